This is an optimization exercise on Yosys and OpenROAD, whose aim is a short achievable clock period and few clock cycles per item, not a production implementation.
Where RTL was checked, it was by simulation tests only, not by an equivalence proof against the original.
The runs stand in the order in which they began. Some may have run side by side, so a run need not build on the results above it, and the first need not be the original design.
The series may have gaps, and a smaller design here may also do less where the tests do not look.
Function not checked in runs 1 and 2: the RTL went through the layout flow alone.
Power and IR drop assume default switching activity.

## design/flow/run.sh

```bash
#!/bin/bash
# synth_recipe.tcl (not shown) runs the flow's synth.tcl, then flattens the netlist and writes it again
# the make line also repeats each setting of config.mk as NAME=value (left out here)
make -C /OpenROAD-flow-scripts/flow DESIGN_CONFIG=/design/flow/config.mk WORK_HOME=/design/flow/orfs CLKGATE_MAP_FILE= SYNTH_SCRIPT=/design/flow/synth_recipe.tcl finish
```

## design/flow/config.mk

```make
export PLATFORM = sky130hd
export DESIGN_NAME = fu_top
export DESIGN_NICKNAME = fu_top
export VERILOG_FILES = /design/flow/design.v
export SDC_FILE = /design/flow/constraint.sdc
export NUM_CORES = 4
export LEC_CHECK = 0
export ABC_CLOCK_PERIOD_IN_PS = 2500
export CAP_MARGIN = 20
export CORE_MARGIN = 2
export CORE_UTILIZATION = 40
export SETUP_SLACK_MARGIN = 5
export SLEW_MARGIN = 20
```

## design/flow/constraint.sdc

```tcl
create_clock -name core_clock -period 8.5 [get_ports {clk}]
set_input_delay 1.7000 -clock core_clock [delete_from_list [all_inputs] [get_ports {clk}]]
set_output_delay 1.7000 -clock core_clock [all_outputs]
set_load 0.01 [all_outputs]
```

## design/flow/design.v

```verilog
package fu_pkg;
    localparam int XLEN       = 32;
    localparam int REG_ADDR_W = 5;
    localparam int INSN_BYTES = 4;
    localparam int BYTE_LANES = XLEN / 8;
    typedef enum logic [3:0] {
        op_add, op_sub, op_slt, op_sltu, op_and, op_nor, op_or, op_xor,
        op_sll, op_srl, op_sra, op_lui, op_mul, op_eq, op_ne
    } alu_op_e;
    typedef enum logic [2:0] {
        br_none, br_b, br_bl, br_jirl, br_cond
    } br_kind_e;
    typedef enum logic [1:0] {
        mem_none, mem_load_word, mem_store_word, mem_store_byte
    } mem_op_e;
    typedef struct packed {
        alu_op_e                op;
        logic [XLEN-1:0]        src1;
        logic [XLEN-1:0]        src2;
        logic [XLEN-1:0]        store_data;
        logic [XLEN-1:0]        pc;
        br_kind_e               br_kind;
        logic                   pred_taken;
        logic [XLEN-1:0]        br_offset;
        logic [REG_ADDR_W-1:0]  dest;
        logic                   gr_we;
        mem_op_e                mem_op;
    } fu_req_t;
    typedef struct packed {
        logic                   valid;
        logic [XLEN-1:0]        result;
        logic [XLEN-1:0]        store_data;
        logic [BYTE_LANES-1:0]  sel_n;
        mem_op_e                mem_op;
        logic [REG_ADDR_W-1:0]  dest;
        logic                   gr_we;
    } ex_mem_t;
    typedef struct packed {
        logic                   mispredict;
        logic [XLEN-1:0]        target;
    } redirect_t;
    typedef struct packed {
        logic                   valid;
        logic [REG_ADDR_W-1:0]  dest;
        logic [XLEN-1:0]        data;
    } wb_t;
    typedef struct packed {
        logic                   ce;
        logic                   we_n;
        logic [BYTE_LANES-1:0]  sel_n;
        logic [XLEN-1:0]        addr;
        logic [XLEN-1:0]        wdata;
    } mem_req_t;
endpackage
`timescale 1ns/1ns
module fu_alu (
    input  fu_pkg::alu_op_e         op_i,
    input  logic [fu_pkg::XLEN-1:0] src1_i,
    input  logic [fu_pkg::XLEN-1:0] src2_i,
    output logic [fu_pkg::XLEN-1:0] result_o
);
    logic [4:0] shamt;
    logic       slt_cond;
    logic       sltu_cond;
    assign shamt     = src2_i[4:0];
    assign slt_cond  = $signed(src1_i) < $signed(src2_i);
    assign sltu_cond = src1_i < src2_i;
    always_comb begin
        case (op_i)
            fu_pkg::op_add:  result_o = src1_i + src2_i;
            fu_pkg::op_sub:  result_o = src1_i - src2_i;
            fu_pkg::op_slt:  result_o = {{(fu_pkg::XLEN-1){1'b0}}, slt_cond};
            fu_pkg::op_sltu: result_o = {{(fu_pkg::XLEN-1){1'b0}}, sltu_cond};
            fu_pkg::op_and:  result_o = src1_i & src2_i;
            fu_pkg::op_nor:  result_o = ~(src1_i | src2_i);
            fu_pkg::op_or:   result_o = src1_i | src2_i;
            fu_pkg::op_xor:  result_o = src1_i ^ src2_i;
            fu_pkg::op_sll:  result_o = src1_i << shamt;
            fu_pkg::op_srl:  result_o = src1_i >> shamt;
            fu_pkg::op_sra:  result_o = $signed(src1_i) >>> shamt;
            fu_pkg::op_lui:  result_o = {src2_i[19:0], 12'b0};
            fu_pkg::op_mul:  result_o = src1_i * src2_i;
            fu_pkg::op_eq: begin
                result_o = {{(fu_pkg::XLEN-1){1'b0}}, src1_i == src2_i};
            end
            fu_pkg::op_ne: begin
                result_o = {{(fu_pkg::XLEN-1){1'b0}}, src1_i != src2_i};
            end
            default:         result_o = '0;
        endcase
    end
endmodule
`timescale 1ns/1ns
module fu_branch_unit (
    input  logic [fu_pkg::XLEN-1:0] pc_i,
    input  fu_pkg::br_kind_e        kind_i,
    input  fu_pkg::alu_op_e         op_i,
    input  logic [fu_pkg::XLEN-1:0] src1_i,
    input  logic [fu_pkg::XLEN-1:0] src2_i,
    input  logic [fu_pkg::XLEN-1:0] offset_i,
    input  logic                    pred_taken_i,
    output fu_pkg::redirect_t       redirect_o
);
    logic                    actual_taken;
    logic [fu_pkg::XLEN-1:0] actual_target;
    logic [fu_pkg::XLEN-1:0] pc_next;
    logic                    cond_met;
    assign pc_next  = pc_i + fu_pkg::XLEN'(fu_pkg::INSN_BYTES);
    assign cond_met = ((op_i == fu_pkg::op_eq) && (src1_i == src2_i)) ||
                      ((op_i == fu_pkg::op_ne) && (src1_i != src2_i));
    always_comb begin
        actual_taken  = 1'b0;
        actual_target = pc_i + offset_i;
        case (kind_i)
            fu_pkg::br_b, fu_pkg::br_bl: begin
                actual_taken = 1'b1;
            end
            fu_pkg::br_jirl: begin
                actual_taken  = 1'b1;
                actual_target = src1_i + offset_i;
            end
            fu_pkg::br_cond: begin
                actual_taken = cond_met;
            end
            default: begin
                actual_taken = 1'b0;
            end
        endcase
    end
    always_comb begin
        if (actual_taken != pred_taken_i) begin
            redirect_o.mispredict = 1'b1;
            redirect_o.target     = actual_taken ? actual_target : pc_next;
        end else begin
            redirect_o.mispredict = 1'b0;
            redirect_o.target     = '0;
        end
    end
endmodule
`timescale 1ns/1ns
module fu_issue_stage (
    input  logic            clk,
    input  logic            rst,
    input  logic            valid_i,
    input  fu_pkg::fu_req_t req_i,
    input  logic            stall_i,
    output logic            ready_o,
    output logic            ex_valid_o,
    output fu_pkg::fu_req_t ex_req_o
);
    logic            valid_q;
    fu_pkg::fu_req_t req_q;
    assign ready_o = !stall_i;
    always_ff @(posedge clk or posedge rst) begin
        if (rst) begin
            valid_q <= 1'b0;
        end else if (!stall_i) begin
            valid_q <= valid_i;
        end
    end
    always_ff @(posedge clk) begin
        if (!stall_i && valid_i) begin
            req_q <= req_i;
        end
    end
    assign ex_valid_o = valid_q;
    assign ex_req_o   = req_q;
endmodule
`timescale 1ns/1ns
module fu_ex_stage (
    input  logic              clk,
    input  logic              rst,
    input  logic              ex_valid_i,
    input  fu_pkg::fu_req_t   ex_req_i,
    input  logic              stall_i,
    output fu_pkg::ex_mem_t   ex_mem_o,
    output fu_pkg::redirect_t redirect_o
);
    logic [fu_pkg::XLEN-1:0]       alu_result;
    logic [fu_pkg::XLEN-1:0]       link_addr;
    logic [fu_pkg::XLEN-1:0]       result;
    logic                          is_link;
    logic [fu_pkg::BYTE_LANES-1:0] sel_n;
    fu_pkg::redirect_t             br_redirect;
    logic                          valid_q;
    logic [fu_pkg::XLEN-1:0]       result_q;
    logic [fu_pkg::XLEN-1:0]       store_data_q;
    logic [fu_pkg::BYTE_LANES-1:0] sel_n_q;
    fu_pkg::mem_op_e               mem_op_q;
    logic [fu_pkg::REG_ADDR_W-1:0] dest_q;
    logic                          gr_we_q;
    fu_pkg::redirect_t             redirect_q;
    fu_alu u_alu (
        .op_i     (ex_req_i.op),
        .src1_i   (ex_req_i.src1),
        .src2_i   (ex_req_i.src2),
        .result_o (alu_result)
    );
    fu_branch_unit u_branch_unit (
        .pc_i         (ex_req_i.pc),
        .kind_i       (ex_req_i.br_kind),
        .op_i         (ex_req_i.op),
        .src1_i       (ex_req_i.src1),
        .src2_i       (ex_req_i.src2),
        .offset_i     (ex_req_i.br_offset),
        .pred_taken_i (ex_req_i.pred_taken),
        .redirect_o   (br_redirect)
    );
    assign is_link   = (ex_req_i.br_kind == fu_pkg::br_bl) ||
                       (ex_req_i.br_kind == fu_pkg::br_jirl);
    assign link_addr = ex_req_i.pc + fu_pkg::XLEN'(fu_pkg::INSN_BYTES);
    assign result    = is_link ? link_addr : alu_result;
    always_comb begin
        case (ex_req_i.mem_op)
            fu_pkg::mem_store_byte: begin
                sel_n = ~(fu_pkg::BYTE_LANES'(1) << alu_result[1:0]);
            end
            fu_pkg::mem_load_word, fu_pkg::mem_store_word: sel_n = '0;
            default:                                        sel_n = '1;
        endcase
    end
    always_ff @(posedge clk or posedge rst) begin
        if (rst) begin
            valid_q    <= 1'b0;
            redirect_q <= '0;
        end else if (!stall_i) begin
            valid_q    <= ex_valid_i;
            redirect_q <= ex_valid_i ? br_redirect : '0;
        end else begin
            redirect_q <= '0;
        end
    end
    always_ff @(posedge clk) begin
        if (!stall_i) begin
            result_q     <= result;
            store_data_q <= ex_req_i.store_data;
            sel_n_q      <= sel_n;
            mem_op_q     <= ex_req_i.mem_op;
            dest_q       <= ex_req_i.dest;
            gr_we_q      <= ex_req_i.gr_we;
        end
    end
    assign ex_mem_o.valid      = valid_q;
    assign ex_mem_o.result     = result_q;
    assign ex_mem_o.store_data = store_data_q;
    assign ex_mem_o.sel_n      = sel_n_q;
    assign ex_mem_o.mem_op     = mem_op_q;
    assign ex_mem_o.dest       = dest_q;
    assign ex_mem_o.gr_we      = gr_we_q;
    assign redirect_o          = redirect_q;
endmodule
`timescale 1ns/1ns
module fu_mem_stage #(
    parameter int MEM_WAIT_CYCLES = 4
) (
    input  logic                    clk,
    input  logic                    rst,
    input  fu_pkg::ex_mem_t         ex_mem_i,
    output logic                    mem_busy_o,
    output fu_pkg::mem_req_t        mem_req_o,
    input  logic [fu_pkg::XLEN-1:0] mem_rdata_i,
    output logic                    mem_ready_o,
    output fu_pkg::wb_t             wb_o
);
    localparam int CNT_W = $clog2(MEM_WAIT_CYCLES + 1);
    typedef enum logic [1:0] {
        st_idle,
        st_wait,
        st_done
    } mem_state_e;
    mem_state_e                    state_q;
    mem_state_e                    state_d;
    logic [CNT_W-1:0]              cnt_q;
    logic [CNT_W-1:0]              cnt_d;
    logic                          is_mem;
    logic                          is_store;
    logic                          is_load;
    logic                          wb_valid_d;
    logic [fu_pkg::XLEN-1:0]       wb_data_d;
    logic                          wb_valid_q;
    logic [fu_pkg::REG_ADDR_W-1:0] wb_dest_q;
    logic [fu_pkg::XLEN-1:0]       wb_data_q;
    assign is_mem   = ex_mem_i.valid && (ex_mem_i.mem_op != fu_pkg::mem_none);
    assign is_store = is_mem && ((ex_mem_i.mem_op == fu_pkg::mem_store_word) ||
                                 (ex_mem_i.mem_op == fu_pkg::mem_store_byte));
    assign is_load  = is_mem && (ex_mem_i.mem_op == fu_pkg::mem_load_word);
    always_comb begin
        state_d = state_q;
        cnt_d   = cnt_q;
        case (state_q)
            st_idle: begin
                if (is_mem) begin
                    state_d = st_wait;
                    cnt_d   = CNT_W'(1);
                end
            end
            st_wait: begin
                if (cnt_q == CNT_W'(MEM_WAIT_CYCLES)) begin
                    state_d = st_done;
                end else begin
                    cnt_d = cnt_q + CNT_W'(1);
                end
            end
            st_done: begin
                state_d = st_idle;
            end
            default: begin
                state_d = st_idle;
            end
        endcase
    end
    always_ff @(posedge clk or posedge rst) begin
        if (rst) begin
            state_q <= st_idle;
            cnt_q   <= '0;
        end else begin
            state_q <= state_d;
            cnt_q   <= cnt_d;
        end
    end
    assign mem_busy_o  = (state_q == st_wait) || ((state_q == st_idle) && is_mem);
    assign mem_ready_o = (state_q == st_done);
    always_comb begin
        mem_req_o.ce    = is_mem;
        mem_req_o.we_n  = !is_store;
        mem_req_o.sel_n = is_mem ? ex_mem_i.sel_n : '1;
        mem_req_o.addr  = ex_mem_i.result;
        if (!is_store) begin
            mem_req_o.wdata = '0;
        end else if (ex_mem_i.mem_op == fu_pkg::mem_store_byte) begin
            mem_req_o.wdata = {fu_pkg::BYTE_LANES{ex_mem_i.store_data[7:0]}};
        end else begin
            mem_req_o.wdata = ex_mem_i.store_data;
        end
    end
    assign wb_valid_d = ex_mem_i.valid && ex_mem_i.gr_we && !is_store && !mem_busy_o;
    assign wb_data_d  = is_load ? mem_rdata_i : ex_mem_i.result;
    always_ff @(posedge clk or posedge rst) begin
        if (rst) begin
            wb_valid_q <= 1'b0;
        end else begin
            wb_valid_q <= wb_valid_d;
        end
    end
    always_ff @(posedge clk) begin
        wb_dest_q <= ex_mem_i.dest;
        wb_data_q <= wb_data_d;
    end
    assign wb_o.valid = wb_valid_q;
    assign wb_o.dest  = wb_dest_q;
    assign wb_o.data  = wb_data_q;
endmodule
`timescale 1ns/1ns
module fu_top (
    input  logic        clk,
    input  logic        rst,
    input  logic        valid_i,
    input  logic [3:0]  req_op_i,
    input  logic [31:0] req_src1_i,
    input  logic [31:0] req_src2_i,
    input  logic [31:0] req_store_data_i,
    input  logic [31:0] req_pc_i,
    input  logic [2:0]  req_br_kind_i,
    input  logic        req_pred_taken_i,
    input  logic [31:0] req_br_offset_i,
    input  logic [4:0]  req_dest_i,
    input  logic        req_gr_we_i,
    input  logic [1:0]  req_mem_op_i,
    output logic        ready_o,
    output logic        redirect_mispredict_o,
    output logic [31:0] redirect_target_o,
    output logic        mem_ce_o,
    output logic        mem_we_n_o,
    output logic [3:0]  mem_sel_n_o,
    output logic [31:0] mem_addr_o,
    output logic [31:0] mem_wdata_o,
    input  logic [31:0] mem_rdata_i,
    output logic        mem_ready_o,
    output logic        wb_valid_o,
    output logic [4:0]  wb_dest_o,
    output logic [31:0] wb_data_o
);
    localparam int WB_DEPTH = 32;    
    localparam int MQ_DEPTH = 16;    
    localparam int LQ_DEPTH = 8;     
    localparam int WB_AW    = $clog2(WB_DEPTH);
    localparam int MQ_AW    = $clog2(MQ_DEPTH);
    localparam int LQ_AW    = $clog2(LQ_DEPTH);
    localparam int MEM_CYCLES = 6;
    logic        ready_q;
    logic        v0;
    logic [3:0]  op0;
    logic [31:0] a0, b0, sd0, pc0, off0;
    logic [2:0]  bk0;
    logic        pt0;
    logic [4:0]  dst0;
    logic        we0;
    logic [1:0]  mop0;
    always_ff @(posedge clk or posedge rst) begin
        if (rst) v0 <= 1'b0;
        else     v0 <= valid_i & ready_q;
    end
    always_ff @(posedge clk) begin
        op0  <= req_op_i;
        a0   <= req_src1_i;
        b0   <= req_src2_i;
        sd0  <= req_store_data_i;
        pc0  <= req_pc_i;
        bk0  <= req_br_kind_i;
        pt0  <= req_pred_taken_i;
        off0 <= req_br_offset_i;
        dst0 <= req_dest_i;
        we0  <= req_gr_we_i;
        mop0 <= req_mem_op_i;
    end
    assign ready_o = ready_q;
    logic        v1;
    logic [3:0]  op1;
    logic [2:0]  bk1;
    logic        pt1;
    logic [4:0]  dst1;
    logic        wb1;        
    logic        mem1;       
    logic        ld1;        
    logic        wen1;       
    logic [3:0]  seln1;
    logic [31:0] wdata1;
    logic [31:0] sum1;
    logic [32:0] dif1;
    logic        sgn1;       
    logic        a31_1;
    logic [31:0] lg1, sh1;
    logic [19:0] lui1;
    logic        eq1;
    logic [31:0] tpc1, trs1, pc4_1;
    logic [31:0] lg_c, sh_c;
    logic [1:0]  lo_addr;
    logic [3:0]  seln_c;
    always_comb begin
        case (op0[1:0])
            2'd0:    lg_c = a0 & b0;
            2'd1:    lg_c = ~(a0 | b0);
            2'd2:    lg_c = a0 | b0;
            default: lg_c = a0 ^ b0;
        endcase
    end
    always_comb begin
        case (op0[1:0])
            2'd0:    sh_c = a0 << b0[4:0];
            2'd1:    sh_c = a0 >> b0[4:0];
            default: sh_c = $unsigned($signed(a0) >>> b0[4:0]);
        endcase
    end
    assign lo_addr = a0[1:0] + b0[1:0];
    always_comb begin
        case (mop0)
            2'd3:    seln_c = ~(4'b0001 << lo_addr);
            default: seln_c = 4'b0000;
        endcase
    end
    always_ff @(posedge clk or posedge rst) begin
        if (rst) v1 <= 1'b0;
        else     v1 <= v0;
    end
    always_ff @(posedge clk) begin
        op1    <= op0;
        bk1    <= bk0;
        pt1    <= pt0;
        dst1   <= dst0;
        wb1    <= we0 && (mop0 != 2'd2) && (mop0 != 2'd3);
        mem1   <= (mop0 != 2'd0);
        ld1    <= (mop0 == 2'd1) && we0;
        wen1   <= (mop0 == 2'd1) || (mop0 == 2'd0);
        seln1  <= seln_c;
        wdata1 <= (mop0 == 2'd3) ? {4{sd0[7:0]}} : sd0;
        sum1   <= a0 + b0;
        dif1   <= {1'b0, a0} - {1'b0, b0};
        sgn1   <= a0[31] ^ b0[31];
        a31_1  <= a0[31];
        lg1    <= lg_c;
        sh1    <= sh_c;
        lui1   <= b0[19:0];
        eq1    <= (a0 == b0);
        tpc1   <= pc0 + off0;
        trs1   <= a0 + off0;
        pc4_1  <= pc0 + 32'd4;
    end
    logic [31:0][31:0] pp;
    logic [9:0][31:0]  mt1_c;
    logic [9:0][31:0]  mt1;
    logic [3:0][31:0]  mt2_c;
    logic [3:0][31:0]  mt2;
    logic [1:0][31:0]  mt3_c;
    logic [1:0][31:0]  mt3;
    always_comb begin
        for (int i = 0; i < 32; i++) pp[i] = b0[i] ? (a0 << i) : 32'd0;
    end
    logic [21:0][31:0] mt1_a;
    logic [14:0][31:0] mt1_b;
    logic [6:0][31:0]  mt2_a;
    logic [4:0][31:0]  mt2_b;
    logic [2:0][31:0]  mt3_a;
    fu_csa_level #(.N_IN(32)) u_l1 (.rows_i(pp),    .rows_o(mt1_a));
    fu_csa_level #(.N_IN(22)) u_l2 (.rows_i(mt1_a), .rows_o(mt1_b));
    fu_csa_level #(.N_IN(15)) u_l3 (.rows_i(mt1_b), .rows_o(mt1_c));
    fu_csa_level #(.N_IN(10)) u_l4 (.rows_i(mt1),   .rows_o(mt2_a));
    fu_csa_level #(.N_IN(7))  u_l5 (.rows_i(mt2_a), .rows_o(mt2_b));
    fu_csa_level #(.N_IN(5))  u_l6 (.rows_i(mt2_b), .rows_o(mt2_c));
    fu_csa_level #(.N_IN(4))  u_l7 (.rows_i(mt2),   .rows_o(mt3_a));
    fu_csa_level #(.N_IN(3))  u_l8 (.rows_i(mt3_a), .rows_o(mt3_c));
    always_ff @(posedge clk) begin
        mt1 <= mt1_c;
        mt2 <= mt2_c;
        mt3 <= mt3_c;
    end
    logic        v2;
    logic        mul2;
    logic        wb2;
    logic [4:0]  dst2;
    logic [31:0] res2;
    logic [31:0] res_c;
    logic        taken_c;
    logic        cond_c;
    logic        rd_v_q;
    logic [31:0] rd_t_q;
    always_comb begin
        if ((bk1 == 3'd2) || (bk1 == 3'd3)) begin
            res_c = pc4_1;
        end else begin
            case (op1)
                4'd0:    res_c = sum1;
                4'd1:    res_c = dif1[31:0];
                4'd2:    res_c = {31'd0, sgn1 ? a31_1 : dif1[31]};
                4'd3:    res_c = {31'd0, dif1[32]};
                4'd4, 4'd5, 4'd6, 4'd7: res_c = lg1;
                4'd8, 4'd9, 4'd10:      res_c = sh1;
                4'd11:   res_c = {lui1, 12'd0};
                4'd13:   res_c = {31'd0, eq1};
                4'd14:   res_c = {31'd0, !eq1};
                default: res_c = 32'd0;
            endcase
        end
    end
    assign cond_c = ((op1 == 4'd13) && eq1) || ((op1 == 4'd14) && !eq1);
    always_comb begin
        case (bk1)
            3'd1, 3'd2, 3'd3: taken_c = 1'b1;
            3'd4:             taken_c = cond_c;
            default:          taken_c = 1'b0;
        endcase
    end
    always_ff @(posedge clk or posedge rst) begin
        if (rst) begin
            v2     <= 1'b0;
            rd_v_q <= 1'b0;
        end else begin
            v2     <= v1;
            rd_v_q <= v1 && (taken_c != pt1);
        end
    end
    always_ff @(posedge clk) begin
        mul2   <= (op1 == 4'd12) && (bk1 != 3'd2) && (bk1 != 3'd3);
        wb2    <= wb1;
        dst2   <= dst1;
        res2   <= res_c;
        rd_t_q <= !taken_c ? pc4_1 : (bk1 == 3'd3) ? trs1 : tpc1;
    end
    assign redirect_mispredict_o = rd_v_q;
    assign redirect_target_o     = rd_t_q;
    logic        v3, v4;
    logic        mul3, wb3, wb4;
    logic [4:0]  dst3, dst4;
    logic [31:0] res3, res4;
    always_ff @(posedge clk or posedge rst) begin
        if (rst) begin
            v3 <= 1'b0;
            v4 <= 1'b0;
        end else begin
            v3 <= v2;
            v4 <= v3;
        end
    end
    always_ff @(posedge clk) begin
        mul3 <= mul2;
        wb3  <= wb2;
        dst3 <= dst2;
        res3 <= res2;
        wb4  <= wb3;
        dst4 <= dst3;
        res4 <= mul3 ? (mt3[0] + mt3[1]) : res3;
    end
    logic [69:0]       mq_mem [MQ_DEPTH];    
    logic [MQ_AW:0]    mq_wp, mq_rp;
    logic              mq_push, mq_pop, mq_nempty;
    logic [69:0]       mq_head;
    assign mq_push   = v1 && mem1;
    assign mq_nempty = (mq_wp != mq_rp);
    assign mq_head   = mq_mem[mq_rp[MQ_AW-1:0]];
    always_ff @(posedge clk) begin
        if (mq_push) mq_mem[mq_wp[MQ_AW-1:0]] <= {ld1, wen1, seln1, sum1, wdata1};
    end
    always_ff @(posedge clk or posedge rst) begin
        if (rst) begin
            mq_wp <= '0;
            mq_rp <= '0;
        end else begin
            if (mq_push) mq_wp <= mq_wp + 1'b1;
            if (mq_pop)  mq_rp <= mq_rp + 1'b1;
        end
    end
    logic        mce_q, mrdy_q, mld_q;
    logic [2:0]  mcnt_q;
    logic        mwen_q;
    logic [3:0]  mseln_q;
    logic [31:0] maddr_q, mwdata_q;
    logic        mfree;
    logic [LQ_AW:0] lcred_q;      
    assign mfree  = !mce_q || mrdy_q;
    assign mq_pop = mfree && mq_nempty && (lcred_q < LQ_DEPTH);
    always_ff @(posedge clk or posedge rst) begin
        if (rst) begin
            mce_q  <= 1'b0;
            mrdy_q <= 1'b0;
            mcnt_q <= '0;
        end else if (mq_pop) begin
            mce_q  <= 1'b1;
            mrdy_q <= 1'b0;
            mcnt_q <= 3'd1;
        end else if (mfree) begin
            mce_q  <= 1'b0;
            mrdy_q <= 1'b0;
        end else begin
            mcnt_q <= mcnt_q + 3'd1;
            mrdy_q <= (mcnt_q == 3'(MEM_CYCLES - 1));
        end
    end
    always_ff @(posedge clk) begin
        if (mq_pop) {mld_q, mwen_q, mseln_q, maddr_q, mwdata_q} <= mq_head;
    end
    assign mem_ce_o    = mce_q;
    assign mem_we_n_o  = mwen_q;
    assign mem_sel_n_o = mseln_q;
    assign mem_addr_o  = maddr_q;
    assign mem_wdata_o = mwdata_q;
    assign mem_ready_o = mrdy_q;
    logic [31:0]    rdata_q;
    logic           lpush_q;
    logic [31:0]    lq_mem [LQ_DEPTH];
    logic [LQ_AW:0] lq_wp, lq_rp;
    logic           lq_nempty, lq_pop;
    always_ff @(posedge clk) rdata_q <= mem_rdata_i;
    always_ff @(posedge clk or posedge rst) begin
        if (rst) lpush_q <= 1'b0;
        else     lpush_q <= mrdy_q && mld_q;
    end
    always_ff @(posedge clk) begin
        if (lpush_q) lq_mem[lq_wp[LQ_AW-1:0]] <= rdata_q;
    end
    assign lq_nempty = (lq_wp != lq_rp);
    always_ff @(posedge clk or posedge rst) begin
        if (rst) begin
            lq_wp   <= '0;
            lq_rp   <= '0;
            lcred_q <= '0;
        end else begin
            if (lpush_q) lq_wp <= lq_wp + 1'b1;
            if (lq_pop)  lq_rp <= lq_rp + 1'b1;
            lcred_q <= lcred_q + (LQ_AW+1)'(mq_pop && mq_head[69]) - (LQ_AW+1)'(lq_pop);
        end
    end
    logic [37:0]    wq_mem [WB_DEPTH];    
    logic [WB_AW:0] wq_wp, wq_rp;
    logic           wq_push, wq_pop, wq_nempty;
    logic [37:0]    wq_head;
    logic           wbv_q;
    logic [4:0]     wbd_q;
    logic [31:0]    wbx_q;
    logic ld2, ld3, ld4;
    always_ff @(posedge clk) begin
        ld2 <= ld1;
        ld3 <= ld2;
        ld4 <= ld3;
    end
    assign wq_push   = v4 && wb4;
    assign wq_nempty = (wq_wp != wq_rp);
    assign wq_head   = wq_mem[wq_rp[WB_AW-1:0]];
    assign wq_pop    = wq_nempty && (!wq_head[37] || lq_nempty);
    assign lq_pop    = wq_pop && wq_head[37];
    always_ff @(posedge clk) begin
        if (wq_push) wq_mem[wq_wp[WB_AW-1:0]] <= {ld4, dst4, res4};
    end
    always_ff @(posedge clk or posedge rst) begin
        if (rst) begin
            wq_wp <= '0;
            wq_rp <= '0;
            wbv_q <= 1'b0;
        end else begin
            if (wq_push) wq_wp <= wq_wp + 1'b1;
            if (wq_pop)  wq_rp <= wq_rp + 1'b1;
            wbv_q <= wq_pop;
        end
    end
    always_ff @(posedge clk) begin
        wbd_q <= wq_head[36:32];
        wbx_q <= wq_head[37] ? lq_mem[lq_rp[LQ_AW-1:0]] : wq_head[31:0];
    end
    assign wb_valid_o = wbv_q;
    assign wb_dest_o  = wbd_q;
    assign wb_data_o  = wbx_q;
    logic [WB_AW:0] wcred_q;
    logic [MQ_AW:0] mcred_q;
    always_ff @(posedge clk or posedge rst) begin
        if (rst) begin
            wcred_q <= '0;
            mcred_q <= '0;
            ready_q <= 1'b0;
        end else begin
            wcred_q <= wcred_q + (WB_AW+1)'(v0 && we0 && (mop0 != 2'd2) && (mop0 != 2'd3))
                               - (WB_AW+1)'(wq_pop);
            mcred_q <= mcred_q + (MQ_AW+1)'(v0 && (mop0 != 2'd0)) - (MQ_AW+1)'(mq_pop);
            ready_q <= (wcred_q <= (WB_AW+1)'(WB_DEPTH - 3)) &&
                       (mcred_q <= (MQ_AW+1)'(MQ_DEPTH - 3));
        end
    end
endmodule
module fu_csa_level #(
    parameter int N_IN = 3
) (
    input  logic [N_IN-1:0][31:0]                       rows_i,
    output logic [2*(N_IN/3)+(N_IN%3)-1:0][31:0]        rows_o
);
    for (genvar g = 0; g < N_IN / 3; g++) begin : g_csa
        assign rows_o[2*g]   = rows_i[3*g] ^ rows_i[3*g+1] ^ rows_i[3*g+2];
        assign rows_o[2*g+1] = ((rows_i[3*g] & rows_i[3*g+1]) |
                                (rows_i[3*g] & rows_i[3*g+2]) |
                                (rows_i[3*g+1] & rows_i[3*g+2])) << 1;
    end
    for (genvar r = 0; r < N_IN % 3; r++) begin : g_pass
        assign rows_o[2*(N_IN/3)+r] = rows_i[3*(N_IN/3)+r];
    end
endmodule
```

==> impl_results.md, run 1 <==
- Cell leakage power: 63.0 nW
- Area added between synthesis and finish: 16.2%
- Global-route total usage across every layer: 0.232
- Post-DP HPWL: 277000 um
- Cell variety after synth: 95
- Most frequent cells in the layout: sky130_fd_sc_hd__edfxtp_1 (2662), sky130_fd_sc_hd__dfxtp_1 (951), sky130_fd_sc_hd__mux4_2 (814)
- Worst-path fanout max: 13
- Worst path cell trace: buf_4, clkinvlp_4, ha_2, clkinvlp_4, o211ai_1, a21oi_1, o21bai_1, nand4_1, o311a_1, a31oi_1, nor4_1, a211o_1
- Pre-CTS setup slack: 3.80 ns
- Share of the clock period used by the worst path after layout: 0.412
- Final standard cell area without fillers: 177000 sq um
- Cell repeated most along the worst path: sky130_fd_sc_hd__clkinvlp_4
- Async S/R FF share, synth: 0.0159
- Mean instance size in the synthesized netlist: 16.8 sq um
- Combinational share of power: 0.269
- Area of the die: 386000 sq um
- Number of setup violations in the final report: 0
- Max transition margin: 0.200
- Residual DRC: 0
- Antenna violations before repair: 45
- Number of synthesized flops with an enable pin: 2662
- Number of buffers created by CTS: 387
- Die Y-Extent: 621 um
- H-Tree Depth: 5
- Setup slack of the critical path after layout: 4.99 ns
- Final hold violation count: 0
- Unrepaired setup endpoints after global routing: true
- Root buffer cell: sky130_fd_sc_hd__clkbuf_16
- Placed Area: 162000 sq um
- Avg WL per Cell: 30.1 um
- Time the worst path needs with I/O delays and setup: 3.51 ns
- Min-Delay Path Class: reg -> reg
- Clock insertion delay at the later pin of the skew report: 0.99 ns
- Post-synthesis register bit count: 3705
- Element type at the critical path end: register
- Number of global-route vias before repair: 85500
- Number of sinks driven by the clock tree: 3705
- Maximum Capacitance Violations: 0
- Total power density per cell area: 309 nW/um^2
- Wire length on met1: 181000 um
- Top Layer Used: met5
- Arrival @ worst endpoint: 4.30 ns
- Relative contribution of the clock network to total power: 0.312
- Net switching power: 0.0164 W
- Global-route wire length before repair: 636000 um
- Post-DRT Antenna Nets: 0
- Starting utilization of the core area: 0.402
- Num ports: 354
- First-pass iteration count of the detailed router: 9
- Routability Congestion: 0.941
- Post-DR vias/cell: 5.57
- Sequential cell area fraction in the yosys report: 0.664
- Fill cell instance count of the final layout: 32200
- Share of total power in sequential cells: 0.419
- Final net count: 10500
- Result of the run: finished clean
- Ratio of cells with drive above 1 in the final layout: 0.197
- Max Fclk: 285 MHz
- Type of origin of the critical path: register
- Area of combinational cells with multiple inputs: 48100 sq um
- Nets in the synthesized netlist: 9984
- Delay-heaviest family, CP: compound AO/OA/AOI/OAI gates
- Core Rows: 226
- Sequential cell area in the final layout: 101000 sq um
- Largest net degree at the start of global routing: 102
- Data required time at the worst endpoint: 9.29 ns
- Placeable core region: 379000 sq um
- Internal: 0.0383 W
- Overflow after GRT: 0
- Overall routed net length: 453000 um
- Number of max-slew violations in the final report: 0
- DIE WIDTH: 621 um
- Sum of met2 wire segment lengths after detailed routing: 220000 um
- Worst IR Drop VDD: 0.000242 V
- CTS tree: done
- CTS Hold Bufs: 0
- Classification of the worst setup path: reg -> reg
- Met3 wire length: 32500 um
- Number of buffers inserted by port buffering: 353
- Crit path buffers/inverters: 3
- Leading cell type in the layout, fill and taps excluded: sky130_fd_sc_hd__edfxtp_1
- CTS Buffer Depth: 4
- Summed instance area of the synthesized netlist: 152000 sq um
- Worst Max-Slew Pin Slew: 1.19 ns
- Setup_tns: 0 ns
- Critical Path Max Stage Delay: 0.54 ns
- Gate count of the mapped netlist: 9040
- Clock input transition at the sequential cells of the worst setup and hold paths: 0.06 ns
- Number of warnings reported in the yosys synthesis log: 1
- DR iter-0 viols: 9093
- Total via count in the routed design: 83800
- Post-Route Skew: 0.112 ns
- Cell at the slowest stage of the critical path: sky130_fd_sc_hd__ha_2
- Switching Fraction: 0.300
- Most instantiated flip-flop cell in the synthesis netlist: sky130_fd_sc_hd__edfxtp_1
-- routing by layer --
metal  track usage  up-vias
li1              -    35100
met3        0.0386      824
met2         0.384     3445
met1         0.307    44400
met4        0.0893       20
met5             0        -
-- power by group through the flow --
stage,Sequential [W],Clock (W),Combinational [W]
3_5_place_dp,0.0235,0,0.0143
6_report,0.0229,0.0171,0.0147
4_1_cts,0.0230,0.0174,0.0148
3_3_place_gp,0.0235,0,0.0141
2_1_floorplan,0.0226,0,0.00991
5_1_grt,0.0231,0.0181,0.0160
-- cell usage after synthesis (59+ instances only) --
| library cell | instances | area [sq um] |
|---|---|---|
| sky130_fd_sc_hd__edfxtp_1 | 2662 | 79900 |
| sky130_fd_sc_hd__dfxtp_1 | 984 | 19700 |
| sky130_fd_sc_hd__mux4_2 | 814 | 18300 |
| sky130_fd_sc_hd__nor2_1 | 675 | 2530 |
| sky130_fd_sc_hd__inv_1 | 559 | 2100 |
| sky130_fd_sc_hd__fa_1 | 421 | 8430 |
| sky130_fd_sc_hd__nand2_1 | 325 | 1220 |
| sky130_fd_sc_hd__ha_1 | 312 | 3900 |
| sky130_fd_sc_hd__a21oi_1 | 310 | 1550 |
| sky130_fd_sc_hd__clkbuf_1 | 288 | 1080 |
| sky130_fd_sc_hd__xnor2_1 | 207 | 1810 |
| sky130_fd_sc_hd__o21ai_0 | 176 | 881 |
| sky130_fd_sc_hd__mux2i_1 | 167 | 1670 |
| sky130_fd_sc_hd__a21o_1 | 119 | 893 |
| sky130_fd_sc_hd__buf_1 | 85 | 319 |
| sky130_fd_sc_hd__buf_2 | 63 | 315 |
| sky130_fd_sc_hd__dfrtp_1 | 59 | 1480 |
| sky130_fd_sc_hd__nor3_1 | 59 | 295 |
| sky130_fd_sc_hd__xor2_1 | 59 | 517 |
-- kinds of logic (layout without fill, tap and decap cells) --
| group | count (synthesis) | in the layout | synth area share |
|---|---|---|---|
| DFF | 3705 | 3705 | 0.664 |
| and+or+nand+nor | 1308 | 1308 | 0.0368 |
| muxes | 1032 | 1032 | 0.135 |
| adders and majority gates | 733 | 733 | 0.0810 |
| xor gates and xnor gates | 266 | 266 | 0.0153 |
| buffers and inverters | 1023 | 1910 | 0.0260 |
| other | 0 | 94 | 0 |
| AOI/OAI and AO/OA | 973 | 973 | 0.0416 |
-- flip-flops by register name (all words and copies together), names as in the netlist, 33 cells and up --
name and count:
lq_mem 256, mt2 68, mq_mem 1120, mt3 55, dif1 33, wq_mem 1216, mt1 165
-- final timing paths --
kind / start / end / slack [ns] / cells after the start
max: a0[15] / dif1[29] / 4.99 / 12
min: res2[12] / res3[12] / 0.31 / 0
max in group asynchronous: rst / mq_rp[1] / 6.45 / 3
max reg2reg: a0[15] / dif1[29] / 4.99 / 12
min reg2reg: res2[12] / res3[12] / 0.31 / 0
min in group asynchronous: rst / lcred_q[3] / 1.31 / 3
-- layout make-up --
type                    count  share of cell area
flip-flops and latches   3705               0.572
multi-input cells        4312               0.272
clock buffers             547              0.0616
well taps                5016              0.0355
repair buffers            607              0.0335
inverters                 577              0.0130
clock inverters           176              0.0109
diodes                     94             0.00133
repair inverters            3           0.0000849
-- timing repair --
action                                  CTS  global route
gates cloned                              8             2
setup buffers                            36            26
endpoints found under the setup margin  490           104
gates resized for setup                 296            62
pin swaps                                 6            16
-- stage by stage --
step / total power, W / instances / hold slack (ns) / util
after floorplan: 0.0325 / 9040 / 0.310 / -
after global placement: 0.0376 / 14100 / 0.310 / 0.429
after detailed placement: 0.0378 / 14100 / 0.312 / 0.429
after CTS: 0.0552 / 14900 / 0.312 / 0.465
after global routing: 0.0572 / 15000 / 0.316 / 0.467
final: 0.0547 / 15000 / 0.314 / 0.467
==> inputs of run 2 (changes only) <==
--- a/design/flow/design.v
+++ b/design/flow/design.v
@@ -381,15 +381,12 @@
     output logic [31:0] wb_data_o
 );
-    localparam int WB_DEPTH = 32;    
-    localparam int MQ_DEPTH = 16;    
-    localparam int LQ_DEPTH = 8;     
-    localparam int WB_AW    = $clog2(WB_DEPTH);
-    localparam int MQ_AW    = $clog2(MQ_DEPTH);
-    localparam int LQ_AW    = $clog2(LQ_DEPTH);
+    localparam int WB_DEPTH = 24;    
+    localparam int MQ_DEPTH = 8;     
+    localparam int LQ_DEPTH = 3;     
     localparam int MEM_CYCLES = 6;
     logic        ready_q;
     logic        v0;
     logic [3:0]  op0;
-    logic [31:0] a0, b0, sd0, pc0, off0;
+    logic [31:0] a0, b0, am0, bm0, sd0, pc0, off0;
     logic [2:0]  bk0;
     logic        pt0;
@@ -405,4 +402,6 @@
         a0   <= req_src1_i;
         b0   <= req_src2_i;
+        am0  <= req_src1_i;
+        bm0  <= req_src2_i;
         sd0  <= req_store_data_i;
         pc0  <= req_pc_i;
@@ -426,6 +425,7 @@
     logic [3:0]  seln1;
     logic [31:0] wdata1;
-    logic [31:0] sum1;
-    logic [32:0] dif1;
+    logic [16:0] sum_lo1, dif_lo1, tpc_lo1, trs_lo1;
+    logic [15:0] sum_h0_1, sum_h1_1, tpc_h0_1, tpc_h1_1, trs_h0_1, trs_h1_1;
+    logic [16:0] dif_h0_1, dif_h1_1;    
     logic        sgn1;       
     logic        a31_1;
@@ -433,5 +433,7 @@
     logic [19:0] lui1;
     logic        eq1;
-    logic [31:0] tpc1, trs1, pc4_1;
+    logic [31:0] pc4_1;
+    logic        link1;      
+    logic        mul1;
     logic [31:0] lg_c, sh_c;
     logic [1:0]  lo_addr;
@@ -464,41 +466,53 @@
     end
     always_ff @(posedge clk) begin
-        op1    <= op0;
-        bk1    <= bk0;
-        pt1    <= pt0;
-        dst1   <= dst0;
-        wb1    <= we0 && (mop0 != 2'd2) && (mop0 != 2'd3);
-        mem1   <= (mop0 != 2'd0);
-        ld1    <= (mop0 == 2'd1) && we0;
-        wen1   <= (mop0 == 2'd1) || (mop0 == 2'd0);
-        seln1  <= seln_c;
-        wdata1 <= (mop0 == 2'd3) ? {4{sd0[7:0]}} : sd0;
-        sum1   <= a0 + b0;
-        dif1   <= {1'b0, a0} - {1'b0, b0};
-        sgn1   <= a0[31] ^ b0[31];
-        a31_1  <= a0[31];
-        lg1    <= lg_c;
-        sh1    <= sh_c;
-        lui1   <= b0[19:0];
-        eq1    <= (a0 == b0);
-        tpc1   <= pc0 + off0;
-        trs1   <= a0 + off0;
-        pc4_1  <= pc0 + 32'd4;
+        op1      <= op0;
+        bk1      <= bk0;
+        pt1      <= pt0;
+        dst1     <= dst0;
+        wb1      <= we0 && (mop0 != 2'd2) && (mop0 != 2'd3);
+        mem1     <= (mop0 != 2'd0);
+        ld1      <= (mop0 == 2'd1) && we0;
+        wen1     <= (mop0 == 2'd1) || (mop0 == 2'd0);
+        seln1    <= seln_c;
+        wdata1   <= (mop0 == 2'd3) ? {4{sd0[7:0]}} : sd0;
+        sum_lo1  <= {1'b0, a0[15:0]} + {1'b0, b0[15:0]};
+        sum_h0_1 <= a0[31:16] + b0[31:16];
+        sum_h1_1 <= a0[31:16] + b0[31:16] + 16'd1;
+        dif_lo1  <= {1'b0, a0[15:0]} + {1'b0, ~b0[15:0]} + 17'd1;
+        dif_h0_1 <= {1'b0, a0[31:16]} + {1'b0, ~b0[31:16]};
+        dif_h1_1 <= {1'b0, a0[31:16]} + {1'b0, ~b0[31:16]} + 17'd1;
+        tpc_lo1  <= {1'b0, pc0[15:0]} + {1'b0, off0[15:0]};
+        tpc_h0_1 <= pc0[31:16] + off0[31:16];
+        tpc_h1_1 <= pc0[31:16] + off0[31:16] + 16'd1;
+        trs_lo1  <= {1'b0, a0[15:0]} + {1'b0, off0[15:0]};
+        trs_h0_1 <= a0[31:16] + off0[31:16];
+        trs_h1_1 <= a0[31:16] + off0[31:16] + 16'd1;
+        sgn1     <= a0[31] ^ b0[31];
+        a31_1    <= a0[31];
+        lg1      <= lg_c;
+        sh1      <= sh_c;
+        lui1     <= b0[19:0];
+        eq1      <= (a0 == b0);
+        pc4_1    <= pc0 + 32'd4;
+        link1    <= (bk0 == 3'd2) || (bk0 == 3'd3);
+        mul1     <= (op0 == 4'd12);
     end
     logic [31:0][31:0] pp;
+    logic [21:0][31:0] mt1_a;
+    logic [14:0][31:0] mt1_b;
     logic [9:0][31:0]  mt1_c;
     logic [9:0][31:0]  mt1;
+    logic [6:0][31:0]  mt2_a;
+    logic [4:0][31:0]  mt2_b;
     logic [3:0][31:0]  mt2_c;
     logic [3:0][31:0]  mt2;
+    logic [2:0][31:0]  mt3_a;
     logic [1:0][31:0]  mt3_c;
     logic [1:0][31:0]  mt3;
+    logic [16:0]       ml4;
+    logic [15:0]       mh0_4, mh1_4;
     always_comb begin
-        for (int i = 0; i < 32; i++) pp[i] = b0[i] ? (a0 << i) : 32'd0;
+        for (int i = 0; i < 32; i++) pp[i] = bm0[i] ? (am0 << i) : 32'd0;
     end
-    logic [21:0][31:0] mt1_a;
-    logic [14:0][31:0] mt1_b;
-    logic [6:0][31:0]  mt2_a;
-    logic [4:0][31:0]  mt2_b;
-    logic [2:0][31:0]  mt3_a;
     fu_csa_level #(.N_IN(32)) u_l1 (.rows_i(pp),    .rows_o(mt1_a));
     fu_csa_level #(.N_IN(22)) u_l2 (.rows_i(mt1_a), .rows_o(mt1_b));
@@ -510,27 +524,38 @@
     fu_csa_level #(.N_IN(3))  u_l8 (.rows_i(mt3_a), .rows_o(mt3_c));
     always_ff @(posedge clk) begin
-        mt1 <= mt1_c;
-        mt2 <= mt2_c;
-        mt3 <= mt3_c;
+        mt1   <= mt1_c;
+        mt2   <= mt2_c;
+        mt3   <= mt3_c;
+        ml4   <= {1'b0, mt3[0][15:0]} + {1'b0, mt3[1][15:0]};
+        mh0_4 <= mt3[0][31:16] + mt3[1][31:16];
+        mh1_4 <= mt3[0][31:16] + mt3[1][31:16] + 16'd1;
     end
     logic        v2;
     logic        mul2;
     logic        wb2;
+    logic        ld2;
     logic [4:0]  dst2;
     logic [31:0] res2;
     logic [31:0] res_c;
+    logic [31:0] sum_c, dif_c, tpc_c, trs_c;
+    logic        borrow_c;
     logic        taken_c;
     logic        cond_c;
     logic        rd_v_q;
     logic [31:0] rd_t_q;
+    assign sum_c    = {sum_lo1[16] ? sum_h1_1 : sum_h0_1, sum_lo1[15:0]};
+    assign dif_c    = {dif_lo1[16] ? dif_h1_1[15:0] : dif_h0_1[15:0], dif_lo1[15:0]};
+    assign borrow_c = !(dif_lo1[16] ? dif_h1_1[16] : dif_h0_1[16]);
+    assign tpc_c    = {tpc_lo1[16] ? tpc_h1_1 : tpc_h0_1, tpc_lo1[15:0]};
+    assign trs_c    = {trs_lo1[16] ? trs_h1_1 : trs_h0_1, trs_lo1[15:0]};
     always_comb begin
-        if ((bk1 == 3'd2) || (bk1 == 3'd3)) begin
+        if (link1) begin
             res_c = pc4_1;
         end else begin
             case (op1)
-                4'd0:    res_c = sum1;
-                4'd1:    res_c = dif1[31:0];
-                4'd2:    res_c = {31'd0, sgn1 ? a31_1 : dif1[31]};
-                4'd3:    res_c = {31'd0, dif1[32]};
+                4'd0:    res_c = sum_c;
+                4'd1:    res_c = dif_c;
+                4'd2:    res_c = {31'd0, sgn1 ? a31_1 : dif_c[31]};
+                4'd3:    res_c = {31'd0, borrow_c};
                 4'd4, 4'd5, 4'd6, 4'd7: res_c = lg1;
                 4'd8, 4'd9, 4'd10:      res_c = sh1;
@@ -560,23 +585,28 @@
     end
     always_ff @(posedge clk) begin
-        mul2   <= (op1 == 4'd12) && (bk1 != 3'd2) && (bk1 != 3'd3);
+        mul2   <= mul1 && !link1;
         wb2    <= wb1;
+        ld2    <= ld1;
         dst2   <= dst1;
         res2   <= res_c;
-        rd_t_q <= !taken_c ? pc4_1 : (bk1 == 3'd3) ? trs1 : tpc1;
+        rd_t_q <= !taken_c ? pc4_1 : (bk1 == 3'd3) ? trs_c : tpc_c;
     end
     assign redirect_mispredict_o = rd_v_q;
     assign redirect_target_o     = rd_t_q;
-    logic        v3, v4;
-    logic        mul3, wb3, wb4;
-    logic [4:0]  dst3, dst4;
-    logic [31:0] res3, res4;
+    logic        v3, v4, v5;
+    logic        mul3, mul4;
+    logic        wb3, wb4, wb5;
+    logic        ld3, ld4, ld5;
+    logic [4:0]  dst3, dst4, dst5;
+    logic [31:0] res3, res4, res5;
     always_ff @(posedge clk or posedge rst) begin
         if (rst) begin
             v3 <= 1'b0;
             v4 <= 1'b0;
+            v5 <= 1'b0;
         end else begin
             v3 <= v2;
             v4 <= v3;
+            v5 <= v4;
         end
     end
@@ -584,29 +614,32 @@
         mul3 <= mul2;
         wb3  <= wb2;
+        ld3  <= ld2;
         dst3 <= dst2;
         res3 <= res2;
+        mul4 <= mul3;
         wb4  <= wb3;
+        ld4  <= ld3;
         dst4 <= dst3;
-        res4 <= mul3 ? (mt3[0] + mt3[1]) : res3;
-    end
-    logic [69:0]       mq_mem [MQ_DEPTH];    
-    logic [MQ_AW:0]    mq_wp, mq_rp;
-    logic              mq_push, mq_pop, mq_nempty;
-    logic [69:0]       mq_head;
-    assign mq_push   = v1 && mem1;
-    assign mq_nempty = (mq_wp != mq_rp);
-    assign mq_head   = mq_mem[mq_rp[MQ_AW-1:0]];
-    always_ff @(posedge clk) begin
-        if (mq_push) mq_mem[mq_wp[MQ_AW-1:0]] <= {ld1, wen1, seln1, sum1, wdata1};
-    end
-    always_ff @(posedge clk or posedge rst) begin
-        if (rst) begin
-            mq_wp <= '0;
-            mq_rp <= '0;
-        end else begin
-            if (mq_push) mq_wp <= mq_wp + 1'b1;
-            if (mq_pop)  mq_rp <= mq_rp + 1'b1;
-        end
-    end
+        res4 <= res3;
+        wb5  <= wb4;
+        ld5  <= ld4;
+        dst5 <= dst4;
+        res5 <= mul4 ? {ml4[16] ? mh1_4 : mh0_4, ml4[15:0]} : res4;
+    end
+    logic        mq_push, mq_pop, mq_hv;
+    logic [69:0] mq_head;    
+    logic [69:0] mq_new;
+    logic        mbyp;       
+    assign mq_new  = {ld1, wen1, seln1, sum_c, wdata1};
+    assign mq_push = v1 && mem1 && !mbyp;
+    fu_shift_fifo #(.W(70), .D(MQ_DEPTH)) u_mq (
+        .clk     (clk),
+        .rst     (rst),
+        .push_i  (mq_push),
+        .data_i  (mq_new),
+        .pop_i   (mq_pop),
+        .valid_o (mq_hv),
+        .data_o  (mq_head)
+    );
     logic        mce_q, mrdy_q, mld_q;
     logic [2:0]  mcnt_q;
@@ -615,7 +648,13 @@
     logic [31:0] maddr_q, mwdata_q;
     logic        mfree;
-    logic [LQ_AW:0] lcred_q;      
-    assign mfree  = !mce_q || mrdy_q;
-    assign mq_pop = mfree && mq_nempty && (lcred_q < LQ_DEPTH);
+    logic [2:0]  lcred_q;      
+    logic        lq_pop;
+    logic        lq_room;
+    logic        mstart;
+    assign mfree   = !mce_q || mrdy_q;
+    assign lq_room = (lcred_q != 3'(LQ_DEPTH));
+    assign mq_pop  = mfree && mq_hv && lq_room;
+    assign mbyp    = mfree && !mq_hv && lq_room && v1 && mem1;
+    assign mstart  = mq_pop || mbyp;
     always_ff @(posedge clk or posedge rst) begin
         if (rst) begin
@@ -623,5 +662,5 @@
             mrdy_q <= 1'b0;
             mcnt_q <= '0;
-        end else if (mq_pop) begin
+        end else if (mstart) begin
             mce_q  <= 1'b1;
             mrdy_q <= 1'b0;
@@ -635,6 +674,19 @@
         end
     end
+    logic [69:0] mreq_new;
+    logic        mwen_h;
+    logic [3:0]  mseln_h;
+    logic [31:0] maddr_h, mwdata_h;
+    assign mreq_new = mq_hv ? mq_head : mq_new;
     always_ff @(posedge clk) begin
-        if (mq_pop) {mld_q, mwen_q, mseln_q, maddr_q, mwdata_q} <= mq_head;
+        if (mstart) {mld_q, mwen_h, mseln_h, maddr_h, mwdata_h} <= mreq_new;
+    end
+    always_ff @(posedge clk) begin
+        {mwen_q, mseln_q, maddr_q, mwdata_q} <= mstart ? mreq_new[68:0]
+                                                       : {mwen_h, mseln_h, maddr_h, mwdata_h};
+    end
+    always_ff @(posedge clk or posedge rst) begin
+        if (rst) lcred_q <= '0;
+        else     lcred_q <= lcred_q + 3'(mstart && (mq_hv ? mq_head[69] : ld1)) - 3'(lq_pop);
     end
     assign mem_ce_o    = mce_q;
@@ -644,9 +696,8 @@
     assign mem_wdata_o = mwdata_q;
     assign mem_ready_o = mrdy_q;
-    logic [31:0]    rdata_q;
-    logic           lpush_q;
-    logic [31:0]    lq_mem [LQ_DEPTH];
-    logic [LQ_AW:0] lq_wp, lq_rp;
-    logic           lq_nempty, lq_pop;
+    logic [31:0] rdata_q;
+    logic        lpush_q;
+    logic        lq_hv;
+    logic [31:0] lq_head;
     always_ff @(posedge clk) rdata_q <= mem_rdata_i;
     always_ff @(posedge clk or posedge rst) begin
@@ -654,60 +705,43 @@
         else     lpush_q <= mrdy_q && mld_q;
     end
-    always_ff @(posedge clk) begin
-        if (lpush_q) lq_mem[lq_wp[LQ_AW-1:0]] <= rdata_q;
-    end
-    assign lq_nempty = (lq_wp != lq_rp);
-    always_ff @(posedge clk or posedge rst) begin
-        if (rst) begin
-            lq_wp   <= '0;
-            lq_rp   <= '0;
-            lcred_q <= '0;
-        end else begin
-            if (lpush_q) lq_wp <= lq_wp + 1'b1;
-            if (lq_pop)  lq_rp <= lq_rp + 1'b1;
-            lcred_q <= lcred_q + (LQ_AW+1)'(mq_pop && mq_head[69]) - (LQ_AW+1)'(lq_pop);
-        end
-    end
-    logic [37:0]    wq_mem [WB_DEPTH];    
-    logic [WB_AW:0] wq_wp, wq_rp;
-    logic           wq_push, wq_pop, wq_nempty;
-    logic [37:0]    wq_head;
-    logic           wbv_q;
-    logic [4:0]     wbd_q;
-    logic [31:0]    wbx_q;
-    logic ld2, ld3, ld4;
-    always_ff @(posedge clk) begin
-        ld2 <= ld1;
-        ld3 <= ld2;
-        ld4 <= ld3;
-    end
-    assign wq_push   = v4 && wb4;
-    assign wq_nempty = (wq_wp != wq_rp);
-    assign wq_head   = wq_mem[wq_rp[WB_AW-1:0]];
-    assign wq_pop    = wq_nempty && (!wq_head[37] || lq_nempty);
-    assign lq_pop    = wq_pop && wq_head[37];
-    always_ff @(posedge clk) begin
-        if (wq_push) wq_mem[wq_wp[WB_AW-1:0]] <= {ld4, dst4, res4};
-    end
+    fu_shift_fifo #(.W(32), .D(LQ_DEPTH)) u_lq (
+        .clk     (clk),
+        .rst     (rst),
+        .push_i  (lpush_q),
+        .data_i  (rdata_q),
+        .pop_i   (lq_pop),
+        .valid_o (lq_hv),
+        .data_o  (lq_head)
+    );
+    logic        wq_push, wq_pop, wq_hv;
+    logic [37:0] wq_head;    
+    logic        wbv_q;
+    logic [4:0]  wbd_q;
+    logic [31:0] wbx_q;
+    assign wq_push = v5 && wb5;
+    assign wq_pop  = wq_hv && (!wq_head[37] || lq_hv);
+    assign lq_pop  = wq_pop && wq_head[37];
+    fu_shift_fifo #(.W(38), .D(WB_DEPTH)) u_wq (
+        .clk     (clk),
+        .rst     (rst),
+        .push_i  (wq_push),
+        .data_i  ({ld5, dst5, res5}),
+        .pop_i   (wq_pop),
+        .valid_o (wq_hv),
+        .data_o  (wq_head)
+    );
     always_ff @(posedge clk or posedge rst) begin
-        if (rst) begin
-            wq_wp <= '0;
-            wq_rp <= '0;
-            wbv_q <= 1'b0;
-        end else begin
-            if (wq_push) wq_wp <= wq_wp + 1'b1;
-            if (wq_pop)  wq_rp <= wq_rp + 1'b1;
-            wbv_q <= wq_pop;
-        end
+        if (rst) wbv_q <= 1'b0;
+        else     wbv_q <= wq_pop;
     end
     always_ff @(posedge clk) begin
         wbd_q <= wq_head[36:32];
-        wbx_q <= wq_head[37] ? lq_mem[lq_rp[LQ_AW-1:0]] : wq_head[31:0];
+        wbx_q <= wq_head[37] ? lq_head : wq_head[31:0];
     end
     assign wb_valid_o = wbv_q;
     assign wb_dest_o  = wbd_q;
     assign wb_data_o  = wbx_q;
-    logic [WB_AW:0] wcred_q;
-    logic [MQ_AW:0] mcred_q;
+    logic [5:0] wcred_q;
+    logic [3:0] mcred_q;
     always_ff @(posedge clk or posedge rst) begin
         if (rst) begin
@@ -716,17 +750,63 @@
             ready_q <= 1'b0;
         end else begin
-            wcred_q <= wcred_q + (WB_AW+1)'(v0 && we0 && (mop0 != 2'd2) && (mop0 != 2'd3))
-                               - (WB_AW+1)'(wq_pop);
-            mcred_q <= mcred_q + (MQ_AW+1)'(v0 && (mop0 != 2'd0)) - (MQ_AW+1)'(mq_pop);
-            ready_q <= (wcred_q <= (WB_AW+1)'(WB_DEPTH - 3)) &&
-                       (mcred_q <= (MQ_AW+1)'(MQ_DEPTH - 3));
+            wcred_q <= wcred_q + 6'(v0 && we0 && (mop0 != 2'd2) && (mop0 != 2'd3))
+                               - 6'(wq_pop);
+            mcred_q <= mcred_q + 4'(v0 && (mop0 != 2'd0)) - 4'(mstart);
+            ready_q <= (wcred_q <= 6'(WB_DEPTH - 3)) && (mcred_q <= 4'(MQ_DEPTH - 3));
+        end
+    end
+endmodule
+module fu_shift_fifo #(
+    parameter int W = 32,
+    parameter int D = 4
+) (
+    input  logic         clk,
+    input  logic         rst,
+    input  logic         push_i,
+    input  logic [W-1:0] data_i,
+    input  logic         pop_i,
+    output logic         valid_o,
+    output logic [W-1:0] data_o
+);
+    logic [D-1:0] v_q;       
+    logic [W-1:0] e_q [D];
+    always_ff @(posedge clk or posedge rst) begin
+        if (rst) begin
+            v_q <= '0;
+        end else if (pop_i && !push_i) begin
+            v_q <= v_q >> 1;
+        end else if (push_i && !pop_i) begin
+            v_q <= {v_q[D-2:0], 1'b1};
+        end
+    end
+    for (genvar i = 0; i < D; i++) begin : g_e
+        logic last;     
+        logic first;    
+        logic [W-1:0] nxt;
+        if (i == D - 1) begin : g_top
+            assign last  = v_q[i];
+            assign nxt   = e_q[i];
+        end else begin : g_mid
+            assign last  = v_q[i] && !v_q[i+1];
+            assign nxt   = e_q[i+1];
+        end
+        if (i == 0) begin : g_bot
+            assign first = !v_q[0];
+        end else begin : g_up
+            assign first = !v_q[i] && v_q[i-1];
+        end
+        always_ff @(posedge clk) begin
+            if (pop_i) e_q[i] <= (push_i && last) ? data_i : nxt;
+            else if (push_i && first) e_q[i] <= data_i;
         end
     end
+    assign valid_o = v_q[0];
+    assign data_o  = e_q[0];
 endmodule
 module fu_csa_level #(
     parameter int N_IN = 3
 ) (
-    input  logic [N_IN-1:0][31:0]                       rows_i,
-    output logic [2*(N_IN/3)+(N_IN%3)-1:0][31:0]        rows_o
+    input  logic [N_IN-1:0][31:0]                rows_i,
+    output logic [2*(N_IN/3)+(N_IN%3)-1:0][31:0] rows_o
 );
     for (genvar g = 0; g < N_IN / 3; g++) begin : g_csa
==> design/flow/flow/run.sh (new file) <==
#!/bin/bash
set -euo pipefail
EXTRA="SETUP_SLACK_MARGIN=$(cat flow/margin.txt)"
sed "s|\"\${@:-finish}\"|$EXTRA \"\${@:-finish}\"|" standard.sh > my_standard.sh
grep -q "$EXTRA" my_standard.sh
bash my_standard.sh > make_flow.log 2>&1
==> design/flow/flow/margin.txt (new file) <==
6
==> design/flow/standard.sh (new file) <==
#!/bin/bash
# synth_recipe.tcl (not shown) runs the flow's synth.tcl, then flattens the netlist and writes it again
# the make line also repeats each setting of config.mk as NAME=value (left out here)
make -C /OpenROAD-flow-scripts/flow DESIGN_CONFIG=/design/flow/config.mk WORK_HOME=/design/flow/orfs CLKGATE_MAP_FILE= SYNTH_SCRIPT=/design/flow/synth_recipe.tcl "${@:-finish}"
--- a/design/flow/config.mk
+++ b/design/flow/config.mk
@@ -9,5 +9,7 @@
 export CAP_MARGIN = 20
 export CORE_MARGIN = 2
-export CORE_UTILIZATION = 40
+export CORE_UTILIZATION = 55
+export CTS_CLUSTER_DIAMETER = 80
+export CTS_CLUSTER_SIZE = 30
 export SETUP_SLACK_MARGIN = 5
 export SLEW_MARGIN = 20
removed: design/flow/run.sh
==> impl_results.md, run 2 <==
- CTS tree: done
- Setup_tns: 0 ns (unchanged)
- Overall routed net length: 437000 um (-3.4%)
- Worst path cell trace: buf_6
- Clock insertion delay at the later pin of the skew report: 0.87 ns (-0.12 ns)
- Arrival @ worst endpoint: 1.49 ns (-2.81 ns)
- CP startpoint: rd_v_q
- Root buffer cell: sky130_fd_sc_hd__clkbuf_16
- Avg WL per Cell: 27.3 um (-9.1%)
- Post-DR vias/cell: 6.16 (+11%)
- Cell variety after synth: 95 (unchanged)
- Min-Delay Path Class: reg -> reg
- Element type at the critical path end: output pin
- Residual DRC: 0 (unchanged)
- Power, Total: 0.0539 W (-1.6%)
- Worst r2r dst: dif_h1_1[16]
- Cell leakage power: 62.2 nW (-1.3%)
- Result of the run: finished clean
- Fill cell instance count of the final layout: 16100 (-50%)
- Global-route total usage across every layer: 0.348 (+0.116)
- Number of synthesized flops with an enable pin: 350 (-87%)
- Summed instance area of the synthesized netlist: 121000 sq um (-21%)
- Post-synthesis register bit count: 2912 (-21%)
- Largest net degree at the start of global routing: 84 (-18%)
- Critical path destination: redirect_mispredict_o
- Count leader, synth: sky130_fd_sc_hd__nor2_1
- Antenna violations before repair: 44 (-2.2%)
- Unrepaired setup endpoints after global routing: true
- Fraction of post-synthesis cell area in the top cell type by area: 0.414 (-0.111)
- Placeable core region: 219000 sq um (-42%)
- Post-Route Skew: 0.0494 ns (-0.0626 ns)
- DIE WIDTH: 473 um (-24%)
- Overflow after GRT: 0 (unchanged)
- Number of global-route vias before repair: 91200 (+6.7%)
- CTS Buffer Depth: 3 (-1)
- Max Fclk: 313 MHz (+9.8%)
- Clock input transition at the sequential cells of the worst setup and hold paths: 0.11 ns (+0.05 ns)
- Top post-synthesis cells by count: sky130_fd_sc_hd__nor2_1 (2904), sky130_fd_sc_hd__dfxtp_1 (2499), sky130_fd_sc_hd__o22ai_1 (1148), sky130_fd_sc_hd__nand2_1 (741), sky130_fd_sc_hd__clkbuf_1 (721)
- Starting utilization of the core area: 0.552 (+0.150)
- Logic depth of the worst register-to-register path: 10 (-2)
- Number of warnings reported in the yosys synthesis log: 7 (+6)
- Total stage count of the critical path: 1 (-11)
- Number of setup violations in the final report: 0 (unchanged)
- Worst Max-Slew Pin Slew: 1.18 ns (-0.00333 ns)
- Most instantiated flip-flop cell in the synthesis netlist: sky130_fd_sc_hd__dfxtp_1
- Mean instance size in the synthesized netlist: 9.81 sq um (-42%)
- Number of sinks driven by the clock tree: 2912 (-21%)
- Cell taking the most area after synthesis: sky130_fd_sc_hd__dfxtp_1
- DR iter-0 viols: 10800 (+19%)
- Max FFs per register: 912 (-25%)
- Cell at the slowest stage of the critical path: sky130_fd_sc_hd__dfrtp_2
- Gate count of the mapped netlist: 12300 (+36%)
- Leading cell types by total area after synthesis: sky130_fd_sc_hd__dfxtp_1 (41%), sky130_fd_sc_hd__nor2_1 (9.0%), sky130_fd_sc_hd__edfxtp_1 (8.7%), sky130_fd_sc_hd__fa_1 (7.1%), sky130_fd_sc_hd__o22ai_1 (5.9%)
- Nets in the synthesized netlist: 13300 (+33%)
- Die Y-Extent: 473 um (-24%)
- Final standard cell area without fillers: 151000 sq um (-15%)
- First-pass iteration count of the detailed router: 8 (-1)
- Time the worst path needs with I/O delays and setup: 3.19 ns (-0.313 ns)
- Final hold violation count: 0 (unchanged)
- H-Tree Depth: 4 (-1)
- Placed Area: 127000 sq um (-22%)
- Number of max-slew violations in the final report: 0 (unchanged)
- Crit path buffers/inverters: 1 (-2)
- Share of the clock period used by the worst path after layout: 0.376 (-0.0368)
- Global-route wire length before repair: 589000 um (-7.3%)
- Final net count: 13900 (+32%)
- Worst IR Drop VDD: 0.000320 V (+32%)
- Post-DRT Antenna Nets: 0 (unchanged)
- Area of the die: 224000 sq um (-42%)
- Ratio of cells with drive above 1 in the final layout: 0.252 (+0.0553)
- Sequential cell area fraction in the yosys report: 0.514 (-0.151)
- Total via count in the routed design: 98500 (+18%)
- Maximum Capacitance Violations: 0 (unchanged)
- Classification of the worst setup path: reg -> out
- Number of buffers created by CTS: 139 (-64%)
- Num ports: 354 (unchanged)
- Critical Path Max Stage Delay: 0.50 ns (-0.04 ns)
- Leading cell type in the layout, fill and taps excluded: sky130_fd_sc_hd__nor2_1
- Type of origin of the critical path: register
- Routability Congestion: 0.937 (-0.47%)
- Core Rows: 172 (-24%)
- Launch point of the worst reg-to-reg path: am0[19]
- Worst-path fanout max: 1 (-12)
- Area added between synthesis and finish: 24.9%
- Final design utilization: 0.689 (+0.222)
- Post-DP HPWL: 247000 um (-11%)
- Most frequent cells in the layout: sky130_fd_sc_hd__nor2_1 (2553), sky130_fd_sc_hd__dfxtp_1 (2337), sky130_fd_sc_hd__o22ai_1 (1099)
- Max transition margin: 0.202 (+0.00224)
- Total power density per cell area: 357 nW/um^2 (+15%)
- Number of buffers inserted by port buffering: 353 (unchanged)
- Delay-heaviest family, CP: flip-flops
- Setup slack, reg-to-reg: 5.47 ns (+0.48 ns)
- Async S/R FF share, synth: 0.0216 (+0.00571)
- Data required time at the worst endpoint: 6.80 ns (-2.49 ns)
run 2: where the power goes:
part	total, W	switching [W]	internal, W	leakage, nW
Sequential	0.0225	0.00292	0.0196	25.1
Clock	0.00847	0.00484	0.00363	2.38
Combinational	0.0229	0.0132	0.00963	34.7
run 2: stage by stage:
step | hold WS [ns] | std cells | setup WS (ns)
after floorplan | 0.310 | 12300 | 5.62
after global placement | 0.310 | 14900 | 4.41
after detailed placement | 0.312 | 14900 | 4.40
after CTS | 0.304 | 15600 | 5.26
after global routing | 0.302 | 16000 | 5.26
final | 0.319 | 16000 | 5.31
run 2: cell type report:
type / count / area (sq um) / share of cell area
sequential: 2912 / 62400 / 0.413
multi-input combinational: 8010 / 60600 / 0.402
timing repair buffer: 1365 / 16800 / 0.111
clock buffer: 189 / 4040 / 0.0268
tap: 2871 / 3590 / 0.0238
inverter: 529 / 2400 / 0.0159
clock inverter: 65 / 871 / 0.00577
timing repair inverter: 7 / 113 / 0.000746
antenna: 30 / 75.1 / 0.000497
run 2: how the worst min path moves through the flow:
stage | startpoint | to | slack (ns) | cells after the start
floorplan | bk0[0] | bk1[0] | 0.31 | 0
finish | mt1[0] | mt2[0] | 0.32 | 0
global route | mt1[0] | mt2[0] | 0.30 | 0
CTS | mt1[0] | mt2[0] | 0.30 | 0
global placement | dst0[0] | dst1[0] | 0.31 | 0
detailed placement | dst4[2] | dst5[2] | 0.31 | 0
run 2: layer usage:
| layer | vias to the layer above | global-route usage | wire, um |
|---|---|---|---|
| met5 | - | 0.00411 | 316 |
| met2 | 5601 | 0.539 | 191000 |
| met4 | 26 | 0.183 | 29500 |
| met1 | 48200 | 0.450 | 166000 |
| li1 | 43200 | - | - |
| met3 | 1492 | 0.0885 | 50300 |
run 2: repair_timing:
action	CTS	global route
hold buffers	0	0
cloned	73	108
setup buffers	421	236
pin swaps	289	486
gates resized for setup	1774	1395
endpoints found under the setup margin	2428	1349
run 2: cells by family (layout without fill, tap and decap cells):
family,Yosys count,count (layout),share of synthesized area
XOR/XNOR,285,285,0.0207
AO/OA/AOI/OAI,2214,2215,0.115
flip-flops,2912,2912,0.514
buffers and inverters,1427,2155,0.0451
other,0,30,0
multiplexers,705,705,0.0683
AND/OR/NAND/NOR,4063,4078,0.135
adder cells (fa/ha/maj),727,727,0.102
==> inputs of run 3 (changes only) <==
--- a/design/flow/design.v
+++ b/design/flow/design.v
@@ -451,5 +451,5 @@
             2'd0:    sh_c = a0 << b0[4:0];
             2'd1:    sh_c = a0 >> b0[4:0];
-            default: sh_c = $unsigned($signed(a0) >>> b0[4:0]);
+            default: sh_c = $signed(a0) >>> b0[4:0];
         endcase
     end
==> impl_results.md, run 3 <==
- CTS tree: done
- Post-Route Skew: 0.0494 ns (unchanged)
- Top post-synthesis cells by count: sky130_fd_sc_hd__nor2_1 (2904), sky130_fd_sc_hd__dfxtp_1 (2499), sky130_fd_sc_hd__o22ai_1 (1148), sky130_fd_sc_hd__nand2_1 (741), sky130_fd_sc_hd__clkbuf_1 (721)
- Max Fclk: 313 MHz (unchanged)
- Area added between synthesis and finish: 24.9% (unchanged)
- Sequential cell area fraction in the yosys report: 0.514 (unchanged)
- Num ports: 354 (unchanged)
- Largest net degree at the start of global routing: 84 (unchanged)
- Max transition margin: 0.202 (unchanged)
- Final hold violation count: 0 (unchanged)
- DIE WIDTH: 473 um (unchanged)
- Switching Fraction: 0.390 (unchanged)
- Summed instance area of the synthesized netlist: 121000 sq um (unchanged)
- Classification of the worst setup path: reg -> out
- Post-DP HPWL: 247000 um (unchanged)
- Worst path cell trace: buf_6
- Internal: 0.0329 W (unchanged)
- Maximum Capacitance Violations: 0 (unchanged)
- Global-route total usage across every layer: 0.348 (unchanged)
- Overall routed net length: 437000 um (unchanged)
- Final Hold Slack: 0.319 ns (unchanged)
- Share of total power in sequential cells: 0.418 (about the same)
- Die Y-Extent: 473 um (unchanged)
- Root buffer cell: sky130_fd_sc_hd__clkbuf_16
- Logic depth of the worst register-to-register path: 10 (unchanged)
- Post-DRT Antenna Nets: 0 (unchanged)
- Delay-heaviest family, CP: flip-flops
- Core Rows: 172 (unchanged)
- Combinational share of power: 0.424 (about the same)
- Global-route wire length before repair: 589000 um (unchanged)
- Data required time at the worst endpoint: 6.80 ns (about the same)
- Cell variety after synth: 95 (unchanged)
- Number of warnings reported in the yosys synthesis log: 7 (unchanged)
- Worst IR Drop VDD: 0.000320 V (unchanged)
- Min-Delay Path Class: reg -> reg
- Number of max-slew violations in the final report: 0 (unchanged)
- Setup slack, reg-to-reg: 5.47 ns (about the same)
- Number of global-route vias before repair: 91200 (unchanged)
- Total power density per cell area: 357 nW/um^2 (unchanged)
- Most frequent cells in the layout: sky130_fd_sc_hd__nor2_1 (2553), sky130_fd_sc_hd__dfxtp_1 (2337), sky130_fd_sc_hd__o22ai_1 (1099)
- Fraction of post-synthesis cell area in the top cell type by area: 0.414 (unchanged)
- Placed cells: 14900 (unchanged)
- Net switching power: 0.0210 W (unchanged)
- Time the worst path needs with I/O delays and setup: 3.19 ns (unchanged)
- First-pass iteration count of the detailed router: 8 (unchanged)
- Setup_tns: 0 ns (unchanged)
- Fill cell instance count of the final layout: 16100 (unchanged)
- Gate count of the mapped netlist: 12300 (unchanged)
- Leading cell types by total area after synthesis: sky130_fd_sc_hd__dfxtp_1 (41%), sky130_fd_sc_hd__nor2_1 (9.0%), sky130_fd_sc_hd__edfxtp_1 (8.7%), sky130_fd_sc_hd__fa_1 (7.1%), sky130_fd_sc_hd__o22ai_1 (5.9%)
- Cell at the slowest stage of the critical path: sky130_fd_sc_hd__dfrtp_2
- Residual DRC: 0 (unchanged)
- Cell taking the most area after synthesis: sky130_fd_sc_hd__dfxtp_1
- Unrepaired setup endpoints after global routing: true
- Number of buffers inserted by port buffering: 353 (unchanged)
- Async S/R FF share, synth: 0.0216 (unchanged)
- Post-DR vias/cell: 6.16 (unchanged)
- Relative contribution of the clock network to total power: 0.157 (about the same)
- Mean instance size in the synthesized netlist: 9.81 sq um (unchanged)
- Crit path buffers/inverters: 1 (unchanged)
- Routability Congestion: 0.937 (unchanged)
- Launch point of the worst reg-to-reg path: am0[19]
- Result of the run: finished clean
- Total via count in the routed design: 98500 (unchanged)
- Number of setup violations in the final report: 0 (unchanged)
- Number of synthesized flops with an enable pin: 350 (unchanged)
- Arrival @ worst endpoint: 1.49 ns (about the same)
- Clock input transition at the sequential cells of the worst setup and hold paths: 0.11 ns (about the same)
- Avg WL per Cell: 27.3 um (unchanged)
- Starting utilization of the core area: 0.552 (unchanged)
- Destination of the worst hold path: mt2[0]
- Worst-path fanout max: 1 (unchanged)
- Overflow after GRT: 0 (unchanged)
- Ratio of cells with drive above 1 in the final layout: 0.252 (unchanged)
- Element type at the critical path end: output pin
- Most instantiated flip-flop cell in the synthesis netlist: sky130_fd_sc_hd__dfxtp_1
- Worst Max-Slew Pin Slew: 1.18 ns (unchanged)
- CTS Hold Bufs: 0 (unchanged)
- Worst r2r dst: dif_h1_1[16]
- Max FFs per register: 912 (unchanged)
- Area of the die: 224000 sq um (unchanged)
- Type of origin of the critical path: register
- H-Tree Depth: 4 (unchanged)
- Antenna violations before repair: 44 (unchanged)
- Hold path start: mt1[0]
- Number of cells on the worst hold path: 0 (unchanged)
- Final net count: 13900 (unchanged)
- CTS Buffer Depth: 3 (unchanged)
- Cell leakage power: 62.2 nW (unchanged)
- DR iter-0 viols: 10800 (unchanged)
- Leading cell type in the layout, fill and taps excluded: sky130_fd_sc_hd__nor2_1
- Post-route non-filler standard cell count: 16000 (unchanged)
- Share of the clock period used by the worst path after layout: 0.376 (unchanged)
- Nets in the synthesized netlist: 13300 (unchanged)
- Number of buffers created by CTS: 139 (unchanged)
- Post-synthesis register bit count: 2912 (unchanged)
- Count leader, synth: sky130_fd_sc_hd__nor2_1
- Critical Path Max Stage Delay: 0.50 ns (about the same)
- Clock insertion delay at the later pin of the skew report: 0.87 ns (about the same)
- Placeable core region: 219000 sq um (unchanged)
- Number of sinks driven by the clock tree: 2912 (unchanged)
## run 3: cell counts after synthesis
Identical to the previous run, type by type.
## run 3: per-stage QoR
stage / total power [W] / setup slack (ns) / util / cell area [sq um]
floorplan: 0.0338 / 5.62 / - / 122000
global placement: 0.0395 / 4.41 / 0.580 / 127000
detailed placement: 0.0403 / 4.40 / 0.580 / 127000
CTS: 0.0502 / 5.26 / 0.645 / 141000
global route: 0.0564 / 5.26 / 0.689 / 151000
finish: 0.0539 / 5.31 / 0.689 / 151000
## run 3: power by group through the flow
| stage | clock, W | combinational, W | sequential, W |
|---|---|---|---|
| after global placement | 0 | 0.0172 | 0.0223 |
| after detailed placement | 0 | 0.0178 | 0.0225 |
| after global routing | 0.00905 | 0.0244 | 0.0229 |
| after floorplan | 0 | 0.0122 | 0.0215 |
| final | 0.00847 | 0.0229 | 0.0225 |
| after CTS | 0.00857 | 0.0194 | 0.0222 |
## run 3: cell type report
cell class / instances / area [sq um] / share of cell area
Tap cell: 2871 / 3590 / 0.0238
Clock inverter: 65 / 871 / 0.00577
Multi-Input combinational cell: 8010 / 60600 / 0.402
Antenna cell: 30 / 75.1 / 0.000497
Timing Repair Buffer: 1365 / 16800 / 0.111
Clock buffer: 189 / 4040 / 0.0268
Inverter: 529 / 2400 / 0.0159
Sequential cell: 2912 / 62400 / 0.413
Timing Repair inverter: 7 / 113 / 0.000746
## run 3: kinds of logic (layout without fill, tap and decap cells)
family,count (synthesis),after routing,share of synthesized area
other,0,30,0
AND/OR/NAND/NOR,4063,4078,0.135
flip-flops,2912,2912,0.514
XOR/XNOR,285,285,0.0207
multiplexers,705,705,0.0683
adder cells (fa/ha/maj),727,727,0.102
buffers and inverters,1427,2155,0.0451
AO/OA/AOI/OAI,2214,2215,0.115
## run 3: repair_timing
| item | CTS | global route |
|---|---|---|
| gates resized for setup | 1774 | 1395 |
| cloned | 73 | 108 |
| setup buffers | 421 | 236 |
| endpoints found under the setup margin | 2428 | 1349 |
| pin swaps | 289 | 486 |
## run 3: per-layer routing
layer	vias up	share of wire	global-route usage
met5	-	0.00072	0.00411
met4	26	0.067	0.183
met3	1492	0.12	0.0885
met2	5601	0.44	0.539
met1	48200	0.38	0.450
li1	43200	-	-
## run 3: how the worst max path moves through the flow
stage	from	endpoint	slack, ns	depth (start not counted)
6_report	rd_v_q	redirect_mispredict_o	5.31	1
4_1_cts	rd_v_q	redirect_mispredict_o	5.26	1
5_1_grt	rd_v_q	redirect_mispredict_o	5.26	1
2_1_floorplan	am0[18]	sum_h1_1[14]	5.62	13
3_3_place_gp	u_wq.e_q[0][37]	lcred_q[2]	4.41	13
3_5_place_dp	u_wq.e_q[0][37]	lcred_q[2]	4.40	13
Testbench counts for the RTL of run 3, summed over its fixed seeds: cycles 7,108, insns 4,800.
==> inputs of run 4 (changes only) <==
--- a/design/flow/design.v
+++ b/design/flow/design.v
@@ -592,6 +592,13 @@
         rd_t_q <= !taken_c ? pc4_1 : (bk1 == 3'd3) ? trs_c : tpc_c;
     end
-    assign redirect_mispredict_o = rd_v_q;
-    assign redirect_target_o     = rd_t_q;
+    logic        rd_v_o;
+    logic [31:0] rd_t_o;
+    always_ff @(posedge clk or posedge rst) begin
+        if (rst) rd_v_o <= 1'b0;
+        else     rd_v_o <= rd_v_q;
+    end
+    always_ff @(posedge clk) rd_t_o <= rd_t_q;
+    assign redirect_mispredict_o = rd_v_o;
+    assign redirect_target_o     = rd_t_o;
     logic        v3, v4, v5;
     logic        mul3, mul4;
@@ -633,13 +640,31 @@
     assign mq_new  = {ld1, wen1, seln1, sum_c, wdata1};
     assign mq_push = v1 && mem1 && !mbyp;
-    fu_shift_fifo #(.W(70), .D(MQ_DEPTH)) u_mq (
-        .clk     (clk),
-        .rst     (rst),
-        .push_i  (mq_push),
-        .data_i  (mq_new),
-        .pop_i   (mq_pop),
-        .valid_o (mq_hv),
-        .data_o  (mq_head)
-    );
+    logic [69:0]         mq_mem [MQ_DEPTH];
+    logic [MQ_DEPTH-1:0] mq_wp, mq_rp;       
+    logic [3:0]          mq_n;               
+    always_ff @(posedge clk or posedge rst) begin
+        if (rst) begin
+            mq_wp <= MQ_DEPTH'(1);
+            mq_rp <= MQ_DEPTH'(1);
+            mq_n  <= '0;
+            mq_hv <= 1'b0;
+        end else begin
+            if (mq_push) mq_wp <= {mq_wp[MQ_DEPTH-2:0], mq_wp[MQ_DEPTH-1]};
+            if (mq_pop)  mq_rp <= {mq_rp[MQ_DEPTH-2:0], mq_rp[MQ_DEPTH-1]};
+            mq_n  <= mq_n + 4'(mq_push) - 4'(mq_pop);
+            mq_hv <= (mq_n + 4'(mq_push) - 4'(mq_pop)) != 4'd0;
+        end
+    end
+    for (genvar i = 0; i < MQ_DEPTH; i++) begin : g_mq
+        always_ff @(posedge clk) begin
+            if (mq_push && mq_wp[i]) mq_mem[i] <= mq_new;
+        end
+    end
+    always_comb begin
+        mq_head = '0;
+        for (int i = 0; i < MQ_DEPTH; i++) begin
+            if (mq_rp[i]) mq_head = mq_head | mq_mem[i];
+        end
+    end
     logic        mce_q, mrdy_q, mld_q;
     logic [2:0]  mcnt_q;
@@ -682,7 +707,17 @@
         if (mstart) {mld_q, mwen_h, mseln_h, maddr_h, mwdata_h} <= mreq_new;
     end
+    logic mce_o, mrdy_o, mld_o;
     always_ff @(posedge clk) begin
-        {mwen_q, mseln_q, maddr_q, mwdata_q} <= mstart ? mreq_new[68:0]
-                                                       : {mwen_h, mseln_h, maddr_h, mwdata_h};
+        {mwen_q, mseln_q, maddr_q, mwdata_q} <= {mwen_h, mseln_h, maddr_h, mwdata_h};
+        mld_o <= mld_q;
+    end
+    always_ff @(posedge clk or posedge rst) begin
+        if (rst) begin
+            mce_o  <= 1'b0;
+            mrdy_o <= 1'b0;
+        end else begin
+            mce_o  <= mce_q;
+            mrdy_o <= mrdy_q;
+        end
     end
     always_ff @(posedge clk or posedge rst) begin
@@ -690,10 +725,10 @@
         else     lcred_q <= lcred_q + 3'(mstart && (mq_hv ? mq_head[69] : ld1)) - 3'(lq_pop);
     end
-    assign mem_ce_o    = mce_q;
+    assign mem_ce_o    = mce_o;
     assign mem_we_n_o  = mwen_q;
     assign mem_sel_n_o = mseln_q;
     assign mem_addr_o  = maddr_q;
     assign mem_wdata_o = mwdata_q;
-    assign mem_ready_o = mrdy_q;
+    assign mem_ready_o = mrdy_o;
     logic [31:0] rdata_q;
     logic        lpush_q;
@@ -703,5 +738,5 @@
     always_ff @(posedge clk or posedge rst) begin
         if (rst) lpush_q <= 1'b0;
-        else     lpush_q <= mrdy_q && mld_q;
+        else     lpush_q <= mrdy_o && mld_o;
     end
     fu_shift_fifo #(.W(32), .D(LQ_DEPTH)) u_lq (
@@ -739,7 +774,18 @@
         wbx_q <= wq_head[37] ? lq_head : wq_head[31:0];
     end
-    assign wb_valid_o = wbv_q;
-    assign wb_dest_o  = wbd_q;
-    assign wb_data_o  = wbx_q;
+    logic        wbv_o;
+    logic [4:0]  wbd_o;
+    logic [31:0] wbx_o;
+    always_ff @(posedge clk or posedge rst) begin
+        if (rst) wbv_o <= 1'b0;
+        else     wbv_o <= wbv_q;
+    end
+    always_ff @(posedge clk) begin
+        wbd_o <= wbd_q;
+        wbx_o <= wbx_q;
+    end
+    assign wb_valid_o = wbv_o;
+    assign wb_dest_o  = wbd_o;
+    assign wb_data_o  = wbx_o;
     logic [5:0] wcred_q;
     logic [3:0] mcred_q;
==> impl_results.md, run 4 <==
- Cell variety after synth: 100 (+5.3%)
- Mean instance size in the synthesized netlist: 10.8 sq um (+11%)
- Sequential cell area fraction in the yosys report: 0.566 (+0.0521)
- Worst path cell trace: buf_2
- Result of the run: finished clean
- Antenna violations before repair: 25 (-43%)
- Area added between synthesis and finish: 19.5%
- Die Y-Extent: 472 um (-0.20%)
- Final standard cell area without fillers: 144000 sq um (-4.7%)
- Placed Area: 127000 sq um (about the same)
- Total via count in the routed design: 88500 (-10%)
- DIE WIDTH: 472 um (-0.20%)
- Share of synthesized cell area in and, or, nand and nor gates: 0.111 (-0.0247)
- Number of buffers inserted by port buffering: 353 (unchanged)
- Routability Congestion: 0.948 (+1.2%)
- Fraction of synthesized area in multiplexers: 0.0468 (-0.0215)
- Number of sinks driven by the clock tree: 2999 (+3.0%)
- Number of max-slew violations in the final report: 0 (unchanged)
- Cell at the slowest stage of the critical path: sky130_fd_sc_hd__dfrtp_1
- XOR/XNOR share of the synthesized area: 0.0205 (-0.000198)
- Clock insertion delay at the later pin of the skew report: 0.85 ns (-0.02 ns)
- Logic depth of the worst register-to-register path: 11 (+1)
- Maximum Capacitance Violations: 0 (unchanged)
- Number of setup violations in the final report: 0 (unchanged)
- Post-Route Skew: 0.0419 ns (-0.00750 ns)
- Placeable core region: 217000 sq um (-0.78%)
- Post-DRT Antenna Nets: 0 (unchanged)
- Post-synthesis adder-cell area fraction: 0.103 (+0.000884)
- Total power density per cell area: 301 nW/um^2 (-16%)
- Core Rows: 171 (-0.58%)
- Number of warnings reported in the yosys synthesis log: 6 (-1)
- Element type at the critical path end: output pin
- Post-DR vias/cell: 6.05 (-1.8%)
- First-pass iteration count of the detailed router: 7 (-1)
- Min-Delay Path Class: reg -> reg
- Hold path start: res2[27]
- Overall routed net length: 391000 um (-10%)
- Gate count of the mapped netlist: 11100 (-9.9%)
- Data required time at the worst endpoint: 6.80 ns (about the same)
- Post-synthesis register bit count: 2999 (+3.0%)
- Count leader, synth: sky130_fd_sc_hd__nor2_1
- Power, Total: 0.0433 W (-20%)
- H-Tree Depth: 4 (unchanged)
- Global-route total usage across every layer: 0.339 (-0.00933)
- CP startpoint: ready_q
- Avg WL per Cell: 26.8 um (-2.1%)
- Destination of the worst hold path: res3[27]
- Max transition margin: 0.159 (-0.0433)
- Setup slack of the critical path after layout: 5.37 ns (+0.0641 ns)
- Fraction of post-synthesis cell area in the top cell type by area: 0.357 (-0.0565)
- Nets in the synthesized netlist: 12100 (-9.2%)
- Overflow after GRT: 0 (unchanged)
- Type of origin of the critical path: register
- Share of the clock period used by the worst path after layout: 0.368 (-0.00754)
- Complex-gate fraction of the synthesized area: 0.111 (-0.00445)
- Final net count: 12600 (-9.7%)
- Pre-CTS setup slack: 4.50 ns (+0.0959 ns)
- Setup_tns: 0 ns (unchanged)
- Root buffer cell: sky130_fd_sc_hd__clkbuf_16
- Final hold violation count: 0 (unchanged)
- DR iter-0 viols: 9543 (-12%)
- Leading cell types by total area after synthesis: sky130_fd_sc_hd__dfxtp_1 (36%), sky130_fd_sc_hd__edfxtp_1 (19%), sky130_fd_sc_hd__nor2_1 (7.6%), sky130_fd_sc_hd__fa_1 (7.1%), sky130_fd_sc_hd__o22ai_1 (4.5%)
- Number of synthesized flops with an enable pin: 770 (+120%)
- Cell taking the most area after synthesis: sky130_fd_sc_hd__dfxtp_1
- Worst IR Drop VDD: 0.000324 V (+1.4%)
- Arrival @ worst endpoint: 1.43 ns (-0.06 ns)
- Leading cell type in the layout, fill and taps excluded: sky130_fd_sc_hd__nor2_1
- Ratio of cells with drive above 1 in the final layout: 0.212 (-0.0399)
- Delay-heaviest family, CP: flip-flops
- Starting utilization of the core area: 0.554 (+0.00211)
- CTS tree: done
- Critical Path Max Stage Delay: 0.44 ns (-0.06 ns)
- Unrepaired setup endpoints after global routing: true
- Async S/R FF share, synth: 0.0267 (+0.00504)
- Clock input transition at the sequential cells of the worst setup and hold paths: 0.11 ns (about the same)
- Most instantiated flip-flop cell in the synthesis netlist: sky130_fd_sc_hd__dfxtp_1
- Launch point of the worst reg-to-reg path: am0[16]
- Crit path buffers/inverters: 1 (unchanged)
- Number of cells on the worst hold path: 0 (unchanged)
- Num ports: 354 (unchanged)
- Residual DRC: 0 (unchanged)
- Global-route wire length before repair: 563000 um (-4.5%)
- CTS Buffer Depth: 3 (unchanged)
- Max FFs per register: 912 (unchanged)
- Max Fclk: 320 MHz (+2.0%)
- Post-DP HPWL: 238000 um (-3.7%)
- Combinational family with the most area after synthesis: compound AO/OA/AOI/OAI gates
- Classification of the worst setup path: reg -> out
- Largest net degree at the start of global routing: 80 (-4.8%)
- Worst Max-Slew Pin Slew: 1.26 ns (+0.0774 ns)
- Number of global-route vias before repair: 85800 (-6.0%)
- Cell leakage power: 57.8 nW (-7.0%)
- Post-route non-filler standard cell count: 14600 (-8.5%)
- Setup slack, reg-to-reg: 5.52 ns (+0.05 ns)
- Number of buffers created by CTS: 140 (+0.72%)
- Top post-synthesis cells by count: sky130_fd_sc_hd__nor2_1 (2433), sky130_fd_sc_hd__dfxtp_1 (2149), sky130_fd_sc_hd__o22ai_1 (872), sky130_fd_sc_hd__edfxtp_1 (770), sky130_fd_sc_hd__inv_1 (607)
- Summed instance area of the synthesized netlist: 120000 sq um (-0.40%)
- Worst r2r dst: mt1[93]
- Most frequent cells in the layout: sky130_fd_sc_hd__nor2_1 (2243), sky130_fd_sc_hd__dfxtp_1 (1962), sky130_fd_sc_hd__o22ai_1 (872)
- Area of the die: 223000 sq um (-0.40%)
- Time the worst path needs with I/O delays and setup: 3.13 ns (-0.0641 ns)
- Placed cells: 13800 (-7.4%)
- Worst-path fanout max: 2 (+1)
==> run 4: changes by cell type in the layout (fill, tap and decap cells not counted), sizes merged, moves of 61 or more <==
cell    delta
a22o     +142
o22ai    -276
edfxtp   +420
inv       +95
buf      -224
dfxtp    -350
nand2    -283
a21oi    -146
nor2     -471
a221oi   +143
mux2     -205
clkbuf    -61
==> run 4: timing repair <==
item | in CTS | in global routing
pin swaps | 337 | 289
setup buffers | 378 | 128
endpoints found under the setup margin | 2157 | 687
hold buffers | 0 | 0
cloned | 56 | 4
resized for setup | 1796 | 577
==> run 4: worst max-delay path by stage <==
stage / endpoint / slack (ns) / cells past startpoint
after floorplan: mcred_q[1] / 5.48 / 10
after global placement: sum_lo1[14] / 4.58 / 8
after detailed placement: sum_lo1[14] / 4.50 / 8
after global routing: ready_o / 5.32 / 1
final: ready_o / 5.37 / 1
after CTS: ready_o / 5.30 / 1
==> run 4: metal layers <==
metal | GRT usage | share of wire | vias up
met5 | 0 | 0.00052 | -
li1 | - | - | 39300
met3 | 0.0757 | 0.088 | 1196
met2 | 0.549 | 0.47 | 4093
met1 | 0.424 | 0.38 | 43900
met4 | 0.183 | 0.065 | 22
==> run 4: final cells by class <==
class	instances	area [sq um]
flip-flops and latches	2999	68500
well taps	2854	3570
repair buffers	1076	12300
multi-input cells	6761	51600
diodes	33	82.6
clock inverters	67	931
fillers	16400	73400
inverters	625	2860
repair inverters	11	178
clock buffers	188	3900
==> run 4: kinds of logic after synthesis <==
logic type | Yosys count
XOR/XNOR | 279
multiplexers | 475
adder cells (fa/ha/maj) | 731
AO/OA/AOI/OAI | 1982
flip-flops | 2999
buffers and inverters | 1354
AND/OR/NAND/NOR | 3288
==> run 4: through the flow <==
stage / utilization / hold slack [ns]
floorplan: - / 0.310
global placement: 0.584 / 0.310
detailed placement: 0.584 / 0.312
CTS: 0.646 / 0.320
global route: 0.662 / 0.321
finish: 0.662 / 0.321
==> run 4: report_power, final <==
part / internal, W / switching [W]
Combinational: 0.00583 / 0.00812
Clock: 0.00356 / 0.00488
Sequential: 0.0188 / 0.00214
Total: 0.0282 / 0.0151
Testbench counts for the RTL of run 4, summed over its fixed seeds: cycles 7,125, insns 4,800.
==> inputs of run 5 (changes only) <==
--- a/design/flow/design.v
+++ b/design/flow/design.v
@@ -385,5 +385,7 @@
     localparam int LQ_DEPTH = 3;     
     localparam int MEM_CYCLES = 6;
-    logic        ready_q;
+    logic        ready_q;    
+    logic        ready_oq;   
+    logic        ready_aq;   
     logic        v0;
     logic [3:0]  op0;
@@ -396,5 +398,5 @@
     always_ff @(posedge clk or posedge rst) begin
         if (rst) v0 <= 1'b0;
-        else     v0 <= valid_i & ready_q;
+        else     v0 <= valid_i & ready_aq;
     end
     always_ff @(posedge clk) begin
@@ -413,5 +415,10 @@
         mop0 <= req_mem_op_i;
     end
-    assign ready_o = ready_q;
+    always_ff @(posedge clk or posedge rst) begin
+        if (rst) ready_oq <= 1'b0;
+        else     ready_oq <= ready_q;
+    end
+    always_ff @(posedge clk) ready_aq <= ready_q;
+    assign ready_o = ready_oq;
     logic        v1;
     logic [3:0]  op1;
@@ -799,5 +806,5 @@
                                - 6'(wq_pop);
             mcred_q <= mcred_q + 4'(v0 && (mop0 != 2'd0)) - 4'(mstart);
-            ready_q <= (wcred_q <= 6'(WB_DEPTH - 3)) && (mcred_q <= 4'(MQ_DEPTH - 3));
+            ready_q <= (wcred_q <= 6'(WB_DEPTH - 4)) && (mcred_q <= 4'(MQ_DEPTH - 4));
         end
     end
==> impl_results.md, run 5 <==
- Post-synthesis register bit count: 3001 (+0.067%)
- Worst-path fanout max: 2 (unchanged)
- Result of the run: finished clean
- Max Fclk: 323 MHz (+1.2%)
- Clock input transition at the sequential cells of the worst setup and hold paths: 0.11 ns (about the same)
- Overall routed net length: 384000 um (-1.9%)
- Switching Fraction: 0.348 (-0.00107)
- Most frequent cells in the layout: sky130_fd_sc_hd__nor2_1 (2259), sky130_fd_sc_hd__dfxtp_1 (1969), sky130_fd_sc_hd__o22ai_1 (877)
- CTS tree: done
- Global-route wire length before repair: 558000 um (-0.88%)
- Post-DRT Antenna Nets: 0 (unchanged)
- Setup_tns: 0 ns (unchanged)
- Ratio of cells with drive above 1 in the final layout: 0.214 (+0.00223)
- Core Rows: 171 (unchanged)
- DR iter-0 viols: 8594 (-9.9%)
- Root buffer cell: sky130_fd_sc_hd__clkbuf_16
- Share of total power in sequential cells: 0.482 (about the same)
- Post-DR vias/cell: 5.99 (-1.1%)
- CTS Buffer Depth: 3 (unchanged)
- Total via count in the routed design: 87400 (-1.2%)
- Internal: 0.0287 W (+1.8%)
- Type of origin of the critical path: register
- Time the worst path needs with I/O delays and setup: 3.09 ns (-0.0365 ns)
- Data required time at the worst endpoint: 6.80 ns (about the same)
- Max transition margin: 0.175 (+0.0161)
- DIE WIDTH: 471 um (-0.12%)
- Antenna violations before repair: 25 (unchanged)
- Leading cell type in the layout, fill and taps excluded: sky130_fd_sc_hd__nor2_1
- Number of max-slew violations in the final report: 0 (unchanged)
- Delay-heaviest family, CP: flip-flops
- Placed Area: 127000 sq um (about the same)
- Element type at the critical path end: output pin
- Number of buffers created by CTS: 137 (-2.1%)
- Worst Max-Slew Pin Slew: 1.23 ns (-0.0296 ns)
- Residual DRC: 0 (unchanged)
- Fill cell instance count of the final layout: 16400 (+0.31%)
- Number of warnings reported in the yosys synthesis log: 6 (unchanged)
- Async S/R FF share, synth: 0.0270 (+0.000315)
- Die Y-Extent: 471 um (-0.12%)
- Final design utilization: 0.661 (-0.00106)
- Mean instance size in the synthesized netlist: 10.8 sq um (-0.13%)
- Summed instance area of the synthesized netlist: 120000 sq um (-0.24%)
- Share of the clock period used by the worst path after layout: 0.364 (-0.00429)
- Overflow after GRT: 0 (unchanged)
- Number of global-route vias before repair: 85300 (-0.62%)
- Crit path buffers/inverters: 1 (unchanged)
- Total power density per cell area: 307 nW/um^2 (+1.9%)
- Sequential cell area fraction in the yosys report: 0.567 (+0.00176)
- Final standard cell area without fillers: 144000 sq um (-0.26%)
- Most instantiated flip-flop cell in the synthesis netlist: sky130_fd_sc_hd__dfxtp_1
- Number of setup violations in the final report: 0 (unchanged)
- Max FFs per register: 912 (unchanged)
- Nets in the synthesized netlist: 12000 (-0.10%)
- Avg WL per Cell: 26.3 um (-1.8%)
- First-pass iteration count of the detailed router: 8 (+1)
- Largest net degree at the start of global routing: 87 (+8.8%)
- Area added between synthesis and finish: 19.5% (about the same)
- Leading cell types by total area after synthesis: sky130_fd_sc_hd__dfxtp_1 (36%), sky130_fd_sc_hd__edfxtp_1 (19%), sky130_fd_sc_hd__nor2_1 (7.5%), sky130_fd_sc_hd__fa_1 (7.1%), sky130_fd_sc_hd__o22ai_1 (4.6%)
- Clock insertion delay at the later pin of the skew report: 0.89 ns (+0.04 ns)
- Cell variety after synth: 94 (-6.0%)
- Top post-synthesis cells by count: sky130_fd_sc_hd__nor2_1 (2408), sky130_fd_sc_hd__dfxtp_1 (2150), sky130_fd_sc_hd__o22ai_1 (879), sky130_fd_sc_hd__edfxtp_1 (770), sky130_fd_sc_hd__clkbuf_1 (607)
- Cell at the slowest stage of the critical path: sky130_fd_sc_hd__dfrtp_1
- Global-route total usage across every layer: 0.336 (-0.00285)
- Routability Congestion: 0.937 (-1.2%)
- Net switching power: 0.0153 W (+1.3%)
- Arrival @ worst endpoint: 1.39 ns (-0.04 ns)
- Gate count of the mapped netlist: 11100 (-0.12%)
- Worst path cell trace: buf_6
- Combinational share of power: 0.328 (+0.006)
- Min-Delay Path Class: reg -> reg
- Cell leakage power: 57.7 nW (-0.22%)
- Unrepaired setup endpoints after global routing: true
- Classification of the worst setup path: reg -> out
- Cell taking the most area after synthesis: sky130_fd_sc_hd__dfxtp_1
- Placeable core region: 217000 sq um (about the same)
- Sequential cell area in the final layout: 68600 sq um (about the same)
- Number of synthesized flops with an enable pin: 770 (unchanged)
- Starting utilization of the core area: 0.553 (-0.000808)
- Count leader, synth: sky130_fd_sc_hd__nor2_1
- Final net count: 12600 (+0.072%)
- Post-DP HPWL: 239000 um (+0.38%)
- Fraction of post-synthesis cell area in the top cell type by area: 0.358 (+0.00104)
- Number of sinks driven by the clock tree: 3001 (+0.067%)
- Number of buffers inserted by port buffering: 353 (unchanged)
- H-Tree Depth: 4 (unchanged)
- Num ports: 354 (unchanged)
- Final hold violation count: 0 (unchanged)
- Worst IR Drop VDD: 0.000307 V (-5.4%)
- Relative contribution of the clock network to total power: 0.190 (-0.005)
- Area of the die: 222000 sq um (-0.24%)
- Area of combinational cells with multiple inputs: 51800 sq um (+0.36%)
- CTS Hold Bufs: 0 (unchanged)
- Maximum Capacitance Violations: 0 (unchanged)
- Critical Path Max Stage Delay: 0.41 ns (-0.03 ns)
- Post-Route Skew: 0.0523 ns (+0.0105 ns)
## run 5: metal layers
layer  global-route usage  share of wire
met1                0.424           0.38
met2                0.559           0.47
met3               0.0655          0.082
met4                0.156          0.058
met5                    0        0.00048
## run 5: cells by family (layout without fill, tap and decap cells)
family,Yosys count,count (layout),synth area share
and+or+nand+nor,3270,3278,0.111
DFF,3001,3001,0.567
AOI/OAI and AO/OA,2012,2013,0.112
buffers and inverters,1331,1958,0.0419
adders and majority gates,732,732,0.103
muxes,471,471,0.0445
xor gates and xnor gates,278,278,0.0203
other,0,11,0
## run 5: per-stage QoR
step                      std cells  total power, W  setup slack, ns  hold slack [ns]
after floorplan               11100          0.0293             5.42            0.310
after global placement        13800          0.0337             4.80            0.310
after detailed placement      13800          0.0341             4.78            0.312
after CTS                     14400          0.0436             5.35            0.323
after global routing          14600          0.0464             5.34            0.330
final                         14600          0.0440             5.41            0.303
## run 5: final timing paths
path	depth (start not counted)	slack [ns]	startpoint	end
min in group asynchronous	3	1.43	rst	ready_q
min	0	0.30	res2[16]	res3[16]
max	1	5.41	mrdy_o	mem_ready_o
max in group asynchronous	3	6.45	rst	mq_rp[2]
max reg2reg	11	5.45	am0[16]	dif_h1_1[16]
min reg2reg	0	0.30	res2[16]	res3[16]
## run 5: power by group through the flow
stage | Combinational, W | Clock, W | Sequential, W
after floorplan | 0.00871 | 0 | 0.0206
after global placement | 0.0124 | 0 | 0.0214
after global routing | 0.0158 | 0.00898 | 0.0216
final | 0.0144 | 0.00836 | 0.0212
after detailed placement | 0.0127 | 0 | 0.0215
after CTS | 0.0139 | 0.00850 | 0.0212
## run 5: final cells by class
cell class / instances / area share
diodes: 11 / 0.000192
repair buffers: 1093 / 0.0836
flip-flops and latches: 3001 / 0.478
well taps: 2854 / 0.0249
multi-input cells: 6772 / 0.361
repair inverters: 4 / 0.000322
clock buffers: 189 / 0.0271
inverters: 613 / 0.0196
clock inverters: 59 / 0.00588
## run 5: what timing repair did
action | 4_1_cts | 5_1_grt
gates cloned | 54 | 3
endpoints found under the setup margin | 2070 | 1024
pin swaps | 341 | 310
resized for setup | 1827 | 487
setup buffers | 357 | 165
hold endpoints to repair | 0 | 0
Testbench counts for the RTL of run 5, summed over its fixed seeds: cycles 7,141, insns 4,800.
==> inputs of run 6 (changes only) <==
--- a/design/flow/design.v
+++ b/design/flow/design.v
@@ -468,4 +468,11 @@
         endcase
     end
+    logic [16:0] sum_h1_w, tpc_h1_w, trs_h1_w;
+    logic [17:0] dif_lo_w, dif_h1_w;
+    assign sum_h1_w = {a0[31:16], 1'b1} + {b0[31:16], 1'b1};
+    assign tpc_h1_w = {pc0[31:16], 1'b1} + {off0[31:16], 1'b1};
+    assign trs_h1_w = {a0[31:16], 1'b1} + {off0[31:16], 1'b1};
+    assign dif_lo_w = {1'b0, a0[15:0], 1'b1} + {1'b0, ~b0[15:0], 1'b1};
+    assign dif_h1_w = {1'b0, a0[31:16], 1'b1} + {1'b0, ~b0[31:16], 1'b1};
     always_ff @(posedge clk or posedge rst) begin
         if (rst) v1 <= 1'b0;
@@ -485,14 +492,14 @@
         sum_lo1  <= {1'b0, a0[15:0]} + {1'b0, b0[15:0]};
         sum_h0_1 <= a0[31:16] + b0[31:16];
-        sum_h1_1 <= a0[31:16] + b0[31:16] + 16'd1;
-        dif_lo1  <= {1'b0, a0[15:0]} + {1'b0, ~b0[15:0]} + 17'd1;
+        sum_h1_1 <= sum_h1_w[16:1];
+        dif_lo1  <= dif_lo_w[17:1];
         dif_h0_1 <= {1'b0, a0[31:16]} + {1'b0, ~b0[31:16]};
-        dif_h1_1 <= {1'b0, a0[31:16]} + {1'b0, ~b0[31:16]} + 17'd1;
+        dif_h1_1 <= dif_h1_w[17:1];
         tpc_lo1  <= {1'b0, pc0[15:0]} + {1'b0, off0[15:0]};
         tpc_h0_1 <= pc0[31:16] + off0[31:16];
-        tpc_h1_1 <= pc0[31:16] + off0[31:16] + 16'd1;
+        tpc_h1_1 <= tpc_h1_w[16:1];
         trs_lo1  <= {1'b0, a0[15:0]} + {1'b0, off0[15:0]};
         trs_h0_1 <= a0[31:16] + off0[31:16];
-        trs_h1_1 <= a0[31:16] + off0[31:16] + 16'd1;
+        trs_h1_1 <= trs_h1_w[16:1];
         sgn1     <= a0[31] ^ b0[31];
         a31_1    <= a0[31];
@@ -507,27 +514,29 @@
     logic [31:0][31:0] pp;
     logic [21:0][31:0] mt1_a;
-    logic [14:0][31:0] mt1_b;
-    logic [9:0][31:0]  mt1_c;
-    logic [9:0][31:0]  mt1;
-    logic [6:0][31:0]  mt2_a;
-    logic [4:0][31:0]  mt2_b;
-    logic [3:0][31:0]  mt2_c;
-    logic [3:0][31:0]  mt2;
-    logic [2:0][31:0]  mt3_a;
+    logic [14:0][31:0] mt1_c;
+    logic [14:0][31:0] mt1;
+    logic [9:0][31:0]  mt2_a;
+    logic [6:0][31:0]  mt2_b;
+    logic [4:0][31:0]  mt2_c;
+    logic [4:0][31:0]  mt2;
+    logic [3:0][31:0]  mt3_a;
+    logic [2:0][31:0]  mt3_b;
     logic [1:0][31:0]  mt3_c;
     logic [1:0][31:0]  mt3;
     logic [16:0]       ml4;
     logic [15:0]       mh0_4, mh1_4;
+    logic [16:0]       mh1_w;
+    assign mh1_w = {mt3[0][31:16], 1'b1} + {mt3[1][31:16], 1'b1};
     always_comb begin
         for (int i = 0; i < 32; i++) pp[i] = bm0[i] ? (am0 << i) : 32'd0;
     end
     fu_csa_level #(.N_IN(32)) u_l1 (.rows_i(pp),    .rows_o(mt1_a));
-    fu_csa_level #(.N_IN(22)) u_l2 (.rows_i(mt1_a), .rows_o(mt1_b));
-    fu_csa_level #(.N_IN(15)) u_l3 (.rows_i(mt1_b), .rows_o(mt1_c));
-    fu_csa_level #(.N_IN(10)) u_l4 (.rows_i(mt1),   .rows_o(mt2_a));
-    fu_csa_level #(.N_IN(7))  u_l5 (.rows_i(mt2_a), .rows_o(mt2_b));
-    fu_csa_level #(.N_IN(5))  u_l6 (.rows_i(mt2_b), .rows_o(mt2_c));
-    fu_csa_level #(.N_IN(4))  u_l7 (.rows_i(mt2),   .rows_o(mt3_a));
-    fu_csa_level #(.N_IN(3))  u_l8 (.rows_i(mt3_a), .rows_o(mt3_c));
+    fu_csa_level #(.N_IN(22)) u_l2 (.rows_i(mt1_a), .rows_o(mt1_c));
+    fu_csa_level #(.N_IN(15)) u_l3 (.rows_i(mt1),   .rows_o(mt2_a));
+    fu_csa_level #(.N_IN(10)) u_l4 (.rows_i(mt2_a), .rows_o(mt2_b));
+    fu_csa_level #(.N_IN(7))  u_l5 (.rows_i(mt2_b), .rows_o(mt2_c));
+    fu_csa_level #(.N_IN(5))  u_l6 (.rows_i(mt2),   .rows_o(mt3_a));
+    fu_csa_level #(.N_IN(4))  u_l7 (.rows_i(mt3_a), .rows_o(mt3_b));
+    fu_csa_level #(.N_IN(3))  u_l8 (.rows_i(mt3_b), .rows_o(mt3_c));
     always_ff @(posedge clk) begin
         mt1   <= mt1_c;
@@ -536,5 +545,5 @@
         ml4   <= {1'b0, mt3[0][15:0]} + {1'b0, mt3[1][15:0]};
         mh0_4 <= mt3[0][31:16] + mt3[1][31:16];
-        mh1_4 <= mt3[0][31:16] + mt3[1][31:16] + 16'd1;
+        mh1_4 <= mh1_w[16:1];
     end
     logic        v2;
==> impl_results.md, run 6 <==
- Result of the run: finished clean
- Arrival @ worst endpoint: 1.46 ns (+0.07 ns)
- Worst-path fanout max: 1 (-1)
- Critical Path Max Stage Delay: 0.45 ns (+0.04 ns)
- Clock insertion delay at the later pin of the skew report: 0.85 ns (-0.04 ns)
- Worst path cell trace: buf_2
- Number of global-route vias before repair: 81600 (-4.3%)
- Share of the clock period used by the worst path after layout: 0.371 (+0.00770)
- Nets in the synthesized netlist: 12100 (+0.34%)
- First-pass iteration count of the detailed router: 8 (unchanged)
- Total via count in the routed design: 85400 (-2.3%)
- H-Tree Depth: 4 (unchanged)
- Worst IR Drop VDD: 0.000358 V (+17%)
- Antenna violations before repair: 18 (-28%)
- Setup slack of the critical path after layout: 5.34 ns (-0.0655 ns)
- Mean instance size in the synthesized netlist: 11.0 sq um (+1.5%)
- Count leader, synth: sky130_fd_sc_hd__nor2_1
- CTS Buffer Depth: 3 (unchanged)
- Crit path buffers/inverters: 1 (unchanged)
- Maximum Capacitance Violations: 0 (unchanged)
- CTS tree: done
- Type of origin of the critical path: register
- Number of cells on the worst hold path: 0 (unchanged)
- Pre-CTS setup slack: 5.08 ns (+0.301 ns)
- Max FFs per register: 912 (unchanged)
- Cell variety after synth: 84 (-11%)
- Area added between synthesis and finish: 11.8%
- Post-synthesis register bit count: 3093 (+3.1%)
- Overflow after GRT: 0 (unchanged)
- Root buffer cell: sky130_fd_sc_hd__clkbuf_16
- Final net count: 12200 (-3.2%)
- Delay-heaviest family, CP: flip-flops
- DIE WIDTH: 476 um (+0.89%)
- Clock input transition at the sequential cells of the worst setup and hold paths: 0.10 ns (about the same)
- Time the worst path needs with I/O delays and setup: 3.16 ns (+0.0655 ns)
- Number of buffers inserted by port buffering: 353 (unchanged)
- Combinational share of power: 0.298 (-0.030)
- Setup slack, reg-to-reg: 5.90 ns (+0.45 ns)
- Max Fclk: 317 MHz (-2.1%)
- Classification of the worst setup path: reg -> out
- Residual DRC: 0 (unchanged)
- Net switching power: 0.0150 W (-2.0%)
- DR iter-0 viols: 8063 (-6.2%)
- Element type at the critical path end: output pin
- Summed instance area of the synthesized netlist: 122000 sq um (+1.8%)
- Worst Max-Slew Pin Slew: 1.15 ns (-0.0817 ns)
- Min-Delay Path Class: reg -> reg
- Cell taking the most area after synthesis: sky130_fd_sc_hd__dfxtp_1
- Switching Fraction: 0.345 (-0.00380)
- Setup_tns: 0 ns (unchanged)
- Overall routed net length: 370000 um (-3.5%)
- Starting utilization of the core area: 0.552 (-0.00145)
- Most frequent cells in the layout: sky130_fd_sc_hd__nor2_1 (2338), sky130_fd_sc_hd__dfxtp_1 (2108), sky130_fd_sc_hd__o22ai_1 (881)
- Placeable core region: 222000 sq um (+2.1%)
- Sequential cell area fraction in the yosys report: 0.573 (+0.00503)
- Total stage count of the critical path: 1 (unchanged)
- Logic depth of the worst register-to-register path: 11 (unchanged)
- Largest net degree at the start of global routing: 109 (+25%)
- Async S/R FF share, synth: 0.0262 (-0.000803)
- Post-route non-filler standard cell count: 14300 (-1.9%)
- Area of the die: 226000 sq um (+1.8%)
- Die Y-Extent: 476 um (+0.89%)
- Data required time at the worst endpoint: 6.80 ns (about the same)
- Core Rows: 173 (+1.2%)
- Post-DP HPWL: 246000 um (+3.1%)
- Number of synthesized flops with an enable pin: 770 (unchanged)
- Relative contribution of the clock network to total power: 0.203 (+0.013)
- Unrepaired setup endpoints after global routing: true
- Max transition margin: 0.232 (+0.0570)
- Fraction of post-synthesis cell area in the top cell type by area: 0.367 (+0.00873)
- Number of max-slew violations in the final report: 0 (unchanged)
- Top post-synthesis cells by count: sky130_fd_sc_hd__nor2_1 (2348), sky130_fd_sc_hd__dfxtp_1 (2242), sky130_fd_sc_hd__o22ai_1 (883), sky130_fd_sc_hd__edfxtp_1 (770), sky130_fd_sc_hd__clkbuf_1 (510)
- Share of total power in sequential cells: 0.499 (+0.017)
- Avg WL per Cell: 25.9 um (-1.6%)
- Post-Route Skew: 0.0329 ns (-0.0194 ns)
- Leading cell type in the layout, fill and taps excluded: sky130_fd_sc_hd__nor2_1
- CTS Hold Bufs: 0 (unchanged)
- Number of buffers created by CTS: 146 (+6.6%)
- Placed cells: 13900 (+0.86%)
- Cell at the slowest stage of the critical path: sky130_fd_sc_hd__dfrtp_1
- Total power density per cell area: 319 nW/um^2 (+4.1%)
- Number of setup violations in the final report: 0 (unchanged)
- Number of sinks driven by the clock tree: 3093 (+3.1%)
- Number of warnings reported in the yosys synthesis log: 6 (unchanged)
- Ratio of cells with drive above 1 in the final layout: 0.123 (-0.0917)
- Global-route wire length before repair: 540000 um (-3.1%)
- Global-route total usage across every layer: 0.320 (-0.0160)
- Gate count of the mapped netlist: 11100 (+0.33%)
- Num ports: 354 (unchanged)
- Final hold violation count: 0 (unchanged)
- Cell leakage power: 55.0 nW (-4.7%)
- Routability Congestion: 0.975 (+4.1%)
- Leading cell types by total area after synthesis: sky130_fd_sc_hd__dfxtp_1 (37%), sky130_fd_sc_hd__edfxtp_1 (19%), sky130_fd_sc_hd__nor2_1 (7.2%), sky130_fd_sc_hd__fa_1 (7.1%), sky130_fd_sc_hd__o22ai_1 (4.5%)
- Most instantiated flip-flop cell in the synthesis netlist: sky130_fd_sc_hd__dfxtp_1
- Post-DR vias/cell: 5.97 (-0.35%)
- Internal: 0.0286 W (-0.31%)
- Final design utilization: 0.617 (-0.0443)
- Post-DRT Antenna Nets: 0 (unchanged)
==> run 6: cell type report <==
class / instances / area (sq um)
Multi-Input combinational cell: 6837 / 48700
Timing Repair Buffer: 709 / 7020
Antenna cell: 4 / 10.0
Inverter: 427 / 1790
Timing Repair inverter: 4 / 32.5
Fill cell: 18000 / 84900
Sequential cell: 3093 / 70300
Tap cell: 2975 / 3720
Clock inverter: 65 / 803
Clock buffer: 200 / 4310
==> run 6: per-stage QoR <==
step	power (W)	instance area, sq um	hold WS, ns
2_1_floorplan	0.0296	123000	0.310
3_3_place_gp	0.0341	128000	0.310
3_5_place_dp	0.0345	128000	0.312
4_1_cts	0.0435	135000	0.330
5_1_grt	0.0460	137000	0.334
6_report	0.0436	137000	0.329
==> run 6: cells by family after synthesis <==
kind of cell,after synthesis,synth area share
fa+ha+maj,736,0.102
compound gates,2153,0.117
xor+xnor,302,0.0216
simple gates,3213,0.106
flops,3093,0.573
buf+inv,1206,0.0391
mux,429,0.0418
==> run 6: per-layer routing <==
metal	track usage	up-vias	part of all wire
met5	0	-	0.00021
met4	0.154	12	0.054
met3	0.0528	738	0.072
met2	0.507	3405	0.46
met1	0.430	42600	0.41
li1	-	38700	-
==> run 6: path summary, 6_finish.rpt <==
path / end / start
max in group asynchronous: u_wq.v_q[0] / rst
max reg2reg: dif_lo1[16] / am0[0]
min: rd_t_o[7] / rd_t_q[7]
max: wb_valid_o / wbv_o
min in group asynchronous: v0 / rst
min reg2reg: rd_t_o[7] / rd_t_q[7]
==> run 6: repair_timing <==
item	4_1_cts	5_1_grt
setup buffers	76	77
pin swaps	26	48
cloned	12	6
gates resized for setup	1005	186
endpoints found under the setup margin	1833	383
==> run 6: worst reg2reg max path: stages, from the launching register on <==
cell and delay, ns:
sky130_fd_sc_hd__dfxtp_2 0.34, sky130_fd_sc_hd__buf_12 0.15, sky130_fd_sc_hd__clkinvlp_4 0.16, sky130_fd_sc_hd__ha_4 0.20
sky130_fd_sc_hd__fa_2 0.36, sky130_fd_sc_hd__o21bai_1 0.18, sky130_fd_sc_hd__a21o_1 0.17, sky130_fd_sc_hd__a21oi_2 0.07
sky130_fd_sc_hd__or3_4 0.34, sky130_fd_sc_hd__a21oi_2 0.17, sky130_fd_sc_hd__a2111oi_2 0.08, sky130_fd_sc_hd__o31ai_1 0.29
==> run 6: power groups by stage <==
stage | Combinational (W) | Clock (W) | Sequential, W
detailed placement | 0.0125 | 0 | 0.0220
floorplan | 0.00855 | 0 | 0.0211
finish | 0.0130 | 0.00884 | 0.0218
global placement | 0.0122 | 0 | 0.0219
global route | 0.0144 | 0.00951 | 0.0221
CTS | 0.0128 | 0.00900 | 0.0217
Testbench counts for the RTL of run 6, summed over its fixed seeds: cycles 7,141, insns 4,800.
==> inputs of run 7 (changes only) <==
--- a/design/flow/design.v
+++ b/design/flow/design.v
@@ -381,6 +381,6 @@
     output logic [31:0] wb_data_o
 );
-    localparam int WB_DEPTH = 24;    
-    localparam int MQ_DEPTH = 8;     
+    localparam int WB_DEPTH = 28;    
+    localparam int MQ_DEPTH = 10;    
     localparam int LQ_DEPTH = 3;     
     localparam int MEM_CYCLES = 6;
@@ -790,18 +790,7 @@
         wbx_q <= wq_head[37] ? lq_head : wq_head[31:0];
     end
-    logic        wbv_o;
-    logic [4:0]  wbd_o;
-    logic [31:0] wbx_o;
-    always_ff @(posedge clk or posedge rst) begin
-        if (rst) wbv_o <= 1'b0;
-        else     wbv_o <= wbv_q;
-    end
-    always_ff @(posedge clk) begin
-        wbd_o <= wbd_q;
-        wbx_o <= wbx_q;
-    end
-    assign wb_valid_o = wbv_o;
-    assign wb_dest_o  = wbd_o;
-    assign wb_data_o  = wbx_o;
+    assign wb_valid_o = wbv_q;
+    assign wb_dest_o  = wbd_q;
+    assign wb_data_o  = wbx_q;
     logic [5:0] wcred_q;
     logic [3:0] mcred_q;
==> impl_results.md, run 7 <==
- Count leader, synth: sky130_fd_sc_hd__nor2_1
- Combinational family with the most area after synthesis: compound AO/OA/AOI/OAI gates
- Worst path cell trace: buf_2
- Unrepaired setup endpoints after global routing: true
- Final design utilization: 0.621 (+0.00461)
- Number of buffers inserted by port buffering: 353 (unchanged)
- Number of buffers created by CTS: 154 (+5.5%)
- Post-DR vias/cell: 5.95 (-0.20%)
- Number of max-slew violations in the final report: 0 (unchanged)
- Post-DP HPWL: 257000 um (+4.3%)
- Top post-synthesis cells by count: sky130_fd_sc_hd__nor2_1 (2669), sky130_fd_sc_hd__dfxtp_1 (2357), sky130_fd_sc_hd__o22ai_1 (1026), sky130_fd_sc_hd__edfxtp_1 (910), sky130_fd_sc_hd__clkbuf_1 (652)
- Leading cell type in the layout, fill and taps excluded: sky130_fd_sc_hd__nor2_1
- Overflow after GRT: 0 (unchanged)
- Final hold violation count: 0 (unchanged)
- Fraction of synthesized area in multiplexers: 0.0392 (-0.00256)
- CTS tree: done
- DR iter-0 viols: 8222 (+2.0%)
- Number of global-route vias before repair: 89700 (+10%)
- Classification of the worst setup path: reg -> out
- Delay-heaviest family, CP: flip-flops
- Cell at the slowest stage of the critical path: sky130_fd_sc_hd__dfrtp_1
- Arrival @ worst endpoint: 1.46 ns (about the same)
- Avg WL per Cell: 25.8 um (-0.36%)
- Placeable core region: 238000 sq um (+7.4%)
- Routability Congestion: 0.979 (+0.37%)
- Core Rows: 179 (+3.5%)
- Clock insertion delay at the later pin of the skew report: 0.85 ns (about the same)
- Total via count in the routed design: 91700 (+7.4%)
- Post-synthesis adder-cell area fraction: 0.0944 (-0.00735)
- Cell variety after synth: 78 (-7.1%)
- Post-DRT Antenna Nets: 0 (unchanged)
- H-Tree Depth: 4 (unchanged)
- Cell taking the most area after synthesis: sky130_fd_sc_hd__dfxtp_1
- Area of the die: 244000 sq um (+7.7%)
- Power, Total: 0.0462 W (+5.9%)
- Number of synthesized flops with an enable pin: 910 (+18%)
- Element type at the critical path end: output pin
- Ratio of cells with drive above 1 in the final layout: 0.131 (+0.00844)
- Min-Delay Path Class: reg -> reg
- Leading cell types by total area after synthesis: sky130_fd_sc_hd__dfxtp_1 (36%), sky130_fd_sc_hd__edfxtp_1 (21%), sky130_fd_sc_hd__nor2_1 (7.6%), sky130_fd_sc_hd__fa_1 (6.6%), sky130_fd_sc_hd__o22ai_1 (4.9%)
- Post-Route Skew: 0.0466 ns (+0.0137 ns)
- Mean instance size in the synthesized netlist: 11.0 sq um (about the same)
- Crit path buffers/inverters: 1 (unchanged)
- CTS Buffer Depth: 3 (unchanged)
- Worst IR Drop VDD: 0.000337 V (-6.0%)
- Async S/R FF share, synth: 0.0262 (+0.0000413)
- Overall routed net length: 397000 um (+7.2%)
- Fill cell instance count of the final layout: 18900 (+5.0%)
- Most frequent cells in the layout: sky130_fd_sc_hd__nor2_1 (2659), sky130_fd_sc_hd__dfxtp_1 (2223), sky130_fd_sc_hd__o22ai_1 (1026)
- Time the worst path needs with I/O delays and setup: 3.16 ns (+0.00388 ns)
- Die Y-Extent: 494 um (+3.8%)
- Share of synthesized cell area in and, or, nand and nor gates: 0.107 (+0.00150)
- Worst Max-Slew Pin Slew: 1.21 ns (+0.0627 ns)
- Nets in the synthesized netlist: 13000 (+7.3%)
- Maximum Capacitance Violations: 0 (unchanged)
- Clock input transition at the sequential cells of the worst setup and hold paths: 0.11 ns (about the same)
- Final Hold Slack: 0.310 ns (-0.0190 ns)
- Global-route total usage across every layer: 0.321 (+0.000818)
- Setup slack, reg-to-reg: 5.92 ns (+0.02 ns)
- Largest net degree at the start of global routing: 89 (-18%)
- Critical Path Max Stage Delay: 0.46 ns (about the same)
- Complex-gate fraction of the synthesized area: 0.119 (+0.00168)
- Post-synthesis register bit count: 3355 (+8.5%)
- Share of the clock period used by the worst path after layout: 0.372 (+0.000456)
- Total power density per cell area: 312 nW/um^2 (-2.1%)
- Sequential cell area fraction in the yosys report: 0.582 (+0.00932)
- Worst-path fanout max: 2 (+1)
- Setup_tns: 0 ns (unchanged)
- Number of setup violations in the final report: 0 (unchanged)
- First-pass iteration count of the detailed router: 10 (+2)
- Cell leakage power: 58.7 nW (+6.8%)
- Type of origin of the critical path: register
- Data required time at the worst endpoint: 6.80 ns (about the same)
- Final net count: 13000 (+7.3%)
- Max FFs per register: 1064 (+17%)
- XOR/XNOR share of the synthesized area: 0.0198 (-0.00183)
- Max transition margin: 0.188 (-0.0443)
- Residual DRC: 0 (unchanged)
- Max Fclk: 316 MHz (-0.12%)
- Fraction of post-synthesis cell area in the top cell type by area: 0.358 (-0.00904)
- Summed instance area of the synthesized netlist: 132000 sq um (+7.8%)
- Antenna violations before repair: 21 (+3)
- Gate count of the mapped netlist: 12000 (+7.9%)
- Root buffer cell: sky130_fd_sc_hd__clkbuf_16
- Result of the run: finished clean
- Most instantiated flip-flop cell in the synthesis netlist: sky130_fd_sc_hd__dfxtp_1
- Number of sinks driven by the clock tree: 3355 (+8.5%)
- DIE WIDTH: 494 um (+3.8%)
- Starting utilization of the core area: 0.554 (+0.00194)
- Number of warnings reported in the yosys synthesis log: 6 (unchanged)
- Global-route wire length before repair: 590000 um (+9.2%)
- CTS Hold Bufs: 0 (unchanged)
- Num ports: 354 (unchanged)
- Area added between synthesis and finish: 12.2%
## run 7: final cells by class
class	count	area, sq um	share of cell area
antenna	12	30.0	0.000203
clock buffer	203	4220	0.0285
clock inverter	74	1050	0.00707
inverter	421	1860	0.0125
multi-input combinational	7362	51700	0.349
sequential	3355	77000	0.520
tap	3167	3960	0.0268
timing repair buffer	801	8110	0.0548
timing repair inverter	7	55.1	0.000372
## run 7: power by group
group,switching (W),internal [W],leakage (nW),total [W]
registers,0.00223,0.0209,29.3,0.0231
logic,0.00821,0.00558,26.9,0.0138
clock network,0.00538,0.00389,2.53,0.00927
total,0.0158,0.0304,58.7,0.0462
## run 7: logic make-up after synthesis
kind of cell | Yosys count
XOR/XNOR | 298
multiplexers | 425
buffers and inverters | 1302
flip-flops | 3355
AO/OA/AOI/OAI | 2350
AND/OR/NAND/NOR | 3542
adder cells (fa/ha/maj) | 736
## run 7: worst reg2reg max path: cells and delay by family (launching register included)
family	cells	cell delay [ns]
AOI/OAI and AO/OA	3	0.76
buffers and inverters	1	0.45
DFF	1	0.65
and+or+nand+nor	2	0.56
## run 7: per-layer routing
metal	vias to the layer above	global-route usage	share of wire
met4	18	0.147	0.054
met2	3547	0.531	0.47
met1	45500	0.414	0.40
li1	41800	-	-
met3	787	0.0536	0.070
met5	-	0	0.00031
## run 7: final timing paths
check                        from          end  cells after the start
max                        mrdy_o  mem_ready_o                      1
min                        mt1[0]       mt2[0]                      0
max reg2reg                op0[0]      sh1[17]                      6
min reg2reg                mt1[0]       mt2[0]                      0
max in group asynchronous     rst     mq_rp[3]                      3
min in group asynchronous     rst        wbv_q                      3
## run 7: through the flow
step | cell area (sq um) | setup WS [ns] | instances
after CTS | 147000 | 5.25 | 15300
after global routing | 148000 | 5.28 | 15400
after floorplan | 132000 | 5.39 | 12000
after detailed placement | 138000 | 4.79 | 14900
after global placement | 138000 | 4.77 | 14900
final | 148000 | 5.34 | 15400
## run 7: timing repair
action	in CTS	in global routing
setup endpoints to repair	2363	530
pin swaps	51	54
gates resized for setup	1122	210
cloned	32	4
setup buffers	141	70
Testbench counts for the RTL of run 7, summed over its fixed seeds: cycles 7,123, insns 4,800.

re-timing with driven ports:
No port has a modelled driver above. Below, the same layouts with a new extraction and two added sets of constraints.
Step 1, drivers: a clkbuf_16 drives clk and a buf_2 each remaining input, both assumed.
Step 2 moves the port delays by t, midway between the first and last clock arrival at a register: inputs arrive t later, outputs are due t later. That takes back most of the time a late clock gives input paths.
a / b / c = no drivers / after step 1 / after step 2; a / b = the first two.
| run | t, ns | setup slack, ns | cell pins on the clock port's net |
|---|---|---|---|
| run 1 | 1.050 | 4.995 / 4.971 / 4.995 | 1 |
| run 2 | 0.941 | 5.307 / 5.208 / 5.425 | 1 |
| run 3 | 0.941 | 5.307 / 5.208 / 5.425 | 1 |
| run 4 | 0.931 | 5.371 / 5.269 / 5.521 | 1 |
| run 5 | 0.951 | 5.408 / 5.313 / 5.446 | 1 |
| run 6 | 0.944 | 5.342 / 5.236 / 5.570 | 1 |
| run 7 | 0.934 | 5.338 / 5.232 / 5.518 | 1 |
After both steps setup and hold are still met in every run listed. The worst setup slack also covers recovery checks on asynchronous resets.
